Context: an optimization exercise on an open-source flow, tuned for small area, a short achievable clock period and few clock cycles per item. The choices shown serve that exercise and are no tape-out recipe.
The RTL was checked by simulation tests, not by an equivalence proof against the original design.
The runs stand in the order in which they began. Some may have run side by side, so a run need not build on the results above it, and the first need not be the original design.
Some runs may be left out. An edit can pass the tests and still lose a function that they never use.
Power is estimated from default activity; no workload was simulated.

## design/flow/config.mk

```make
export PLATFORM = sky130hd
export DESIGN_NAME = tanh_neuron_backprop_unit
export DESIGN_NICKNAME = tanh_neuron_backprop_unit
export VERILOG_FILES = /design/flow/design.v
export SDC_FILE = /design/flow/constraint.sdc
export NUM_CORES = 4
export LEC_CHECK = 0
export CAP_MARGIN = 20
export CORE_MARGIN = 2
export CORE_UTILIZATION = 40
export SLEW_MARGIN = 20
```

## design/flow/constraint.sdc

```tcl
create_clock -name core_clock -period 12.0 [get_ports {clock}]
set_input_delay 2.4000 -clock core_clock [delete_from_list [all_inputs] [get_ports {clock}]]
set_output_delay 2.4000 -clock core_clock [all_outputs]
set_load 0.01 [all_outputs]
```

## design/flow/design.v

```verilog
`default_nettype none
module tnbp_tanh_lut (
   input  wire logic signed [31:0] sum,
   output logic signed [15:0]      tanh_value
);
   localparam int FRAC_BITS = 12;
   localparam int TANH_DEPTH = 256;
   localparam logic signed [31:0] LIM = 32'sd4 <<< FRAC_BITS;
   logic signed [31:0] clamped;
   logic [31:0]        offset;
   logic [31:0]        bin;
   always_comb begin
      if (sum < -LIM) begin
         clamped = -LIM;
      end else if (sum > LIM - 32'sd1) begin
         clamped = LIM - 32'sd1;
      end else begin
         clamped = sum;
      end
      offset = 32'(clamped + LIM);
      bin    = (offset * 32'(TANH_DEPTH)) >> (FRAC_BITS + 3);
   end
   always_comb begin
      case (bin[7:0])
         8'd0: tanh_value = 16'hf003;
         8'd1: tanh_value = 16'hf003;
         8'd2: tanh_value = 16'hf003;
         8'd3: tanh_value = 16'hf003;
         8'd4: tanh_value = 16'hf004;
         8'd5: tanh_value = 16'hf004;
         8'd6: tanh_value = 16'hf004;
         8'd7: tanh_value = 16'hf004;
         8'd8: tanh_value = 16'hf005;
         8'd9: tanh_value = 16'hf005;
         8'd10: tanh_value = 16'hf005;
         8'd11: tanh_value = 16'hf006;
         8'd12: tanh_value = 16'hf006;
         8'd13: tanh_value = 16'hf006;
         8'd14: tanh_value = 16'hf007;
         8'd15: tanh_value = 16'hf007;
         8'd16: tanh_value = 16'hf008;
         8'd17: tanh_value = 16'hf008;
         8'd18: tanh_value = 16'hf009;
         8'd19: tanh_value = 16'hf009;
         8'd20: tanh_value = 16'hf00a;
         8'd21: tanh_value = 16'hf00b;
         8'd22: tanh_value = 16'hf00b;
         8'd23: tanh_value = 16'hf00c;
         8'd24: tanh_value = 16'hf00d;
         8'd25: tanh_value = 16'hf00e;
         8'd26: tanh_value = 16'hf00e;
         8'd27: tanh_value = 16'hf00f;
         8'd28: tanh_value = 16'hf010;
         8'd29: tanh_value = 16'hf011;
         8'd30: tanh_value = 16'hf012;
         8'd31: tanh_value = 16'hf014;
         8'd32: tanh_value = 16'hf015;
         8'd33: tanh_value = 16'hf016;
         8'd34: tanh_value = 16'hf018;
         8'd35: tanh_value = 16'hf019;
         8'd36: tanh_value = 16'hf01b;
         8'd37: tanh_value = 16'hf01d;
         8'd38: tanh_value = 16'hf01e;
         8'd39: tanh_value = 16'hf020;
         8'd40: tanh_value = 16'hf022;
         8'd41: tanh_value = 16'hf025;
         8'd42: tanh_value = 16'hf027;
         8'd43: tanh_value = 16'hf029;
         8'd44: tanh_value = 16'hf02c;
         8'd45: tanh_value = 16'hf02f;
         8'd46: tanh_value = 16'hf032;
         8'd47: tanh_value = 16'hf035;
         8'd48: tanh_value = 16'hf039;
         8'd49: tanh_value = 16'hf03c;
         8'd50: tanh_value = 16'hf040;
         8'd51: tanh_value = 16'hf044;
         8'd52: tanh_value = 16'hf048;
         8'd53: tanh_value = 16'hf04d;
         8'd54: tanh_value = 16'hf052;
         8'd55: tanh_value = 16'hf057;
         8'd56: tanh_value = 16'hf05d;
         8'd57: tanh_value = 16'hf063;
         8'd58: tanh_value = 16'hf069;
         8'd59: tanh_value = 16'hf070;
         8'd60: tanh_value = 16'hf077;
         8'd61: tanh_value = 16'hf07e;
         8'd62: tanh_value = 16'hf086;
         8'd63: tanh_value = 16'hf08f;
         8'd64: tanh_value = 16'hf098;
         8'd65: tanh_value = 16'hf0a2;
         8'd66: tanh_value = 16'hf0ac;
         8'd67: tanh_value = 16'hf0b7;
         8'd68: tanh_value = 16'hf0c2;
         8'd69: tanh_value = 16'hf0ce;
         8'd70: tanh_value = 16'hf0db;
         8'd71: tanh_value = 16'hf0e9;
         8'd72: tanh_value = 16'hf0f8;
         8'd73: tanh_value = 16'hf107;
         8'd74: tanh_value = 16'hf117;
         8'd75: tanh_value = 16'hf129;
         8'd76: tanh_value = 16'hf13b;
         8'd77: tanh_value = 16'hf14f;
         8'd78: tanh_value = 16'hf163;
         8'd79: tanh_value = 16'hf179;
         8'd80: tanh_value = 16'hf190;
         8'd81: tanh_value = 16'hf1a9;
         8'd82: tanh_value = 16'hf1c3;
         8'd83: tanh_value = 16'hf1de;
         8'd84: tanh_value = 16'hf1fb;
         8'd85: tanh_value = 16'hf219;
         8'd86: tanh_value = 16'hf23a;
         8'd87: tanh_value = 16'hf25c;
         8'd88: tanh_value = 16'hf280;
         8'd89: tanh_value = 16'hf2a5;
         8'd90: tanh_value = 16'hf2cd;
         8'd91: tanh_value = 16'hf2f7;
         8'd92: tanh_value = 16'hf323;
         8'd93: tanh_value = 16'hf352;
         8'd94: tanh_value = 16'hf383;
         8'd95: tanh_value = 16'hf3b6;
         8'd96: tanh_value = 16'hf3ec;
         8'd97: tanh_value = 16'hf424;
         8'd98: tanh_value = 16'hf45f;
         8'd99: tanh_value = 16'hf49d;
         8'd100: tanh_value = 16'hf4dd;
         8'd101: tanh_value = 16'hf521;
         8'd102: tanh_value = 16'hf567;
         8'd103: tanh_value = 16'hf5b1;
         8'd104: tanh_value = 16'hf5fd;
         8'd105: tanh_value = 16'hf64c;
         8'd106: tanh_value = 16'hf69f;
         8'd107: tanh_value = 16'hf6f4;
         8'd108: tanh_value = 16'hf74d;
         8'd109: tanh_value = 16'hf7a9;
         8'd110: tanh_value = 16'hf807;
         8'd111: tanh_value = 16'hf869;
         8'd112: tanh_value = 16'hf8ce;
         8'd113: tanh_value = 16'hf935;
         8'd114: tanh_value = 16'hf9a0;
         8'd115: tanh_value = 16'hfa0d;
         8'd116: tanh_value = 16'hfa7c;
         8'd117: tanh_value = 16'hfaee;
         8'd118: tanh_value = 16'hfb63;
         8'd119: tanh_value = 16'hfbd9;
         8'd120: tanh_value = 16'hfc51;
         8'd121: tanh_value = 16'hfccb;
         8'd122: tanh_value = 16'hfd47;
         8'd123: tanh_value = 16'hfdc4;
         8'd124: tanh_value = 16'hfe42;
         8'd125: tanh_value = 16'hfec1;
         8'd126: tanh_value = 16'hff40;
         8'd127: tanh_value = 16'hffc0;
         8'd128: tanh_value = 16'h0040;
         8'd129: tanh_value = 16'h00c0;
         8'd130: tanh_value = 16'h013f;
         8'd131: tanh_value = 16'h01be;
         8'd132: tanh_value = 16'h023c;
         8'd133: tanh_value = 16'h02b9;
         8'd134: tanh_value = 16'h0335;
         8'd135: tanh_value = 16'h03af;
         8'd136: tanh_value = 16'h0427;
         8'd137: tanh_value = 16'h049d;
         8'd138: tanh_value = 16'h0512;
         8'd139: tanh_value = 16'h0584;
         8'd140: tanh_value = 16'h05f3;
         8'd141: tanh_value = 16'h0660;
         8'd142: tanh_value = 16'h06cb;
         8'd143: tanh_value = 16'h0732;
         8'd144: tanh_value = 16'h0797;
         8'd145: tanh_value = 16'h07f9;
         8'd146: tanh_value = 16'h0857;
         8'd147: tanh_value = 16'h08b3;
         8'd148: tanh_value = 16'h090c;
         8'd149: tanh_value = 16'h0961;
         8'd150: tanh_value = 16'h09b4;
         8'd151: tanh_value = 16'h0a03;
         8'd152: tanh_value = 16'h0a4f;
         8'd153: tanh_value = 16'h0a99;
         8'd154: tanh_value = 16'h0adf;
         8'd155: tanh_value = 16'h0b23;
         8'd156: tanh_value = 16'h0b63;
         8'd157: tanh_value = 16'h0ba1;
         8'd158: tanh_value = 16'h0bdc;
         8'd159: tanh_value = 16'h0c14;
         8'd160: tanh_value = 16'h0c4a;
         8'd161: tanh_value = 16'h0c7d;
         8'd162: tanh_value = 16'h0cae;
         8'd163: tanh_value = 16'h0cdd;
         8'd164: tanh_value = 16'h0d09;
         8'd165: tanh_value = 16'h0d33;
         8'd166: tanh_value = 16'h0d5b;
         8'd167: tanh_value = 16'h0d80;
         8'd168: tanh_value = 16'h0da4;
         8'd169: tanh_value = 16'h0dc6;
         8'd170: tanh_value = 16'h0de7;
         8'd171: tanh_value = 16'h0e05;
         8'd172: tanh_value = 16'h0e22;
         8'd173: tanh_value = 16'h0e3d;
         8'd174: tanh_value = 16'h0e57;
         8'd175: tanh_value = 16'h0e70;
         8'd176: tanh_value = 16'h0e87;
         8'd177: tanh_value = 16'h0e9d;
         8'd178: tanh_value = 16'h0eb1;
         8'd179: tanh_value = 16'h0ec5;
         8'd180: tanh_value = 16'h0ed7;
         8'd181: tanh_value = 16'h0ee9;
         8'd182: tanh_value = 16'h0ef9;
         8'd183: tanh_value = 16'h0f08;
         8'd184: tanh_value = 16'h0f17;
         8'd185: tanh_value = 16'h0f25;
         8'd186: tanh_value = 16'h0f32;
         8'd187: tanh_value = 16'h0f3e;
         8'd188: tanh_value = 16'h0f49;
         8'd189: tanh_value = 16'h0f54;
         8'd190: tanh_value = 16'h0f5e;
         8'd191: tanh_value = 16'h0f68;
         8'd192: tanh_value = 16'h0f71;
         8'd193: tanh_value = 16'h0f7a;
         8'd194: tanh_value = 16'h0f82;
         8'd195: tanh_value = 16'h0f89;
         8'd196: tanh_value = 16'h0f90;
         8'd197: tanh_value = 16'h0f97;
         8'd198: tanh_value = 16'h0f9d;
         8'd199: tanh_value = 16'h0fa3;
         8'd200: tanh_value = 16'h0fa9;
         8'd201: tanh_value = 16'h0fae;
         8'd202: tanh_value = 16'h0fb3;
         8'd203: tanh_value = 16'h0fb8;
         8'd204: tanh_value = 16'h0fbc;
         8'd205: tanh_value = 16'h0fc0;
         8'd206: tanh_value = 16'h0fc4;
         8'd207: tanh_value = 16'h0fc7;
         8'd208: tanh_value = 16'h0fcb;
         8'd209: tanh_value = 16'h0fce;
         8'd210: tanh_value = 16'h0fd1;
         8'd211: tanh_value = 16'h0fd4;
         8'd212: tanh_value = 16'h0fd7;
         8'd213: tanh_value = 16'h0fd9;
         8'd214: tanh_value = 16'h0fdb;
         8'd215: tanh_value = 16'h0fde;
         8'd216: tanh_value = 16'h0fe0;
         8'd217: tanh_value = 16'h0fe2;
         8'd218: tanh_value = 16'h0fe3;
         8'd219: tanh_value = 16'h0fe5;
         8'd220: tanh_value = 16'h0fe7;
         8'd221: tanh_value = 16'h0fe8;
         8'd222: tanh_value = 16'h0fea;
         8'd223: tanh_value = 16'h0feb;
         8'd224: tanh_value = 16'h0fec;
         8'd225: tanh_value = 16'h0fee;
         8'd226: tanh_value = 16'h0fef;
         8'd227: tanh_value = 16'h0ff0;
         8'd228: tanh_value = 16'h0ff1;
         8'd229: tanh_value = 16'h0ff2;
         8'd230: tanh_value = 16'h0ff2;
         8'd231: tanh_value = 16'h0ff3;
         8'd232: tanh_value = 16'h0ff4;
         8'd233: tanh_value = 16'h0ff5;
         8'd234: tanh_value = 16'h0ff5;
         8'd235: tanh_value = 16'h0ff6;
         8'd236: tanh_value = 16'h0ff7;
         8'd237: tanh_value = 16'h0ff7;
         8'd238: tanh_value = 16'h0ff8;
         8'd239: tanh_value = 16'h0ff8;
         8'd240: tanh_value = 16'h0ff9;
         8'd241: tanh_value = 16'h0ff9;
         8'd242: tanh_value = 16'h0ffa;
         8'd243: tanh_value = 16'h0ffa;
         8'd244: tanh_value = 16'h0ffa;
         8'd245: tanh_value = 16'h0ffb;
         8'd246: tanh_value = 16'h0ffb;
         8'd247: tanh_value = 16'h0ffb;
         8'd248: tanh_value = 16'h0ffc;
         8'd249: tanh_value = 16'h0ffc;
         8'd250: tanh_value = 16'h0ffc;
         8'd251: tanh_value = 16'h0ffc;
         8'd252: tanh_value = 16'h0ffd;
         8'd253: tanh_value = 16'h0ffd;
         8'd254: tanh_value = 16'h0ffd;
         8'd255: tanh_value = 16'h0ffd;
         default: tanh_value = 16'h0000;
      endcase
   end
endmodule
`default_nettype wire
`default_nettype none
module tanh_neuron_backprop_unit #(
   parameter int NUM_INPUTS = 64
) (
   input  wire logic               clock,
   input  wire logic               reset,
   input  wire logic               req_valid,
   output logic                    req_ready,
   input  wire logic [2:0]         req_cmd,
   input  wire logic [5:0]         req_element_index,
   input  wire logic signed [15:0] req_value,
   input  wire logic signed [15:0] req_link_weight,
   input  wire logic               req_last,
   output logic                    rsp_valid,
   input  wire logic               rsp_ready,
   output logic [1:0]              rsp_kind,
   output logic signed [15:0]      rsp_result_value,
   output logic [5:0]              rsp_result_index,
   output logic                    rsp_saturated,
   input  wire logic               csr_valid,
   output logic                    csr_ready,
   input  wire logic [1:0]         csr_index,
   input  wire logic [15:0]        csr_data
);
   localparam int FRAC_BITS = 12;
   localparam int VALUE_W   = 16;
   localparam int INDEX_W   = 6;
   localparam logic [2:0] CMD_FORWARD = 3'd0;
   localparam logic [2:0] CMD_TARGET  = 3'd1;
   localparam logic [2:0] CMD_HIDDEN  = 3'd2;
   localparam logic [2:0] CMD_UPDATE  = 3'd3;
   localparam logic [2:0] CMD_LOAD    = 3'd4;
   localparam logic [1:0] KIND_OUTPUT   = 2'd0;
   localparam logic [1:0] KIND_GRADIENT = 2'd1;
   localparam logic [1:0] KIND_WEIGHT   = 2'd2;
   localparam logic [1:0] CSR_LEARNING_RATE = 2'd0;
   localparam logic [1:0] CSR_MOMENTUM      = 2'd1;
   typedef struct packed {
      logic                       flag;
      logic signed [VALUE_W-1:0]  value;
   } sat_type;
   function automatic logic [VALUE_W:0] sat16(input logic signed [63:0] x);
      if (x < -64'sd32768) begin
         sat16 = {1'b1, 16'h8000};
      end else if (x > 64'sd32767) begin
         sat16 = {1'b1, 16'h7FFF};
      end else begin
         sat16 = {1'b0, x[VALUE_W-1:0]};
      end
   endfunction
   localparam int AW = (NUM_INPUTS > 1) ? $clog2(NUM_INPUTS) : 1;
   localparam int IW = (AW > INDEX_W) ? AW : INDEX_W;
   localparam logic signed [18:0] DERIV_ONE = 19'sd1 <<< FRAC_BITS;
   typedef enum logic [5:0] {
      ST_CLEAR = 6'b000001,
      ST_IDLE  = 6'b000010,
      ST_MUL1  = 6'b000100,
      ST_MUL2  = 6'b001000,
      ST_MUL3  = 6'b010000,
      ST_DONE  = 6'b100000
   } state_type;
   state_type state_ff, state_in;
   logic [AW-1:0] clr_ff, clr_in;
   logic signed [VALUE_W-1:0] weight_mem [NUM_INPUTS];
   logic signed [VALUE_W-1:0] delta_mem  [NUM_INPUTS];
   logic signed [VALUE_W-1:0] w_rd_ff, d_rd_ff;
   logic [15:0] eta_ff, alpha_ff;
   logic [2:0]                cmd_ff;
   logic [INDEX_W-1:0]        idx_ff;
   logic signed [VALUE_W-1:0] val_ff, link_ff;
   logic                      last_ff, ok_ff;
   logic signed [31:0]        acc_ff, acc_in;
   logic signed [VALUE_W-1:0] out_ff, out_in;
   logic signed [VALUE_W-1:0] grad_ff, grad_in;
   logic signed [33:0] p1_ff, p1_in;
   logic signed [32:0] q1_ff, q1_in;
   logic signed [49:0] p2_ff, p2_in;
   logic signed [50:0] p3_ff, p3_in;
   logic                      rsp_valid_ff;
   logic [1:0]                kind_ff;
   logic signed [VALUE_W-1:0] res_ff;
   logic [INDEX_W-1:0]        ridx_ff;
   logic                      sat_ff;
   logic                      accept, ok_in, done_go, emit;
   logic [IW-1:0]             idx_ext;
   logic [AW-1:0]             rd_addr, wr_addr;
   logic signed [VALUE_W-1:0] tanh_value;
   logic signed [32:0]        acc_sum;
   logic signed [18:0]        deriv;
   logic signed [16:0]        diff;
   sat_type                   g_sat, d_sat, w_sat;
   logic                      w_we, d_we;
   logic signed [VALUE_W-1:0] w_wd;
   logic [1:0]                kind_in;
   logic signed [VALUE_W-1:0] res_in;
   logic [INDEX_W-1:0]        ridx_in;
   logic                      sat_in;
   assign accept    = req_valid && req_ready;
   assign req_ready = (state_ff == ST_IDLE);
   assign csr_ready = 1'b1;
   assign idx_ext   = IW'(req_element_index);
   assign rd_addr   = idx_ext[AW-1:0];
   assign ok_in     = {{(32-INDEX_W){1'b0}}, req_element_index} < 32'(NUM_INPUTS);
   assign done_go   = (state_ff == ST_DONE) && (!rsp_valid_ff || rsp_ready);
   always_ff @(posedge clock) begin
      if (reset) begin
         eta_ff   <= 16'd9830;
         alpha_ff <= 16'd6554;
      end else if (csr_valid) begin
         if (csr_index == CSR_LEARNING_RATE) begin
            eta_ff <= csr_data;
         end else if (csr_index == CSR_MOMENTUM) begin
            alpha_ff <= csr_data;
         end
      end
   end
   always_comb begin
      state_in = state_ff;
      clr_in   = clr_ff;
      case (state_ff)
         ST_CLEAR: begin
            clr_in = clr_ff + AW'(1);
            if (clr_ff == AW'(NUM_INPUTS - 1)) begin
               state_in = ST_IDLE;
            end
         end
         ST_IDLE:  if (accept) state_in = ST_MUL1;
         ST_MUL1:  state_in = ST_MUL2;
         ST_MUL2:  state_in = ST_MUL3;
         ST_MUL3:  state_in = ST_DONE;
         ST_DONE:  if (done_go) state_in = ST_IDLE;
         default:  state_in = ST_IDLE;
      endcase
   end
   always_ff @(posedge clock) begin
      if (reset) begin
         state_ff <= ST_CLEAR;
         clr_ff   <= '0;
      end else begin
         state_ff <= state_in;
         clr_ff   <= clr_in;
      end
   end
   always_ff @(posedge clock) begin
      if (accept) begin
         cmd_ff  <= req_cmd;
         idx_ff  <= req_element_index;
         val_ff  <= req_value;
         link_ff <= req_link_weight;
         last_ff <= req_last;
         ok_ff   <= ok_in;
      end
   end
   assign wr_addr = (state_ff == ST_CLEAR) ? clr_ff : idx_ff[AW-1:0];
   always_ff @(posedge clock) begin
      if (w_we) begin
         weight_mem[wr_addr] <= w_wd;
      end
      if (accept) begin
         w_rd_ff <= weight_mem[rd_addr];
      end
   end
   always_ff @(posedge clock) begin
      if (d_we) begin
         delta_mem[wr_addr] <= (state_ff == ST_CLEAR) ? '0 : d_sat.value;
      end
      if (accept) begin
         d_rd_ff <= delta_mem[rd_addr];
      end
   end
   always_comb begin
      p1_in = '0;
      q1_in = 33'(signed'({1'b0, alpha_ff})) * 33'(d_rd_ff);
      case (cmd_ff)
         CMD_FORWARD: p1_in = 34'(val_ff) * 34'(ok_ff ? w_rd_ff : 16'sd0);
         CMD_HIDDEN:  p1_in = 34'(link_ff) * 34'(val_ff);
         CMD_UPDATE:  p1_in = 34'(signed'({1'b0, eta_ff})) * 34'(val_ff);
         default:     p1_in = '0;
      endcase
   end
   always_comb begin
      acc_sum = 33'(acc_ff) + 33'(p1_ff >>> FRAC_BITS);
      if (cmd_ff == CMD_UPDATE) begin
         p2_in = 50'(p1_ff) * 50'(grad_ff);
      end else begin
         p2_in = 50'(out_ff) * 50'(out_ff);
      end
   end
   always_comb begin
      deriv = DERIV_ONE - 19'(p2_ff >>> FRAC_BITS);
      diff  = 17'(val_ff) - 17'(out_ff);
      case (cmd_ff)
         CMD_TARGET: p3_in = 51'(diff) * 51'(deriv);
         CMD_HIDDEN: p3_in = 51'(acc_ff) * 51'(deriv);
         CMD_UPDATE: p3_in = 51'(p2_ff) + (51'(q1_ff) <<< FRAC_BITS);
         default:    p3_in = '0;
      endcase
   end
   always_ff @(posedge clock) begin
      if (state_ff == ST_MUL1) begin
         p1_ff <= p1_in;
         q1_ff <= q1_in;
      end
      if (state_ff == ST_MUL2) begin
         p2_ff <= p2_in;
      end
      if (state_ff == ST_MUL3) begin
         p3_ff <= p3_in;
      end
   end
   tnbp_tanh_lut u_tanh (
      .sum        (acc_ff),
      .tanh_value (tanh_value)
   );
   always_comb begin
      g_sat   = sat16(64'(p3_ff >>> FRAC_BITS));
      d_sat   = sat16(64'(p3_ff >>> (16 + FRAC_BITS)));
      w_sat   = sat16(64'(17'(w_rd_ff) + 17'(d_sat.value)));
      acc_in  = acc_ff;
      out_in  = out_ff;
      grad_in = grad_ff;
      w_we    = 1'b0;
      d_we    = (state_ff == ST_CLEAR);
      w_wd    = w_sat.value;
      emit    = 1'b0;
      kind_in = KIND_OUTPUT;
      res_in  = '0;
      ridx_in = '0;
      sat_in  = 1'b0;
      if (state_ff == ST_MUL2 && (cmd_ff == CMD_FORWARD || cmd_ff == CMD_HIDDEN)) begin
         if (acc_sum > 33'sh0_7FFF_FFFF) begin
            acc_in = 32'sh7FFF_FFFF;
         end else if (acc_sum < -33'sh0_8000_0000) begin
            acc_in = 32'sh8000_0000;
         end else begin
            acc_in = acc_sum[31:0];
         end
      end
      if (done_go) begin
         case (cmd_ff)
            CMD_FORWARD: if (last_ff) begin
               out_in  = tanh_value;
               acc_in  = '0;
               emit    = 1'b1;
               kind_in = KIND_OUTPUT;
               res_in  = tanh_value;
            end
            CMD_TARGET: begin
               grad_in = g_sat.value;
               emit    = 1'b1;
               kind_in = KIND_GRADIENT;
               res_in  = g_sat.value;
               sat_in  = g_sat.flag;
            end
            CMD_HIDDEN: if (last_ff) begin
               grad_in = g_sat.value;
               acc_in  = '0;
               emit    = 1'b1;
               kind_in = KIND_GRADIENT;
               res_in  = g_sat.value;
               sat_in  = g_sat.flag;
            end
            CMD_UPDATE: begin
               emit    = 1'b1;
               kind_in = KIND_WEIGHT;
               ridx_in = idx_ff;
               if (ok_ff) begin
                  w_we   = 1'b1;
                  d_we   = 1'b1;
                  res_in = w_sat.value;
                  sat_in = d_sat.flag || w_sat.flag;
               end
            end
            CMD_LOAD: begin
               w_we = ok_ff;
               w_wd = val_ff;
            end
            default: ;
         endcase
      end
   end
   always_ff @(posedge clock) begin
      if (reset) begin
         acc_ff  <= '0;
         out_ff  <= '0;
         grad_ff <= '0;
      end else begin
         acc_ff  <= acc_in;
         out_ff  <= out_in;
         grad_ff <= grad_in;
      end
   end
   always_ff @(posedge clock) begin
      if (reset) begin
         rsp_valid_ff <= 1'b0;
      end else if (emit) begin
         rsp_valid_ff <= 1'b1;
      end else if (rsp_ready) begin
         rsp_valid_ff <= 1'b0;
      end
   end
   always_ff @(posedge clock) begin
      if (emit) begin
         kind_ff <= kind_in;
         res_ff  <= res_in;
         ridx_ff <= ridx_in;
         sat_ff  <= sat_in;
      end
   end
   assign rsp_valid        = rsp_valid_ff;
   assign rsp_kind         = kind_ff;
   assign rsp_result_value = res_ff;
   assign rsp_result_index = ridx_ff;
   assign rsp_saturated    = sat_ff;
endmodule
`default_nettype wire
```

## design/flow/run.sh

```bash
#!/bin/bash
# synth_recipe.tcl (not shown) runs the flow's synth.tcl, then flattens the netlist and writes it again
# the make line also repeats each setting of config.mk as NAME=value (left out here)
make -C /OpenROAD-flow-scripts/flow DESIGN_CONFIG=/design/flow/config.mk WORK_HOME=/design/flow/orfs CLKGATE_MAP_FILE= SYNTH_SCRIPT=/design/flow/synth_recipe.tcl finish
```

==> results.sh, run 1 <==
export IMPL_status="finished clean"
export IMPL_final_max_slew_viol_count=0
export IMPL_postCtsSetupRepairBufs=0
export IMPL_synthCells=15800
export IMPL_cpPeakStageDelay_ns=0.65
export IMPL_postCtsResizedCells=0
export IMPL_tritoncts="done"
export IMPL_worstHoldStart="acc_ff[14]$_SDFF_PP0_"
export IMPL_critPathLaunch="out_ff[2]$_SDFFE_PP0P_"
export IMPL_r2r_start="out_ff[2]$_SDFFE_PP0P_"
export IMPL_first_iter_violations=10700
export IMPL_cts_sinks=2396
export IMPL_dpl_cell_count=22000
export IMPL_nets=19400
export IMPL_vias_per_cell=5.37
export IMPL_h_tree_depth=5
export IMPL_grt_pass1_vias=127000
export IMPL_die_area_um2=491000
export IMPL_ys_types=110
export IMPL_cts_root_buf="clkbuf_16"
export IMPL_routed_wl_um=546000
export IMPL_whs_ns=0.461
export IMPL_ctsLongestPathBuffers=4
export IMPL_crit_fanout=16
export IMPL_synth_avg_cell_area_um2=12.3
export IMPL_post_route_util_pct=44.0
export IMPL_grt_total_usage_pct=22.5
export IMPL_placement_io_buffers=91
export IMPL_initial_core_util_pct=40.2
export IMPL_leakagePower_nw=82.3
export IMPL_worst_setup_path_start_kind="register"
export IMPL_critPathCapture="p3_ff[36]$_SDFFCE_PP0P_"
export IMPL_die_w_um=700
export IMPL_cts_buffers=267
export IMPL_tns_ns=0
export IMPL_grt_max_degree=146
export IMPL_first_pass_iters=6
export IMPL_worst_r2r_path_depth=35
export IMPL_wl_per_cell_um=24.3
export IMPL_critical_path_required_ns=12.63
export IMPL_yosysWarnings=2
export IMPL_final_hold_viol_count=0
export IMPL_antenna_found_initial=36
export IMPL_max_slew_margin_pct=18.9
export IMPL_crit_arrival_ns=11.56
export IMPL_routed_via_count=121000
export IMPL_grt_pass1_wl_um=827000
export IMPL_overflow=0
export IMPL_core_area_um2=483000
export IMPL_hpwlAfterDp_um=393000
export IMPL_syn_area_um2=194000
export IMPL_drc_errors=0
export IMPL_setup_viol=0
export IMPL_async_reset_ff_share_pct=0
export IMPL_io_pins=93
export IMPL_powerDensity_nw_per_um2=189
export IMPL_drive_above_1_share_pct=10.1
export IMPL_end_kind="register"
export IMPL_finalWeightedCongestion=0.938
export IMPL_peakVddDrop_mv=0.492
export IMPL_drv_cap=0
export IMPL_ctsHoldBuffers=0
export IMPL_layout_cells_non_filler=22500
export IMPL_worstHoldPathType="reg2reg"
export IMPL_clk_latency_ns=0.92
export IMPL_fp_row_count=255
export IMPL_cp_slowest_cell="a21boi_0"
export IMPL_cpMostUsedCell="fa_1"
export IMPL_synthFlopType="edfxtp_1"
export IMPL_min_period_ns=10.94
export IMPL_fin_area_um2=212000
export IMPL_min_period_over_period_pct=91.1
export IMPL_seq_area_frac_synth_pct=36.5
export IMPL_r2r_end="p3_ff[36]$_SDFFCE_PP0P_"
export IMPL_placed_area_um2=204000
export IMPL_timing_fmax_mhz=91.4
export IMPL_rsz0062_at_grt="no"
export IMPL_worst_pin_slew_ns=1.22
export IMPL_path_class="reg2reg"
export IMPL_synth_edf_count=2290
export IMPL_die_h_um=700
export IMPL_area_growth_syn_to_layout_pct=9.38
export IMPL_clkTransAtPathRegs_ns=0.06
export IMPL_synth_seq_cells=2396
export IMPL_finClkSkew_ns=0.0802
export IMPL_ant_nets=0
export IMPL_reg2reg_slack_ns=1.06
export IMPL_synth_nets=19400
==> cell families after synthesis <==
group / Yosys count / share of synthesized area, %
simple gates: 3940 / 10.1
buf+inv: 3603 / 7.00
fa+ha+maj: 3499 / 32.4
flops: 2396 / 36.5
compound gates: 1320 / 4.37
mux: 684 / 7.87
xor+xnor: 378 / 1.71
other cells: 1 / 0.00193
==> how the worst min path moves through the flow <==
stage / slack [ns] / to / depth (start not counted)
after floorplan: 0.45 / out_ff[4]$_SDFFE_PP0P_ / 2
after global placement: 0.44 / acc_ff[14]$_SDFF_PP0_ / 2
after detailed placement: 0.45 / acc_ff[14]$_SDFF_PP0_ / 2
after CTS: 0.46 / acc_ff[14]$_SDFF_PP0_ / 2
after global routing: 0.48 / acc_ff[14]$_SDFF_PP0_ / 2
final: 0.46 / acc_ff[14]$_SDFF_PP0_ / 2
==> critical path, delay by kind of cell (launching register included) <==
| family | cells | cell delay, ns |
|---|---|---|
| AOI/OAI and AO/OA | 17 | 4.87 |
| adders and majority gates | 8 | 3.66 |
| buffers and inverters | 4 | 0.39 |
| DFF | 1 | 0.60 |
| and+or+nand+nor | 6 | 1.15 |
==> cell type report <==
class	count	area (um^2)
antenna	22	55.1
tap	6425	8040
multi-input combinational	9822	110000
timing repair buffer	484	3920
inverter	2868	10800
clock inverter	127	1230
clock buffer	343	7150
fill	44100	271000
sequential	2396	70900
==> layer usage <==
metal  global-route usage [%]  vias to the layer above  routed length, um
li1                         -                    52100                  -
met1                     31.0                    63200             228000
met2                     35.7                     4438             252000
met3                     4.14                      961              42700
met4                     8.06                       20              22900
met5                        0                        -                130
==> registers in the layout, indices dropped and copies added, names as in the netlist, 32 cells and up <==
signal,flops
delta_mem,1024
q1_ff,33
acc_ff,32
p3_ff,39
weight_mem,1024
p1_ff,33
p2_ff,38
==> where the power goes <==
group          switching (W)  leakage, nW  internal [W]  total (W)
Sequential          0.000144         21.6        0.0100     0.0102
Combinational         0.0133         56.7       0.00875     0.0220
Clock                0.00345         4.06       0.00453    0.00798
==> cell usage in the layout, fill, tap and decap left out, types with 34 or more instances in the layout <==
master / netlist / layout
o21bai_1: 41 / 39
nand2b_1: 125 / 125
and2_1: 1346 / 1345
o21ai_1: 44 / 43
o21ai_0: 264 / 255
dfxtp_1: 106 / 104
o211ai_1: 40 / 40
a211oi_1: 51 / 50
nand3_1: 93 / 93
nand4_1: 40 / 40
buf_4: 5 / 390
a21o_1: 123 / 123
inv_1: 2857 / 2855
a22oi_1: 37 / 37
clkbuf_1: 638 / 64
clkinv_1: 6 / 57
fa_1: 2538 / 2538
ha_1: 958 / 958
xnor2_1: 239 / 229
mux4_2: 672 / 672
nand3b_1: 38 / 38
edfxtp_1: 2290 / 2290
clkdlybuf4s50_1: 0 / 84
nand2_1: 1176 / 1175
o21a_1: 36 / 36
nor3_1: 103 / 87
a31oi_1: 36 / 34
a21oi_1: 393 / 384
nor2_1: 791 / 763
clkbuf_16: 0 / 273
xor2_1: 138 / 129
or2_2: 41 / 40
==> stage by stage <==
step / setup WS, ns / power, W
2_1_floorplan: 2.93 / 0.0261
3_3_place_gp: 1.36 / 0.0321
3_5_place_dp: 1.19 / 0.0322
4_1_cts: 1.21 / 0.0404
5_1_grt: 0.423 / 0.0433
6_report: 1.06 / 0.0402
==> Yosys cell counts, drive strengths merged (38+ instances only) <==
| master | instances | area [um^2] |
|---|---|---|
| dfxtp | 106 | 2120 |
| xnor2 | 240 | 2110 |
| nand2 | 1178 | 4430 |
| a21oi | 400 | 2030 |
| nor3 | 104 | 526 |
| edfxtp | 2290 | 68800 |
| or2 | 42 | 263 |
| mux4 | 672 | 15100 |
| nand4 | 41 | 263 |
| nand3b | 38 | 285 |
| a21o | 123 | 923 |
| ha | 958 | 12000 |
| a211oi | 51 | 383 |
| inv | 2862 | 10700 |
| fa | 2538 | 50800 |
| o21bai | 41 | 308 |
| o21ai | 310 | 1570 |
| and2 | 1348 | 8430 |
| xor2 | 138 | 1210 |
| clkbuf | 638 | 2390 |
| nand3 | 93 | 465 |
| buf | 97 | 412 |
| nor2 | 793 | 2980 |
| nand2b | 125 | 782 |
| o211ai | 40 | 300 |
Testbench counts, summed over its fixed seeds: cycles 44,480, commands 8,792.
==> run 2, diff against run 1 <==
==> design/flow/design.v (replaced) <==
`default_nettype none
module tnbp_tanh_lut (
   input  wire logic [7:0]         bin,
   output logic signed [15:0]      tanh_value,
   output logic [12:0]             deriv
);
   logic [6:0]  idx;
   logic [11:0] mag;
   logic signed [15:0] mag_s;
   assign idx = bin[7] ? bin[6:0] : ~bin[6:0];
   always_comb begin
      case (idx)
         7'd0: begin mag = 12'h040; deriv = 13'h0fff; end
         7'd1: begin mag = 12'h0c0; deriv = 13'h0ff7; end
         7'd2: begin mag = 12'h13f; deriv = 13'h0fe8; end
         7'd3: begin mag = 12'h1be; deriv = 13'h0fd0; end
         7'd4: begin mag = 12'h23c; deriv = 13'h0fb1; end
         7'd5: begin mag = 12'h2b9; deriv = 13'h0f8a; end
         7'd6: begin mag = 12'h335; deriv = 13'h0f5c; end
         7'd7: begin mag = 12'h3af; deriv = 13'h0f27; end
         7'd8: begin mag = 12'h427; deriv = 13'h0eed; end
         7'd9: begin mag = 12'h49d; deriv = 13'h0eac; end
         7'd10: begin mag = 12'h512; deriv = 13'h0e65; end
         7'd11: begin mag = 12'h584; deriv = 13'h0e1a; end
         7'd12: begin mag = 12'h5f3; deriv = 13'h0dca; end
         7'd13: begin mag = 12'h660; deriv = 13'h0d76; end
         7'd14: begin mag = 12'h6cb; deriv = 13'h0d1e; end
         7'd15: begin mag = 12'h732; deriv = 13'h0cc4; end
         7'd16: begin mag = 12'h797; deriv = 13'h0c67; end
         7'd17: begin mag = 12'h7f9; deriv = 13'h0c07; end
         7'd18: begin mag = 12'h857; deriv = 13'h0ba8; end
         7'd19: begin mag = 12'h8b3; deriv = 13'h0b46; end
         7'd20: begin mag = 12'h90c; deriv = 13'h0ae3; end
         7'd21: begin mag = 12'h961; deriv = 13'h0a81; end
         7'd22: begin mag = 12'h9b4; deriv = 13'h0a1e; end
         7'd23: begin mag = 12'ha03; deriv = 13'h09bd; end
         7'd24: begin mag = 12'ha4f; deriv = 13'h095c; end
         7'd25: begin mag = 12'ha99; deriv = 13'h08fc; end
         7'd26: begin mag = 12'hadf; deriv = 13'h089e; end
         7'd27: begin mag = 12'hb23; deriv = 13'h0840; end
         7'd28: begin mag = 12'hb63; deriv = 13'h07e6; end
         7'd29: begin mag = 12'hba1; deriv = 13'h078d; end
         7'd30: begin mag = 12'hbdc; deriv = 13'h0736; end
         7'd31: begin mag = 12'hc14; deriv = 13'h06e2; end
         7'd32: begin mag = 12'hc4a; deriv = 13'h0690; end
         7'd33: begin mag = 12'hc7d; deriv = 13'h0641; end
         7'd34: begin mag = 12'hcae; deriv = 13'h05f4; end
         7'd35: begin mag = 12'hcdd; deriv = 13'h05a9; end
         7'd36: begin mag = 12'hd09; deriv = 13'h0562; end
         7'd37: begin mag = 12'hd33; deriv = 13'h051d; end
         7'd38: begin mag = 12'hd5b; deriv = 13'h04db; end
         7'd39: begin mag = 12'hd80; deriv = 13'h049c; end
         7'd40: begin mag = 12'hda4; deriv = 13'h045f; end
         7'd41: begin mag = 12'hdc6; deriv = 13'h0425; end
         7'd42: begin mag = 12'hde7; deriv = 13'h03ec; end
         7'd43: begin mag = 12'he05; deriv = 13'h03b8; end
         7'd44: begin mag = 12'he22; deriv = 13'h0385; end
         7'd45: begin mag = 12'he3d; deriv = 13'h0355; end
         7'd46: begin mag = 12'he57; deriv = 13'h0326; end
         7'd47: begin mag = 12'he70; deriv = 13'h02f9; end
         7'd48: begin mag = 12'he87; deriv = 13'h02d0; end
         7'd49: begin mag = 12'he9d; deriv = 13'h02a8; end
         7'd50: begin mag = 12'heb1; deriv = 13'h0283; end
         7'd51: begin mag = 12'hec5; deriv = 13'h025e; end
         7'd52: begin mag = 12'hed7; deriv = 13'h023d; end
         7'd53: begin mag = 12'hee9; deriv = 13'h021b; end
         7'd54: begin mag = 12'hef9; deriv = 13'h01fe; end
         7'd55: begin mag = 12'hf08; deriv = 13'h01e1; end
         7'd56: begin mag = 12'hf17; deriv = 13'h01c5; end
         7'd57: begin mag = 12'hf25; deriv = 13'h01ab; end
         7'd58: begin mag = 12'hf32; deriv = 13'h0192; end
         7'd59: begin mag = 12'hf3e; deriv = 13'h017b; end
         7'd60: begin mag = 12'hf49; deriv = 13'h0166; end
         7'd61: begin mag = 12'hf54; deriv = 13'h0151; end
         7'd62: begin mag = 12'hf5e; deriv = 13'h013e; end
         7'd63: begin mag = 12'hf68; deriv = 13'h012b; end
         7'd64: begin mag = 12'hf71; deriv = 13'h011a; end
         7'd65: begin mag = 12'hf7a; deriv = 13'h0108; end
         7'd66: begin mag = 12'hf82; deriv = 13'h00f9; end
         7'd67: begin mag = 12'hf89; deriv = 13'h00eb; end
         7'd68: begin mag = 12'hf90; deriv = 13'h00dd; end
         7'd69: begin mag = 12'hf97; deriv = 13'h00d0; end
         7'd70: begin mag = 12'hf9d; deriv = 13'h00c4; end
         7'd71: begin mag = 12'hfa3; deriv = 13'h00b8; end
         7'd72: begin mag = 12'hfa9; deriv = 13'h00ad; end
         7'd73: begin mag = 12'hfae; deriv = 13'h00a3; end
         7'd74: begin mag = 12'hfb3; deriv = 13'h0099; end
         7'd75: begin mag = 12'hfb8; deriv = 13'h008f; end
         7'd76: begin mag = 12'hfbc; deriv = 13'h0087; end
         7'd77: begin mag = 12'hfc0; deriv = 13'h007f; end
         7'd78: begin mag = 12'hfc4; deriv = 13'h0078; end
         7'd79: begin mag = 12'hfc7; deriv = 13'h0072; end
         7'd80: begin mag = 12'hfcb; deriv = 13'h006a; end
         7'd81: begin mag = 12'hfce; deriv = 13'h0064; end
         7'd82: begin mag = 12'hfd1; deriv = 13'h005e; end
         7'd83: begin mag = 12'hfd4; deriv = 13'h0058; end
         7'd84: begin mag = 12'hfd7; deriv = 13'h0052; end
         7'd85: begin mag = 12'hfd9; deriv = 13'h004e; end
         7'd86: begin mag = 12'hfdb; deriv = 13'h004a; end
         7'd87: begin mag = 12'hfde; deriv = 13'h0044; end
         7'd88: begin mag = 12'hfe0; deriv = 13'h0040; end
         7'd89: begin mag = 12'hfe2; deriv = 13'h003c; end
         7'd90: begin mag = 12'hfe3; deriv = 13'h003a; end
         7'd91: begin mag = 12'hfe5; deriv = 13'h0036; end
         7'd92: begin mag = 12'hfe7; deriv = 13'h0032; end
         7'd93: begin mag = 12'hfe8; deriv = 13'h0030; end
         7'd94: begin mag = 12'hfea; deriv = 13'h002c; end
         7'd95: begin mag = 12'hfeb; deriv = 13'h002a; end
         7'd96: begin mag = 12'hfec; deriv = 13'h0028; end
         7'd97: begin mag = 12'hfee; deriv = 13'h0024; end
         7'd98: begin mag = 12'hfef; deriv = 13'h0022; end
         7'd99: begin mag = 12'hff0; deriv = 13'h0020; end
         7'd100: begin mag = 12'hff1; deriv = 13'h001e; end
         7'd101: begin mag = 12'hff2; deriv = 13'h001c; end
         7'd102: begin mag = 12'hff2; deriv = 13'h001c; end
         7'd103: begin mag = 12'hff3; deriv = 13'h001a; end
         7'd104: begin mag = 12'hff4; deriv = 13'h0018; end
         7'd105: begin mag = 12'hff5; deriv = 13'h0016; end
         7'd106: begin mag = 12'hff5; deriv = 13'h0016; end
         7'd107: begin mag = 12'hff6; deriv = 13'h0014; end
         7'd108: begin mag = 12'hff7; deriv = 13'h0012; end
         7'd109: begin mag = 12'hff7; deriv = 13'h0012; end
         7'd110: begin mag = 12'hff8; deriv = 13'h0010; end
         7'd111: begin mag = 12'hff8; deriv = 13'h0010; end
         7'd112: begin mag = 12'hff9; deriv = 13'h000e; end
         7'd113: begin mag = 12'hff9; deriv = 13'h000e; end
         7'd114: begin mag = 12'hffa; deriv = 13'h000c; end
         7'd115: begin mag = 12'hffa; deriv = 13'h000c; end
         7'd116: begin mag = 12'hffa; deriv = 13'h000c; end
         7'd117: begin mag = 12'hffb; deriv = 13'h000a; end
         7'd118: begin mag = 12'hffb; deriv = 13'h000a; end
         7'd119: begin mag = 12'hffb; deriv = 13'h000a; end
         7'd120: begin mag = 12'hffc; deriv = 13'h0008; end
         7'd121: begin mag = 12'hffc; deriv = 13'h0008; end
         7'd122: begin mag = 12'hffc; deriv = 13'h0008; end
         7'd123: begin mag = 12'hffc; deriv = 13'h0008; end
         7'd124: begin mag = 12'hffd; deriv = 13'h0006; end
         7'd125: begin mag = 12'hffd; deriv = 13'h0006; end
         7'd126: begin mag = 12'hffd; deriv = 13'h0006; end
         7'd127: begin mag = 12'hffd; deriv = 13'h0006; end
         default: begin mag = 12'h000; deriv = 13'h0000; end
      endcase
   end
   assign mag_s = {4'b0000, mag};
   assign tanh_value = bin[7] ? mag_s : -mag_s;
endmodule
`default_nettype wire
`default_nettype none
module tanh_neuron_backprop_unit #(
   parameter int NUM_INPUTS = 64
) (
   input  wire logic               clock,
   input  wire logic               reset,
   input  wire logic               req_valid,
   output logic                    req_ready,
   input  wire logic [2:0]         req_cmd,
   input  wire logic [5:0]         req_element_index,
   input  wire logic signed [15:0] req_value,
   input  wire logic signed [15:0] req_link_weight,
   input  wire logic               req_last,
   output logic                    rsp_valid,
   input  wire logic               rsp_ready,
   output logic [1:0]              rsp_kind,
   output logic signed [15:0]      rsp_result_value,
   output logic [5:0]              rsp_result_index,
   output logic                    rsp_saturated,
   input  wire logic               csr_valid,
   output logic                    csr_ready,
   input  wire logic [1:0]         csr_index,
   input  wire logic [15:0]        csr_data
);
   localparam logic [2:0] CMD_FORWARD = 3'd0;
   localparam logic [2:0] CMD_TARGET  = 3'd1;
   localparam logic [2:0] CMD_HIDDEN  = 3'd2;
   localparam logic [2:0] CMD_UPDATE  = 3'd3;
   localparam logic [2:0] CMD_LOAD    = 3'd4;
   localparam logic [1:0] KIND_OUTPUT   = 2'd0;
   localparam logic [1:0] KIND_GRADIENT = 2'd1;
   localparam logic [1:0] KIND_WEIGHT   = 2'd2;
   logic                      rdy_ff;
   logic                      s0_v, sk_v;
   logic [2:0]                s0_cmd, sk_cmd;
   logic [5:0]                s0_idx, sk_idx;
   logic signed [15:0]        s0_val, sk_val, s0_lw, sk_lw;
   logic                      s0_last, sk_last;
   logic                      accept, issue, s0_take;
   logic                      s0_v_in, sk_v_in;
   assign req_ready = rdy_ff;
   assign csr_ready = 1'b1;
   assign accept    = req_valid && rdy_ff;
   assign s0_take   = !s0_v || issue;
   always_ff @(posedge clock) begin
      if (accept) begin
         sk_cmd  <= req_cmd;
         sk_idx  <= req_element_index;
         sk_val  <= req_value;
         sk_lw   <= req_link_weight;
         sk_last <= req_last;
      end
      if (s0_take) begin
         if (sk_v) begin
            s0_cmd  <= sk_cmd;
            s0_idx  <= sk_idx;
            s0_val  <= sk_val;
            s0_lw   <= sk_lw;
            s0_last <= sk_last;
         end else begin
            s0_cmd  <= req_cmd;
            s0_idx  <= req_element_index;
            s0_val  <= req_value;
            s0_lw   <= req_link_weight;
            s0_last <= req_last;
         end
      end
   end
   always_comb begin
      if (s0_take) begin
         s0_v_in = sk_v || accept;
         sk_v_in = 1'b0;
      end else begin
         s0_v_in = 1'b1;
         sk_v_in = sk_v || accept;
      end
   end
   always_ff @(posedge clock) begin
      if (reset) begin
         s0_v   <= 1'b0;
         sk_v   <= 1'b0;
         rdy_ff <= 1'b1;
      end else begin
         s0_v   <= s0_v_in;
         sk_v   <= sk_v_in;
         rdy_ff <= !(s0_v_in && sk_v_in);
      end
   end
   logic [15:0]               eta_ff, alpha_ff;
   logic signed [31:0]        acc_ff;
   logic signed [15:0]        out_ff;
   logic [12:0]               deriv_ff;
   logic signed [15:0]        grad_ff;
   logic signed [31:0]        eg_ff;       
   logic                      eg_pend;
   logic signed [15:0]        wmem [64];
   logic signed [15:0]        dmem [64];
   logic                      s1_fwd, s1_tgt, s1_hid, s1_upd, s1_ld, s1_eg, s1_last;
   logic [5:0]                s1_idx;
   logic signed [15:0]        s1_w;
   logic signed [16:0]        m1a;
   logic signed [15:0]        m1b;
   logic signed [15:0]        m2b;
   logic                      s2_fwd, s2_tgt, s2_hid, s2_upd, s2_ld, s2_last;
   logic [5:0]                s2_idx;
   logic signed [15:0]        s2_w;
   logic signed [32:0]        p1_ff;
   logic signed [47:0]        p2_ff;
   logic                      s3_hl, s4_hl;
   logic s0_fwd, s0_tgt, s0_hid, s0_upd, s0_ld, s0_res;
   logic hz_mem, hz_out, hz_ord, hz_eg, hz_cred, eg_go;
   logic [2:0] pcnt;
   logic signed [15:0] w_rd, d_rd;
   logic signed [15:0] g_src;
   logic signed [16:0] m1a_in;
   logic signed [15:0] m1b_in;
   assign s0_fwd = (s0_cmd == CMD_FORWARD);
   assign s0_tgt = (s0_cmd == CMD_TARGET);
   assign s0_hid = (s0_cmd == CMD_HIDDEN);
   assign s0_upd = (s0_cmd == CMD_UPDATE);
   assign s0_ld  = (s0_cmd == CMD_LOAD);
   assign s0_res = (s0_fwd && s0_last) || s0_tgt || (s0_hid && s0_last) || s0_upd;
   assign hz_mem  = (s0_fwd || s0_upd) &&
                    (((s1_upd || s1_ld) && s1_idx == s0_idx) ||
                     ((s2_upd || s2_ld) && s2_idx == s0_idx));
   assign hz_out  = s0_tgt && ((s1_fwd && s1_last) || (s2_fwd && s2_last));
   assign hz_ord  = s0_res && ((s1_hid && s1_last) || (s2_hid && s2_last));
   assign hz_eg   = s0_upd && eg_pend;
   assign hz_cred = s0_res && (pcnt == 3'd4);
   assign eg_go   = eg_pend && !(s1_tgt || (s1_hid && s1_last) || (s2_hid && s2_last) || s3_hl);
   assign issue   = s0_v && !eg_go && !hz_mem && !hz_out && !hz_ord && !hz_eg && !hz_cred;
   logic signed [16:0] eta_s, alpha_s;
   logic signed [15:0] deriv_s;
   assign eta_s   = {1'b0, eta_ff};
   assign alpha_s = {1'b0, alpha_ff};
   assign deriv_s = {3'b000, deriv_ff};
   assign w_rd = wmem[s0_idx];
   assign d_rd = dmem[s0_idx];
   logic signed [15:0] g2_val, g4_val;
   logic               g2_flag, g4_flag;
   always_comb begin
      if (s2_tgt) g_src = g2_val;
      else if (s4_hl) g_src = g4_val;
      else g_src = grad_ff;
   end
   always_comb begin
      if (eg_go) begin
         m1a_in = eta_s;
         m1b_in = g_src;
      end else begin
         case (s0_cmd)
            CMD_TARGET: begin
               m1a_in = 17'(s0_val) - 17'(out_ff);
               m1b_in = deriv_s;
            end
            CMD_HIDDEN: begin
               m1a_in = 17'(s0_val);
               m1b_in = s0_lw;
            end
            CMD_UPDATE: begin
               m1a_in = alpha_s;
               m1b_in = d_rd;
            end
            default: begin
               m1a_in = 17'(s0_val);
               m1b_in = w_rd;
            end
         endcase
      end
   end
   always_ff @(posedge clock) begin
      m1a    <= m1a_in;
      m1b    <= m1b_in;
      s1_idx <= s0_idx;
      s1_last <= s0_last;
      s1_w   <= s0_ld ? s0_val : w_rd;
      m2b    <= (s2_hid && s2_last) ? deriv_s : s0_val;
   end
   always_ff @(posedge clock) begin
      if (reset) begin
         s1_fwd <= 1'b0;
         s1_tgt <= 1'b0;
         s1_hid <= 1'b0;
         s1_upd <= 1'b0;
         s1_ld  <= 1'b0;
         s1_eg  <= 1'b0;
      end else begin
         s1_fwd <= issue && s0_fwd;
         s1_tgt <= issue && s0_tgt;
         s1_hid <= issue && s0_hid;
         s1_upd <= issue && s0_upd;
         s1_ld  <= issue && s0_ld;
         s1_eg  <= eg_go;
      end
   end
   logic signed [32:0] m1_prod;
   logic signed [47:0] m2_prod;
   assign m1_prod = 33'(m1a) * 33'(m1b);
   assign m2_prod = 48'(eg_ff) * 48'(m2b);
   always_ff @(posedge clock) begin
      p1_ff   <= m1_prod;
      p2_ff   <= m2_prod;
      s2_idx  <= s1_idx;
      s2_last <= s1_last;
      s2_w    <= s1_w;
   end
   always_ff @(posedge clock) begin
      if (reset) begin
         s2_fwd <= 1'b0;
         s2_tgt <= 1'b0;
         s2_hid <= 1'b0;
         s2_upd <= 1'b0;
         s2_ld  <= 1'b0;
         s3_hl  <= 1'b0;
         s4_hl  <= 1'b0;
      end else begin
         s2_fwd <= s1_fwd;
         s2_tgt <= s1_tgt;
         s2_hid <= s1_hid;
         s2_upd <= s1_upd;
         s2_ld  <= s1_ld;
         s3_hl  <= s2_hid && s2_last;
         s4_hl  <= s3_hl;
      end
   end
   logic signed [32:0] acc_sum;
   logic signed [31:0] acc_sat;
   logic               acc_inr;
   logic [7:0]         bin;
   logic signed [15:0] tanh_value;
   logic [12:0]        tanh_deriv;
   assign acc_sum = 33'(acc_ff) + 33'(p1_ff >>> 12);
   always_comb begin
      if (acc_sum[32] != acc_sum[31]) begin
         acc_sat = acc_sum[32] ? 32'sh8000_0000 : 32'sh7FFF_FFFF;
      end else begin
         acc_sat = acc_sum[31:0];
      end
   end
   assign acc_inr = (acc_sum[32:14] == '0) || (acc_sum[32:14] == '1);
   always_comb begin
      if (acc_inr) bin = {~acc_sum[14], acc_sum[13:7]};
      else bin = acc_sum[32] ? 8'd0 : 8'd255;
   end
   tnbp_tanh_lut u_tanh (
      .bin        (bin),
      .tanh_value (tanh_value),
      .deriv      (tanh_deriv)
   );
   logic signed [20:0] p1_hi;
   assign p1_hi = p1_ff[32:12];
   always_comb begin
      if (p1_hi > 21'sd32767) begin
         g2_val = 16'sh7FFF; g2_flag = 1'b1;
      end else if (p1_hi < -21'sd32768) begin
         g2_val = 16'sh8000; g2_flag = 1'b1;
      end else begin
         g2_val = p1_hi[15:0]; g2_flag = 1'b0;
      end
   end
   logic signed [35:0] p2_hi;
   assign p2_hi = p2_ff[47:12];
   always_comb begin
      if (p2_hi > 36'sd32767) begin
         g4_val = 16'sh7FFF; g4_flag = 1'b1;
      end else if (p2_hi < -36'sd32768) begin
         g4_val = 16'sh8000; g4_flag = 1'b1;
      end else begin
         g4_val = p2_hi[15:0]; g4_flag = 1'b0;
      end
   end
   logic signed [35:0] upd_x;
   logic signed [19:0] d_raw;
   logic signed [15:0] d_val, w_val;
   logic               d_flag, w_flag;
   logic signed [16:0] w_raw;
   assign upd_x = p2_hi + 36'(p1_ff);
   assign d_raw = upd_x[35:16];
   always_comb begin
      if (d_raw > 20'sd32767) begin
         d_val = 16'sh7FFF; d_flag = 1'b1;
      end else if (d_raw < -20'sd32768) begin
         d_val = 16'sh8000; d_flag = 1'b1;
      end else begin
         d_val = d_raw[15:0]; d_flag = 1'b0;
      end
   end
   assign w_raw = 17'(s2_w) + 17'(d_val);
   always_comb begin
      if (w_raw > 17'sd32767) begin
         w_val = 16'sh7FFF; w_flag = 1'b1;
      end else if (w_raw < -17'sd32768) begin
         w_val = 16'sh8000; w_flag = 1'b1;
      end else begin
         w_val = w_raw[15:0]; w_flag = 1'b0;
      end
   end
   logic signed [15:0] w_wd, d_wd;
   assign w_wd = s2_ld ? s2_w : w_val;
   assign d_wd = reset ? 16'sd0 : d_val;
   always_ff @(posedge clock) begin
      for (int k = 0; k < 64; k++) begin
         if ((s2_upd || s2_ld) && s2_idx == 6'(k)) begin
            wmem[k] <= w_wd;
         end
         if (reset || (s2_upd && s2_idx == 6'(k))) begin
            dmem[k] <= d_wd;
         end
      end
   end
   always_ff @(posedge clock) begin
      if (reset) begin
         acc_ff   <= '0;
         out_ff   <= '0;
         deriv_ff <= 13'd4096;
         grad_ff  <= '0;
      end else begin
         if (s2_fwd || s2_hid) begin
            acc_ff <= s2_last ? 32'sd0 : acc_sat;
         end
         if (s2_fwd && s2_last) begin
            out_ff   <= tanh_value;
            deriv_ff <= tanh_deriv;
         end
         if (s2_tgt) begin
            grad_ff <= g2_val;
         end else if (s4_hl) begin
            grad_ff <= g4_val;
         end
      end
   end
   always_ff @(posedge clock) begin
      if (reset) begin
         eg_ff <= '0;
      end else if (s1_eg) begin
         eg_ff <= m1_prod[31:0];
      end else if (s2_hid && s2_last) begin
         eg_ff <= acc_sat;
      end
   end
   always_ff @(posedge clock) begin
      if (reset) begin
         eg_pend <= 1'b0;
      end else if ((issue && (s0_tgt || (s0_hid && s0_last))) ||
                   (csr_valid && csr_index == 2'd0)) begin
         eg_pend <= 1'b1;
      end else if (eg_go) begin
         eg_pend <= 1'b0;
      end
   end
   always_ff @(posedge clock) begin
      if (reset) begin
         eta_ff   <= 16'd9830;
         alpha_ff <= 16'd6554;
      end else if (csr_valid) begin
         if (csr_index == 2'd0) begin
            eta_ff <= csr_data;
         end else if (csr_index == 2'd1) begin
            alpha_ff <= csr_data;
         end
      end
   end
   logic        q_we;
   logic [24:0] q_wd;
   logic [24:0] q_mem [4];
   logic [1:0]  q_wp, q_rp;
   logic        xfer;
   logic [24:0] q_head;
   always_comb begin
      q_we = 1'b1;
      if (s2_fwd && s2_last) q_wd = {KIND_OUTPUT, tanh_value, 6'd0, 1'b0};
      else if (s2_tgt)       q_wd = {KIND_GRADIENT, g2_val, 6'd0, g2_flag};
      else if (s2_upd)       q_wd = {KIND_WEIGHT, w_val, s2_idx, d_flag || w_flag};
      else begin
         q_wd = {KIND_GRADIENT, g4_val, 6'd0, g4_flag};
         q_we = s4_hl;
      end
   end
   assign xfer = rsp_valid && rsp_ready;
   always_ff @(posedge clock) begin
      if (q_we) q_mem[q_wp] <= q_wd;
   end
   always_ff @(posedge clock) begin
      if (reset) begin
         q_wp <= '0;
         q_rp <= '0;
         pcnt <= '0;
      end else begin
         if (q_we) q_wp <= q_wp + 2'd1;
         if (xfer) q_rp <= q_rp + 2'd1;
         pcnt <= pcnt + 3'(issue && s0_res) - 3'(xfer);
      end
   end
   logic [2:0] q_cnt;
   logic       rv_ff;
   logic [2:0] q_cnt_in;
   assign q_cnt_in = q_cnt + 3'(q_we) - 3'(xfer);
   always_ff @(posedge clock) begin
      if (reset) begin
         q_cnt <= '0;
         rv_ff <= 1'b0;
      end else begin
         q_cnt <= q_cnt_in;
         rv_ff <= (q_cnt_in != 3'd0);
      end
   end
   assign rsp_valid = rv_ff;
   assign q_head           = q_mem[q_rp];
   assign rsp_kind         = q_head[24:23];
   assign rsp_result_value = q_head[22:7];
   assign rsp_result_index = q_head[6:1];
   assign rsp_saturated    = q_head[0];
endmodule
`default_nettype wire
==> results.sh, run 2 <==
export IMPL_finClkSkew_ns=0.0853
export IMPL_ctsLongestPathBuffers=4
export IMPL_path_class="reg2reg"
export IMPL_fp_row_count=207
export IMPL_core_area_um2=318000
export IMPL_die_h_um=569
export IMPL_clk_latency_ns=0.90
export IMPL_worstHoldStart="s1_w[12]$_DFF_P_"
export IMPL_wl_per_cell_um=36.2
export IMPL_worstHoldPathType="reg2reg"
export IMPL_synth_most_common_cell="edfxtp_1"
export IMPL_ys_types=112
export IMPL_synth_edf_count=2232
export IMPL_reg2reg_slack_ns=2.56
export IMPL_final_hold_viol_count=0
export IMPL_drv_cap=0
export IMPL_first_iter_violations=14600
export IMPL_final_common_cell="edfxtp_1"
export IMPL_wl_met1_um=177000
export IMPL_tritoncts="done"
export IMPL_wl_met2_um=235000
export IMPL_mostFrequentLayoutCells="2,232 x edfxtp_1, 854 x inv_1, 851 x nand2_1"
export IMPL_synth_seq_cells=2567
export IMPL_synth_area_leaders="edfxtp_1 52%, fa_1 12%, dfxtp_1 5.2%"
export IMPL_synth_nets=11000
export IMPL_max_slew_margin_pct=13.5
export IMPL_first_pass_iters=7
export IMPL_r2r_end="q_mem[0][17]$_DFFE_PP_"
export IMPL_area_growth_syn_to_layout_pct=13.3
export IMPL_multi_input_area_um2=50500
export IMPL_worst_setup_path_start_kind="register"
export IMPL_hold_end="s2_w[12]$_DFF_P_"
export IMPL_min_period_ns=9.44
export IMPL_rsz0062_at_grt="no"
export IMPL_hpwlAfterDp_um=329000
export IMPL_crit_fanout=16
export IMPL_status="finished clean"
export IMPL_async_reset_ff_share_pct=0
export IMPL_placement_io_buffers=91
export IMPL_die_w_um=569
export IMPL_finalWeightedCongestion=0.934
export IMPL_ant_nets=0
export IMPL_top_regs="dmem x1024, wmem x1024, q_mem x100"
export IMPL_die_area_um2=324000
export IMPL_cpMostUsedCell="a21oi_1"
export IMPL_routed_wl_met3_um=66800
export IMPL_critical_path_required_ns=12.56
export IMPL_initial_core_util_pct=40.2
export IMPL_grt_max_degree=83
export IMPL_postCtsResizedCells=0
export IMPL_cp_slowest_cell="o21ai_0"
export IMPL_final_max_slew_viol_count=0
export IMPL_seq_area_frac_synth_pct=57.6
export IMPL_grt_pass1_wl_um=715000
export IMPL_clkTransAtPathRegs_ns=0.06
export IMPL_synthFlopType="edfxtp_1"
export IMPL_worst_r2r_path_depth=34
export IMPL_top_layer_used="met5"
export IMPL_setup_viol=0
export IMPL_vias_per_cell=6.38
export IMPL_antenna_found_initial=19
export IMPL_r2r_start="p2_ff[13]$_DFF_P_"
export IMPL_cts_buffers=274
export IMPL_end_kind="register"
export IMPL_nets=11200
export IMPL_postCtsSetupRepairBufs=0
export IMPL_timing_fmax_mhz=106
export IMPL_synth_top_area_cell="edfxtp_1"
export IMPL_syn_area_um2=128000
export IMPL_io_pins=93
export IMPL_routed_via_count=92100
export IMPL_grt_pass1_vias=89300
export IMPL_routed_wl_um=522000
export IMPL_drive_above_1_share_pct=10.8
export IMPL_crit_arrival_ns=9.99
export IMPL_synth_top_area_share_pct=52.4
export IMPL_drc_errors=0
export IMPL_min_period_over_period_pct=78.6
export IMPL_overflow=0
export IMPL_synth_common_cells="2,232 x edfxtp_1, 855 x inv_1, 854 x nand2_1"
export IMPL_worst_pin_slew_ns=1.29
export IMPL_cpPeakStageDelay_ns=0.90
export IMPL_min_path_cells=0
export IMPL_grt_total_usage_pct=31.6
export IMPL_regArea_um2=73700
export IMPL_cts_sinks=2567
export IMPL_tns_ns=0
export IMPL_ctsHoldBuffers=0
export IMPL_synth_avg_cell_area_um2=13.0
export IMPL_n_fill_cell=28200
export IMPL_h_tree_depth=5
export IMPL_cts_root_buf="clkbuf_16"
export IMPL_synthCells=9867
export IMPL_yosysWarnings=4
## run 2: changes by cell type in the layout (fill, tap and decap cells not counted), moves of 620 or more
cell     change
fa_1      -1772
and2_1    -1038
a22oi_1    +620
ha_1       -641
mux4_2     -647
inv_1     -2001
## run 2: how the worst max path moves through the flow
stage / start / endpoint / slack, ns
after floorplan: p1_ff[1]$_DFF_P_ / wmem[0][12]$_DFFE_PP_ / 2.57
after global placement: p1_ff[1]$_DFF_P_ / q_mem[0][17]$_DFFE_PP_ / 2.99
after detailed placement: p2_ff[13]$_DFF_P_ / q_mem[3][13]$_DFFE_PP_ / 2.88
after CTS: p2_ff[13]$_DFF_P_ / q_mem[0][13]$_DFFE_PP_ / 2.80
after global routing: p2_ff[13]$_DFF_P_ / q_mem[0][17]$_DFFE_PP_ / 1.89
final: p2_ff[13]$_DFF_P_ / q_mem[0][17]$_DFFE_PP_ / 2.56
## run 2: final cells by class
class                      count  share of cell area [%]
antenna                       16                  0.0276
clock buffer                 343                    5.08
timing repair buffer         441                    2.66
clock inverter               135                   0.720
multi-input combinational   5893                    34.8
tap                         4180                    3.61
sequential                  2567                    50.9
inverter                     856                    2.22
## run 2: logic make-up after synthesis
logic type               share of synthesized area, %
buffers and inverters                            4.17
adder cells (fa/ha/maj)                          15.1
AO/OA/AOI/OAI                                    11.9
flip-flops                                       57.6
other                                         0.00293
multiplexers                                    0.985
AND/OR/NAND/NOR                                  8.96
XOR/XNOR                                         1.25
## run 2: critical path, delay by kind of cell (launching register included)
kind	cells	cell delay (ns)
flops	1	0.32
fa+ha+maj	3	0.94
simple gates	7	1.40
compound gates	24	6.46
## run 2: routing by layer
layer	vias to the layer above	track usage, %
met4	11	20.1
met2	7076	49.7
li1	36400	-
met5	-	0.253
met3	1810	8.83
met1	46800	38.4
## run 2: through the flow
step	std cells	area [um^2]	utilization, %	worst slack [ns]	hold WS (ns)
5_1_grt	14400	145000	45.6	1.89	0.324
3_3_place_gp	13900	136000	42.8	2.99	0.310
6_report	14400	145000	45.6	2.56	0.321
3_5_place_dp	13900	136000	42.9	2.88	0.315
4_1_cts	14400	145000	45.5	2.80	0.325
2_1_floorplan	9867	128000	-	2.57	0.310
Testbench counts for the RTL of run 2, summed over its fixed seeds: cycles 9,208, commands 8,792.
Power of run 2 is not shown: default switching activity piles up to over one toggle a cycle in this logic, so the estimate is an artifact.
--- run 3: outline of the changes from run 2 ---
design/flow/design.v: 561 -> 2152 lines; modules unchanged: 1
  tnbp_mul17x16: new, 554 lines, not shown
  tnbp_mul32x16: new, 989 lines, shown in part
  tanh_neuron_backprop_unit: edited, 412 -> 458 lines
  code outside the modules changed too, not shown
==> module tnbp_mul32x16 as of run 3, first 37 of 989 lines <==
module tnbp_mul32x16 (
   input  wire logic signed [31:0] a,
   input  wire logic signed [15:0] b,
   output logic [47:0] ps,
   output logic [47:0] pc
);
   logic [16:0] bx;
   assign bx = {b, 1'b0};
   logic [32:0] ax;
   assign ax = {a[31], a};
   logic one0, two0, neg0;
   assign one0 = bx[1] ^ bx[0];
   assign two0 = (bx[2] & ~bx[1] & ~bx[0]) | (~bx[2] & bx[1] & bx[0]);
   assign neg0 = bx[2];
   logic [32:0] r0;
   assign r0[0] = ((one0 & ax[0]) | (two0 & 1'b0)) ^ neg0;
   assign r0[1] = ((one0 & ax[1]) | (two0 & ax[0])) ^ neg0;
   assign r0[2] = ((one0 & ax[2]) | (two0 & ax[1])) ^ neg0;
   assign r0[3] = ((one0 & ax[3]) | (two0 & ax[2])) ^ neg0;
   assign r0[4] = ((one0 & ax[4]) | (two0 & ax[3])) ^ neg0;
   assign r0[5] = ((one0 & ax[5]) | (two0 & ax[4])) ^ neg0;
   assign r0[6] = ((one0 & ax[6]) | (two0 & ax[5])) ^ neg0;
   assign r0[7] = ((one0 & ax[7]) | (two0 & ax[6])) ^ neg0;
   assign r0[8] = ((one0 & ax[8]) | (two0 & ax[7])) ^ neg0;
   assign r0[9] = ((one0 & ax[9]) | (two0 & ax[8])) ^ neg0;
   assign r0[10] = ((one0 & ax[10]) | (two0 & ax[9])) ^ neg0;
   assign r0[11] = ((one0 & ax[11]) | (two0 & ax[10])) ^ neg0;
   assign r0[12] = ((one0 & ax[12]) | (two0 & ax[11])) ^ neg0;
   assign r0[13] = ((one0 & ax[13]) | (two0 & ax[12])) ^ neg0;
   assign r0[14] = ((one0 & ax[14]) | (two0 & ax[13])) ^ neg0;
   assign r0[15] = ((one0 & ax[15]) | (two0 & ax[14])) ^ neg0;
   assign r0[16] = ((one0 & ax[16]) | (two0 & ax[15])) ^ neg0;
   assign r0[17] = ((one0 & ax[17]) | (two0 & ax[16])) ^ neg0;
   assign r0[18] = ((one0 & ax[18]) | (two0 & ax[17])) ^ neg0;
   assign r0[19] = ((one0 & ax[19]) | (two0 & ax[18])) ^ neg0;
   assign r0[20] = ((one0 & ax[20]) | (two0 & ax[19])) ^ neg0;
   assign r0[21] = ((one0 & ax[21]) | (two0 & ax[20])) ^ neg0;
==> module tanh_neuron_backprop_unit as of run 3 <==
module tanh_neuron_backprop_unit #(
   parameter int NUM_INPUTS = 64
) (
   input  wire logic               clock,
   input  wire logic               reset,
   input  wire logic               req_valid,
   output logic                    req_ready,
   input  wire logic [2:0]         req_cmd,
   input  wire logic [5:0]         req_element_index,
   input  wire logic signed [15:0] req_value,
   input  wire logic signed [15:0] req_link_weight,
   input  wire logic               req_last,
   output logic                    rsp_valid,
   input  wire logic               rsp_ready,
   output logic [1:0]              rsp_kind,
   output logic signed [15:0]      rsp_result_value,
   output logic [5:0]              rsp_result_index,
   output logic                    rsp_saturated,
   input  wire logic               csr_valid,
   output logic                    csr_ready,
   input  wire logic [1:0]         csr_index,
   input  wire logic [15:0]        csr_data
);
   localparam logic [2:0] CMD_FORWARD = 3'd0;
   localparam logic [2:0] CMD_TARGET  = 3'd1;
   localparam logic [2:0] CMD_HIDDEN  = 3'd2;
   localparam logic [2:0] CMD_UPDATE  = 3'd3;
   localparam logic [2:0] CMD_LOAD    = 3'd4;
   localparam logic [1:0] KIND_OUTPUT   = 2'd0;
   localparam logic [1:0] KIND_GRADIENT = 2'd1;
   localparam logic [1:0] KIND_WEIGHT   = 2'd2;
   logic                      rdy_ff;
   logic                      s0_v, sk_v;
   logic [2:0]                s0_cmd, sk_cmd;
   logic [5:0]                s0_idx, sk_idx;
   logic signed [15:0]        s0_val, sk_val, s0_lw, sk_lw;
   logic                      s0_last, sk_last;
   logic                      accept, issue, s0_take;
   logic                      s0_v_in, sk_v_in;
   assign req_ready = rdy_ff;
   assign csr_ready = 1'b1;
   assign accept    = req_valid && rdy_ff;
   assign s0_take   = !s0_v || issue;
   always_ff @(posedge clock) begin
      if (accept) begin
         sk_cmd  <= req_cmd;
         sk_idx  <= req_element_index;
         sk_val  <= req_value;
         sk_lw   <= req_link_weight;
         sk_last <= req_last;
      end
      if (s0_take) begin
         if (sk_v) begin
            s0_cmd  <= sk_cmd;
            s0_idx  <= sk_idx;
            s0_val  <= sk_val;
            s0_lw   <= sk_lw;
            s0_last <= sk_last;
         end else begin
            s0_cmd  <= req_cmd;
            s0_idx  <= req_element_index;
            s0_val  <= req_value;
            s0_lw   <= req_link_weight;
            s0_last <= req_last;
         end
      end
   end
   always_comb begin
      if (s0_take) begin
         s0_v_in = sk_v || accept;
         sk_v_in = 1'b0;
      end else begin
         s0_v_in = 1'b1;
         sk_v_in = sk_v || accept;
      end
   end
   always_ff @(posedge clock) begin
      if (reset) begin
         s0_v   <= 1'b0;
         sk_v   <= 1'b0;
         rdy_ff <= 1'b1;
      end else begin
         s0_v   <= s0_v_in;
         sk_v   <= sk_v_in;
         rdy_ff <= !(s0_v_in && sk_v_in);
      end
   end
   logic [15:0]               eta_ff, alpha_ff;
   logic signed [31:0]        acc_ff;
   logic signed [15:0]        out_ff;
   logic [12:0]               deriv_ff;
   logic signed [15:0]        grad_ff;
   logic signed [31:0]        eg_ff;       
   logic                      eg_pend;
   logic signed [15:0]        wmem [64];
   logic signed [15:0]        dmem [64];
   logic                      s1_fwd, s1_tgt, s1_hid, s1_upd, s1_ld, s1_eg, s1_last;
   logic [5:0]                s1_idx;
   logic signed [15:0]        s1_w;
   logic signed [16:0]        m1a;
   logic signed [15:0]        m1b;
   logic signed [15:0]        m2b;
   logic                      s2_fwd, s2_tgt, s2_hid, s2_upd, s2_ld, s2_eg, s2_last;
   logic [5:0]                s2_idx;
   logic signed [15:0]        s2_w;
   logic [44:0]               p1s_ff, p1c_ff;
   logic [47:0]               p2s_ff, p2c_ff;
   logic                      s3_fl, s3_tgt, s3_upd, s3_ld, s3_hl, s3_gflag, s3_dflag;
   logic [5:0]                s3_idx;
   logic signed [15:0]        s3_w, s3_d;
   logic [7:0]                s3_bin;
   logic                      s4_hl, s5_hl, s5_gflag;
   logic                      s1_hl, s2_hl, s1_fl, s2_fl;
   assign s1_hl = s1_hid && s1_last;
   assign s2_hl = s2_hid && s2_last;
   assign s1_fl = s1_fwd && s1_last;
   assign s2_fl = s2_fwd && s2_last;
   logic s0_fwd, s0_tgt, s0_hid, s0_upd, s0_ld, s0_res;
   logic hz_mem, hz_out, hz_ord, hz_eg, hz_cred, eg_go, xfer;
   logic [2:0] pcnt;
   logic signed [15:0] w_rd, d_rd;
   logic signed [15:0] g_src;
   logic signed [16:0] m1a_in;
   logic signed [15:0] m1b_in;
   logic signed [15:0] lut_tanh;
   logic [12:0]        lut_deriv;
   logic [12:0]        deriv_cur;
   assign s0_fwd = (s0_cmd == CMD_FORWARD);
   assign s0_tgt = (s0_cmd == CMD_TARGET);
   assign s0_hid = (s0_cmd == CMD_HIDDEN);
   assign s0_upd = (s0_cmd == CMD_UPDATE);
   assign s0_ld  = (s0_cmd == CMD_LOAD);
   assign s0_res = (s0_fwd && s0_last) || s0_tgt || (s0_hid && s0_last) || s0_upd;
   assign hz_mem  = (s0_fwd || s0_upd) &&
                    (((s1_upd || s1_ld) && s1_idx == s0_idx) ||
                     ((s2_upd || s2_ld) && s2_idx == s0_idx) ||
                     ((s3_upd || s3_ld) && s3_idx == s0_idx));
   assign hz_out  = s0_tgt && (s1_fl || s2_fl || s3_fl);
   assign hz_ord  = (s0_res && s1_hl) || s2_hl;
   assign hz_eg   = s0_upd && (eg_pend || s1_eg);
   assign hz_cred = s0_res && (pcnt == 3'd4) && !xfer;
   assign eg_go   = eg_pend && !(s1_tgt || s1_hl || s2_hl || s3_hl || s4_hl);
   assign issue   = s0_v && !eg_go && !hz_mem && !hz_out && !hz_ord && !hz_eg && !hz_cred;
   logic signed [16:0] eta_s, alpha_s;
   logic signed [15:0] deriv_s;
   assign eta_s   = {1'b0, eta_ff};
   assign alpha_s = {1'b0, alpha_ff};
   assign deriv_cur = s3_fl ? lut_deriv : deriv_ff;
   assign deriv_s   = {3'b000, deriv_cur};
   assign w_rd = wmem[s0_idx];
   assign d_rd = dmem[s0_idx];
   logic signed [15:0] g2_val, g4_val;
   logic               g2_flag, g4_flag;
   always_comb begin
      if (s2_tgt) g_src = g2_val;
      else g_src = grad_ff;
   end
   always_comb begin
      if (eg_go) begin
         m1a_in = eta_s;
         m1b_in = g_src;
      end else begin
         case (s0_cmd)
            CMD_TARGET: begin
               m1a_in = 17'(s0_val) - 17'(out_ff);
               m1b_in = {3'b000, deriv_ff};
            end
            CMD_HIDDEN: begin
               m1a_in = 17'(s0_val);
               m1b_in = s0_lw;
            end
            CMD_UPDATE: begin
               m1a_in = alpha_s;
               m1b_in = d_rd;
            end
            default: begin
               m1a_in = 17'(s0_val);
               m1b_in = w_rd;
            end
         endcase
      end
   end
   always_ff @(posedge clock) begin
      m1a     <= m1a_in;
      m1b     <= (issue || eg_go) ? m1b_in : 16'sd0;
      s1_idx  <= s0_idx;
      s1_last <= s0_last;
      s1_w    <= s0_ld ? s0_val : w_rd;
      m2b     <= s2_hl ? deriv_s : s0_val;
   end
   always_ff @(posedge clock) begin
      if (reset) begin
         s1_fwd <= 1'b0;
         s1_tgt <= 1'b0;
         s1_hid <= 1'b0;
         s1_upd <= 1'b0;
         s1_ld  <= 1'b0;
         s1_eg  <= 1'b0;
      end else begin
         s1_fwd <= issue && s0_fwd;
         s1_tgt <= issue && s0_tgt;
         s1_hid <= issue && s0_hid;
         s1_upd <= issue && s0_upd;
         s1_ld  <= issue && s0_ld;
         s1_eg  <= eg_go;
      end
   end
   logic [44:0] m1_ps, m1_pc;
   logic [47:0] m2_ps, m2_pc;
   tnbp_mul17x16 u_m1 (.a(m1a), .b(m1b), .ps(m1_ps), .pc(m1_pc));
   tnbp_mul32x16 u_m2 (.a(eg_ff), .b(m2b), .ps(m2_ps), .pc(m2_pc));
   always_ff @(posedge clock) begin
      p1s_ff  <= m1_ps;
      p1c_ff  <= m1_pc;
      p2s_ff  <= m2_ps;
      p2c_ff  <= m2_pc;
      s2_idx  <= s1_idx;
      s2_last <= s1_last;
      s2_w    <= s1_w;
   end
   always_ff @(posedge clock) begin
      if (reset) begin
         s2_fwd <= 1'b0;
         s2_tgt <= 1'b0;
         s2_hid <= 1'b0;
         s2_upd <= 1'b0;
         s2_ld  <= 1'b0;
         s2_eg  <= 1'b0;
      end else begin
         s2_fwd <= s1_fwd;
         s2_tgt <= s1_tgt;
         s2_hid <= s1_hid;
         s2_upd <= s1_upd;
         s2_ld  <= s1_ld;
         s2_eg  <= s1_eg;
      end
   end
   logic [44:0]        aa_x, aa_s, aa_c, aa_sum;
   logic signed [32:0] acc_sum;
   logic signed [31:0] acc_sat;
   logic               acc_inr;
   logic [7:0]         bin;
   assign aa_x   = (s2_fwd || s2_hid) ? {acc_ff[31], acc_ff, 12'd0} : 45'd0;
   assign aa_s   = aa_x ^ p1s_ff ^ p1c_ff;
   assign aa_c   = {((aa_x[43:0] & p1s_ff[43:0]) | (aa_x[43:0] & p1c_ff[43:0]) |
                     (p1s_ff[43:0] & p1c_ff[43:0])), 1'b0};
   assign aa_sum = aa_s + aa_c;
   assign acc_sum = aa_sum[44:12];
   always_comb begin
      if (acc_sum[32] != acc_sum[31]) begin
         acc_sat = acc_sum[32] ? 32'sh8000_0000 : 32'sh7FFF_FFFF;
      end else begin
         acc_sat = acc_sum[31:0];
      end
   end
   assign acc_inr = (acc_sum[32:14] == '0) || (acc_sum[32:14] == '1);
   always_comb begin
      if (acc_inr) bin = {~acc_sum[14], acc_sum[13:7]};
      else bin = acc_sum[32] ? 8'd0 : 8'd255;
   end
   always_comb begin
      if (acc_sum > 33'sd32767) begin
         g2_val = 16'sh7FFF; g2_flag = 1'b1;
      end else if (acc_sum < -33'sd32768) begin
         g2_val = 16'sh8000; g2_flag = 1'b1;
      end else begin
         g2_val = acc_sum[15:0]; g2_flag = 1'b0;
      end
   end
   logic [47:0] ab_a, ab_b, ab_s1, ab_c1, ab_s2, ab_c2, ab_sum;
   assign ab_a  = {p1s_ff[35:0], 12'd0};
   assign ab_b  = {p1c_ff[35:0], 12'd0};
   assign ab_s1 = p2s_ff ^ p2c_ff ^ ab_a;
   assign ab_c1 = {((p2s_ff[46:0] & p2c_ff[46:0]) | (p2s_ff[46:0] & ab_a[46:0]) |
                    (p2c_ff[46:0] & ab_a[46:0])), 1'b0};
   assign ab_s2 = ab_s1 ^ ab_c1 ^ ab_b;
   assign ab_c2 = {((ab_s1[46:0] & ab_c1[46:0]) | (ab_s1[46:0] & ab_b[46:0]) |
                    (ab_c1[46:0] & ab_b[46:0])), 1'b0};
   assign ab_sum = ab_s2 + ab_c2;
   logic signed [19:0] d_raw;
   logic signed [15:0] d_val;
   logic               d_flag;
   assign d_raw = ab_sum[47:28];
   always_comb begin
      if (d_raw > 20'sd32767) begin
         d_val = 16'sh7FFF; d_flag = 1'b1;
      end else if (d_raw < -20'sd32768) begin
         d_val = 16'sh8000; d_flag = 1'b1;
      end else begin
         d_val = d_raw[15:0]; d_flag = 1'b0;
      end
   end
   logic signed [35:0] h_raw;
   assign h_raw = ab_sum[47:12];
   always_comb begin
      if (h_raw > 36'sd32767) begin
         g4_val = 16'sh7FFF; g4_flag = 1'b1;
      end else if (h_raw < -36'sd32768) begin
         g4_val = 16'sh8000; g4_flag = 1'b1;
      end else begin
         g4_val = h_raw[15:0]; g4_flag = 1'b0;
      end
   end
   always_ff @(posedge clock) begin
      s3_idx   <= s2_idx;
      s3_w     <= s2_w;
      s3_d     <= d_val;
      s3_dflag <= d_flag;
      s3_gflag <= g2_flag;
      s3_bin   <= bin;
      s5_gflag <= g4_flag;
   end
   always_ff @(posedge clock) begin
      if (reset) begin
         s3_fl  <= 1'b0;
         s3_tgt <= 1'b0;
         s3_upd <= 1'b0;
         s3_ld  <= 1'b0;
         s3_hl  <= 1'b0;
         s4_hl  <= 1'b0;
         s5_hl  <= 1'b0;
      end else begin
         s3_fl  <= s2_fl;
         s3_tgt <= s2_tgt;
         s3_upd <= s2_upd;
         s3_ld  <= s2_ld;
         s3_hl  <= s2_hl;
         s4_hl  <= s3_hl;
         s5_hl  <= s4_hl;
      end
   end
   tnbp_tanh_lut u_tanh (
      .bin        (s3_bin),
      .tanh_value (lut_tanh),
      .deriv      (lut_deriv)
   );
   logic signed [16:0] w_raw;
   logic signed [15:0] w_val;
   logic               w_flag;
   assign w_raw = 17'(s3_w) + 17'(s3_d);
   always_comb begin
      if (w_raw > 17'sd32767) begin
         w_val = 16'sh7FFF; w_flag = 1'b1;
      end else if (w_raw < -17'sd32768) begin
         w_val = 16'sh8000; w_flag = 1'b1;
      end else begin
         w_val = w_raw[15:0]; w_flag = 1'b0;
      end
   end
   logic signed [15:0] w_wd, d_wd;
   assign w_wd = s3_ld ? s3_w : w_val;
   assign d_wd = reset ? 16'sd0 : s3_d;
   always_ff @(posedge clock) begin
      for (int k = 0; k < 64; k++) begin
         if ((s3_upd || s3_ld) && s3_idx == 6'(k)) begin
            wmem[k] <= w_wd;
         end
         if (reset || (s3_upd && s3_idx == 6'(k))) begin
            dmem[k] <= d_wd;
         end
      end
   end
   always_ff @(posedge clock) begin
      if (reset) begin
         acc_ff   <= '0;
         out_ff   <= '0;
         deriv_ff <= 13'd4096;
         grad_ff  <= '0;
      end else begin
         if (s2_fwd || s2_hid) begin
            acc_ff <= s2_last ? 32'sd0 : acc_sat;
         end
         if (s3_fl) begin
            out_ff   <= lut_tanh;
            deriv_ff <= lut_deriv;
         end
         if (s2_tgt) begin
            grad_ff <= g2_val;
         end else if (s4_hl) begin
            grad_ff <= g4_val;
         end
      end
   end
   always_ff @(posedge clock) begin
      if (reset) begin
         eg_ff <= '0;
      end else if (s2_eg) begin
         eg_ff <= aa_sum[31:0];
      end else if (s2_hl) begin
         eg_ff <= acc_sat;
      end
   end
   always_ff @(posedge clock) begin
      if (reset) begin
         eg_pend <= 1'b0;
      end else if ((issue && (s0_tgt || (s0_hid && s0_last))) ||
                   (csr_valid && csr_index == 2'd0)) begin
         eg_pend <= 1'b1;
      end else if (eg_go) begin
         eg_pend <= 1'b0;
      end
   end
   always_ff @(posedge clock) begin
      if (reset) begin
         eta_ff   <= 16'd9830;
         alpha_ff <= 16'd6554;
      end else if (csr_valid) begin
         if (csr_index == 2'd0) begin
            eta_ff <= csr_data;
         end else if (csr_index == 2'd1) begin
            alpha_ff <= csr_data;
         end
      end
   end
   logic        q_we;
   logic [24:0] q_wd;
   logic [24:0] q_mem [4];
   logic [1:0]  q_wp, q_rp;
   logic [24:0] q_head;
   logic [2:0]  q_cnt, q_cnt_in;
   logic        rv_ff;
   always_comb begin
      q_we = 1'b1;
      if (s3_fl)       q_wd = {KIND_OUTPUT, lut_tanh, 6'd0, 1'b0};
      else if (s3_tgt) q_wd = {KIND_GRADIENT, grad_ff, 6'd0, s3_gflag};
      else if (s3_upd) q_wd = {KIND_WEIGHT, w_val, s3_idx, s3_dflag || w_flag};
      else begin
         q_wd = {KIND_GRADIENT, grad_ff, 6'd0, s5_gflag};
         q_we = s5_hl;
      end
   end
   assign xfer     = rv_ff && rsp_ready;
   assign q_cnt_in = q_cnt + 3'(q_we) - 3'(xfer);
   always_ff @(posedge clock) begin
      if (q_we) q_mem[q_wp] <= q_wd;
   end
   always_ff @(posedge clock) begin
      if (reset) begin
         q_wp  <= '0;
         q_rp  <= '0;
         q_cnt <= '0;
         rv_ff <= 1'b0;
         pcnt  <= '0;
      end else begin
         if (q_we) q_wp <= q_wp + 2'd1;
         if (xfer) q_rp <= q_rp + 2'd1;
         q_cnt <= q_cnt_in;
         rv_ff <= (q_cnt_in != 3'd0);
         pcnt  <= pcnt + 3'(issue && s0_res) - 3'(xfer);
      end
   end
   assign q_head           = q_mem[q_rp];
   assign rsp_valid        = rv_ff;
   assign rsp_kind         = q_head[24:23];
   assign rsp_result_value = q_head[22:7];
   assign rsp_result_index = q_head[6:1];
   assign rsp_saturated    = q_head[0];
endmodule
--- a/design/flow/config.mk
+++ b/design/flow/config.mk
@@ -8,4 +8,5 @@
 export CAP_MARGIN = 20
 export CORE_MARGIN = 2
-export CORE_UTILIZATION = 40
+export CORE_UTILIZATION = 55
+export SETUP_SLACK_MARGIN = 5
 export SLEW_MARGIN = 20
==> results.sh, run 3 <==
export IMPL_die_w_um=490
export IMPL_fp_row_count=178
export IMPL_tritoncts="done"
export IMPL_postCtsSetupRepairBufs=0
export IMPL_drc_errors=0
export IMPL_leakagePower_nw=51.3
export IMPL_worstSetupPathDepth=16
export IMPL_synth_edf_count=2232
export IMPL_peakVddDrop_mv=0.623
export IMPL_cts_buffers=294
export IMPL_overflow=0
export IMPL_critPathTopFamily="compound AO/OA/AOI/OAI gates"
export IMPL_synth_seq_cells=2709
export IMPL_clkTransAtPathRegs_ns=0.06
export IMPL_synth_area_leaders="edfxtp_1 52%, dfxtp_1 7.3%, fa_1 5.5%"
export IMPL_setup_viol=0
export IMPL_async_reset_ff_share_pct=0
export IMPL_synth_top_area_share_pct=51.5
export IMPL_max_slew_margin_pct=11.1
export IMPL_powerDensity_nw_per_um2=306
export IMPL_tns_ns=0
export IMPL_seq_area_frac_synth_pct=58.9
export IMPL_min_path_cells=0
export IMPL_grt_pass1_vias=94000
export IMPL_syn_area_um2=130000
export IMPL_cp_slowest_cell="ha_1"
export IMPL_path_buf_inv=3
export IMPL_nets=11700
export IMPL_fin_total_pwr_w=0.0446
export IMPL_status="finished clean"
export IMPL_mostFrequentLayoutCells="2,232 x edfxtp_1, 1,063 x nand2_1, 833 x a22oi_1"
export IMPL_synthCells=11100
export IMPL_final_max_slew_viol_count=0
export IMPL_ctsLongestPathBuffers=4
export IMPL_worst_pin_slew_ns=1.32
export IMPL_ys_types=96
export IMPL_die_area_um2=240000
export IMPL_core_area_um2=235000
export IMPL_ctsHoldBuffers=0
export IMPL_finalWeightedCongestion=0.991
export IMPL_first_iter_violations=16900
export IMPL_drive_above_1_share_pct=10.9
export IMPL_multi_input_area_um2=49200
export IMPL_first_pass_iters=8
export IMPL_crit_chain="xor2_1 > buf_4 > clkinv_1 > ha_1 > inv_1 > a21boi_0 > o311ai_0 > a211o_1 > o2111ai_1 > a22oi_1 > nand3_1 > nor3_1 > a41oi_1 > xor2_1 > nand2_1 > o21ai_0"
export IMPL_path_class="reg2reg"
export IMPL_vias_per_cell=7.11
export IMPL_min_period_ns=6.58
export IMPL_grt_pass1_wl_um=748000
export IMPL_rsz0062_at_grt="no"
export IMPL_grt_total_usage_pct=44.3
export IMPL_synth_top_area_cell="edfxtp_1"
export IMPL_clk_latency_ns=0.99
export IMPL_cts_sinks=2709
export IMPL_grt_max_degree=88
export IMPL_initial_core_util_pct=55.3
export IMPL_routed_wl_um=546000
export IMPL_placement_io_buffers=91
export IMPL_min_period_over_period_pct=54.8
export IMPL_n_fill_cell=18500
export IMPL_cts_root_buf="clkbuf_16"
export IMPL_synth_common_cells="2,232 x edfxtp_1, 1,069 x nand2_1, 833 x a22oi_1"
export IMPL_synth_nets=11800
export IMPL_area_growth_syn_to_layout_pct=12.0
export IMPL_finClkSkew_ns=0.119
export IMPL_wl_per_cell_um=37.9
export IMPL_synthFlopType="edfxtp_1"
export IMPL_cpMostUsedCell="xor2_1"
export IMPL_h_tree_depth=5
export IMPL_crit_fanout=23
export IMPL_final_common_cell="edfxtp_1"
export IMPL_synth_avg_cell_area_um2=11.7
export IMPL_top_regs="dmem x1024, wmem x1024, q_mem x100"
export IMPL_antenna_found_initial=28
export IMPL_regArea_um2=76600
export IMPL_crit_arrival_ns=7.19
export IMPL_timing_fmax_mhz=152
export IMPL_routed_via_count=103000
export IMPL_worst_r2r_path_depth=16
export IMPL_worstHoldPathType="reg2reg"
export IMPL_yosysWarnings=4
export IMPL_worst_setup_path_start_kind="register"
export IMPL_drv_cap=0
export IMPL_final_hold_viol_count=0
export IMPL_hpwlAfterDp_um=341000
export IMPL_ant_nets=0
export IMPL_io_pins=93
export IMPL_cpPeakStageDelay_ns=0.90
export IMPL_critical_path_required_ns=12.61
export IMPL_die_h_um=490
export IMPL_synth_most_common_cell="edfxtp_1"
export IMPL_end_kind="register"
==> run 3: cell types whose count changed after synthesis, sizes merged, moves of 142 or more <==
cell    delta
fa       -411
a21oi    +350
and2     -276
clkbuf   +250
o21ai    +245
nand2    +214
nor2     +207
inv      -181
a22oi    +175
dfxtp    +142
==> run 3: power breakdown <==
group,switching (W),leakage (nW),internal (W)
logic,0.0149,21.7,0.00579
clock network,0.00373,4.42,0.00506
registers,0.000602,25.2,0.0145
==> run 3: metal layers <==
| metal | vias up | routed length (um) | track usage [%] | share of wire, % |
|---|---|---|---|---|
| met4 | 18 | 46200 | 29.8 | 8.5 |
| met3 | 2050 | 76600 | 13.1 | 14 |
| met1 | 50600 | 190000 | 57.1 | 35 |
| met2 | 8619 | 234000 | 65.0 | 43 |
| met5 | - | 151 | 0 | 0.028 |
| li1 | 41200 | - | - | - |
==> run 3: cells by family (layout without fill, tap and decap cells) <==
logic type | Yosys count | after routing | share of synthesized area (%)
AO/OA/AOI/OAI | 3244 | 3244 | 16.8
flip-flops | 2709 | 2709 | 58.9
AND/OR/NAND/NOR | 2627 | 2627 | 9.10
buffers and inverters | 1563 | 1702 | 4.54
adder cells (fa/ha/maj) | 647 | 647 | 8.17
XOR/XNOR | 211 | 211 | 1.42
multiplexers | 101 | 101 | 1.09
other | 1 | 23 | 0.00288
==> run 3: worst paths after layout <==
| check | startpoint | end | slack (ns) |
|---|---|---|---|
| max | s3_bin[1]$_DFF_P_ | q_mem[2][17]$_DFFE_PP_ | 5.42 |
| min | s1_w[8]$_DFF_P_ | s2_w[8]$_DFF_P_ | 0.30 |
| max reg2reg | s3_bin[1]$_DFF_P_ | q_mem[2][17]$_DFFE_PP_ | 5.42 |
| min reg2reg | s1_w[8]$_DFF_P_ | s2_w[8]$_DFF_P_ | 0.30 |
==> run 3: worst reg2reg max path, stage by stage (launching register included) <==
cell and delay, ns:
dfxtp_2 0.83, xor2_1 0.22, buf_4 0.24, clkinv_1 0.53, ha_1 0.91, inv_1 0.56
a21boi_0 0.15, o311ai_0 0.67, a211o_1 0.20, o2111ai_1 0.19, a22oi_1 0.49, nand3_1 0.23
nor3_1 0.34, a41oi_1 0.18, xor2_1 0.20, nand2_1 0.13, o21ai_0 0.19
==> run 3: cell type report <==
cell class,instances,share of cell area (%)
clock buffers,369,5.34
multi-input cells,6831,33.8
inverters,681,1.76
clock inverters,136,0.895
flip-flops and latches,2709,52.6
well taps,3150,2.71
diodes,22,0.0378
repair buffers,516,2.86
==> run 3: timing repair <==
| action | CTS | global route |
|---|---|---|
| setup endpoints to repair | 2 | 22 |
| gates resized for setup | 1 | 2 |
| endpoints found under the hold margin | 0 | 0 |
==> run 3: per-stage QoR <==
step / hold slack (ns) / utilization (%) / instances / worst slack (ns) / area, um^2
floorplan: 0.310 / - / 11100 / 5.80 / 130000
global placement: 0.310 / 58.0 / 13900 / 5.13 / 136000
detailed placement: 0.313 / 58.0 / 13900 / 5.09 / 136000
CTS: 0.298 / 61.9 / 14400 / 5.23 / 145000
global route: 0.311 / 61.9 / 14400 / 5.20 / 146000
finish: 0.304 / 61.9 / 14400 / 5.42 / 146000
Testbench counts for the RTL of run 3, summed over its fixed seeds: cycles 9,409, commands 8,792.
==> run 4, diff against run 3 <==
==> design/flow/flow/run.sh (new file) <==
#!/bin/bash
set -uo pipefail
cd "$(dirname "$0")/.."
bash standard.sh SETUP_SLACK_MARGIN=7 finish > standard_make.log 2>&1
==> design/flow/standard.sh (new file) <==
#!/bin/bash
# synth_recipe.tcl (not shown) runs the flow's synth.tcl, then flattens the netlist and writes it again
# the make line also repeats each setting of config.mk as NAME=value (left out here)
make -C /OpenROAD-flow-scripts/flow DESIGN_CONFIG=/design/flow/config.mk WORK_HOME=/design/flow/orfs CLKGATE_MAP_FILE= SYNTH_SCRIPT=/design/flow/synth_recipe.tcl "${@:-finish}"
--- a/design/flow/config.mk
+++ b/design/flow/config.mk
@@ -9,4 +9,3 @@
 export CORE_MARGIN = 2
 export CORE_UTILIZATION = 55
-export SETUP_SLACK_MARGIN = 5
 export SLEW_MARGIN = 20
removed: design/flow/run.sh
==> results.sh, run 4 <==
export IMPL_status="finished clean"
export IMPL_die_h_um=490
export IMPL_min_period_ns=5.09
export IMPL_die_area_um2=240000
export IMPL_dp_slack_ns=4.99
export IMPL_routed_wl_um=556000
export IMPL_setup_viol=0
export IMPL_core_area_um2=235000
export IMPL_final_hold_viol_count=0
export IMPL_tns_ns=0
export IMPL_syn_area_um2=130000
export IMPL_drc_errors=0
export IMPL_fp_row_count=178
export IMPL_tritoncts="done"
export IMPL_seq_area_frac_synth_pct=58.9
export IMPL_grt_pass1_vias=95200
export IMPL_overflow=0
export IMPL_cts_root_buf="clkbuf_16"
export IMPL_cts_sinks=2709
export IMPL_min_period_over_period_pct=42.4
export IMPL_grt_total_usage_pct=45.2
export IMPL_post_route_util_pct=63.3
export IMPL_grt_pass1_wl_um=761000
export IMPL_first_pass_iters=10
export IMPL_drv_cap=0
export IMPL_routed_via_count=103000
export IMPL_synth_nets=11800
export IMPL_synth_most_common_cell="edfxtp_1"
export IMPL_synth_top_area_share_pct=51.5
export IMPL_h_tree_depth=5
export IMPL_timing_fmax_mhz=196
export IMPL_worstHoldPathType="reg2reg"
export IMPL_layout_cells_non_filler=14500
export IMPL_ys_types=96
export IMPL_leakagePower_nw=52.3
export IMPL_drive_above_1_share_pct=14.2
export IMPL_synthFlopType="edfxtp_1"
export IMPL_grt_max_degree=88
export IMPL_p_sw_w=0.0208
export IMPL_end_kind="register"
export IMPL_synth_seq_cells=2709
export IMPL_vias_per_cell=7.11
export IMPL_final_common_cell="edfxtp_1"
export IMPL_async_reset_ff_share_pct=0
export IMPL_clkTransAtPathRegs_ns=0.06
export IMPL_synth_edf_count=2232
export IMPL_wl_per_cell_um=38.2
export IMPL_ant_nets=0
export IMPL_ctsHoldBuffers=0
export IMPL_finClkSkew_ns=0.127
export IMPL_clk_latency_ns=1.00
export IMPL_critical_path_required_ns=12.81
export IMPL_die_w_um=490
export IMPL_synth_top_area_cell="edfxtp_1"
export IMPL_worst_setup_path_start_kind="register"
export IMPL_first_iter_violations=18100
export IMPL_synth_common_cells="2,232 x edfxtp_1, 1,069 x nand2_1, 833 x a22oi_1"
export IMPL_combPwrFrac_pct=50.4
export IMPL_dpl_cell_count=13900
export IMPL_synthCells=11100
export IMPL_top_regs="dmem x1024, wmem x1024, q_mem x100"
export IMPL_peakVddDrop_mv=0.418
export IMPL_finalWeightedCongestion=0.978
export IMPL_internal_power_w=0.0273
export IMPL_hpwlAfterDp_um=343000
export IMPL_final_max_slew_viol_count=0
export IMPL_antenna_found_initial=27
export IMPL_path_class="reg2reg"
export IMPL_mostFrequentLayoutCells="2,232 x edfxtp_1, 1,054 x nand2_1, 831 x a22oi_1"
export IMPL_crit_fanout=17
export IMPL_fin_total_pwr_w=0.0481
export IMPL_io_pins=93
export IMPL_worst_pin_slew_ns=1.27
export IMPL_crit_arrival_ns=5.90
export IMPL_switching_share_pct=43.2
export IMPL_n_fill_cell=18300
export IMPL_power_share_clock_pct=18.2
export IMPL_yosysWarnings=4
export IMPL_synth_avg_cell_area_um2=11.7
export IMPL_cts_buffers=299
export IMPL_fin_ws_ns=6.91
export IMPL_ctsLongestPathBuffers=4
export IMPL_powerDensity_nw_per_um2=323
export IMPL_max_slew_margin_pct=15.0
export IMPL_placement_io_buffers=91
export IMPL_initial_core_util_pct=55.3
export IMPL_synth_area_leaders="edfxtp_1 52%, dfxtp_1 7.3%, fa_1 5.5%"
export IMPL_p_seq_share_pct=31.4
export IMPL_nets=11800
export IMPL_rsz0062_at_grt="yes"
export IMPL_area_growth_syn_to_layout_pct=14.4
run 4: cell counts after synthesis:
Identical to the previous run, type by type.
run 4: path summary, 6_finish.rpt:
check	endpoint	cells after the start	slack, ns	startpoint
worst min-delay path	s2_w[12]$_DFF_P_	0	0.29	s1_w[12]$_DFF_P_
worst min register to register	s2_w[12]$_DFF_P_	0	0.29	s1_w[12]$_DFF_P_
worst max-delay path	m1b[1]$_SDFF_PN0_	11	6.91	s0_idx[1]$_DFFE_PN_
worst max register to register	m1b[1]$_SDFF_PN0_	11	6.91	s0_idx[1]$_DFFE_PN_
run 4: critical path: stages (launching register included):
cell,delay [ns]
edfxtp_1,0.69
nor2b_1,0.33
nand3_1,0.43
nor2_4,0.28
buf_4,0.61
buf_4,0.73
a22oi_1,0.17
nand4_1,0.15
nor4_1,0.07
a21oi_1,0.85
o31ai_1,0.47
o21ai_2,0.16
run 4: layer usage:
metal	up-vias	track usage, %	routed length (um)
met5	-	0	112
met2	8985	66.6	238000
met3	2105	12.7	77800
met4	18	31.1	50100
li1	41500	-	-
met1	50900	58.0	190000
run 4: layout make-up:
class	instances	area (um^2)	area share, %
Antenna cell	25	62.6	0.0420
Clock buffer	372	7900	5.31
Clock inverter	138	1180	0.795
Inverter	681	2580	1.74
Multi-Input combinational cell	6834	51100	34.4
Sequential cell	2709	76600	51.5
Tap cell	3150	3940	2.65
Timing Repair Buffer	633	5350	3.60
run 4: logic make-up (layout without fill, tap and decap cells):
| group | Yosys count | count (layout) | share of synthesized area, % |
|---|---|---|---|
| AOI/OAI and AO/OA | 3244 | 3245 | 16.8 |
| xor gates and xnor gates | 211 | 211 | 1.42 |
| adders and majority gates | 647 | 647 | 8.17 |
| buffers and inverters | 1563 | 1824 | 4.54 |
| DFF | 2709 | 2709 | 58.9 |
| muxes | 101 | 101 | 1.09 |
| other | 1 | 26 | 0.00288 |
| and+or+nand+nor | 2627 | 2629 | 9.10 |
run 4: power groups by stage:
| stage | registers (W) | clock network (W) | logic, W |
|---|---|---|---|
| finish | 0.0151 | 0.00875 | 0.0243 |
| floorplan | 0.0151 | 0 | 0.0124 |
| CTS | 0.0151 | 0.00873 | 0.0216 |
| global placement | 0.0153 | 0 | 0.0201 |
| global route | 0.0152 | 0.00910 | 0.0257 |
| detailed placement | 0.0153 | 0 | 0.0201 |
run 4: what timing repair did:
item | 4_1_cts | 5_1_grt
endpoints found under the setup margin | 630 | 508
pin swaps | 33 | 95
hold endpoints to repair | 0 | 0
resized for setup | 231 | 216
gates cloned | 5 | 2
setup buffers | 37 | 70
run 4: through the flow:
step | cell area, um^2 | hold slack (ns)
after floorplan | 130000 | 0.310
after global routing | 149000 | 0.288
final | 149000 | 0.287
after CTS | 147000 | 0.281
after global placement | 136000 | 0.312
after detailed placement | 137000 | 0.312
==> run 5, diff against run 4 <==
--- a/design/flow/design.v
+++ b/design/flow/design.v
@@ -1799,9 +1799,10 @@
    logic [44:0]               p1s_ff, p1c_ff;
    logic [47:0]               p2s_ff, p2c_ff;
-   logic                      s3_fl, s3_tgt, s3_upd, s3_ld, s3_hl, s3_gflag, s3_dflag;
+   logic                      s3_fl, s3_tgt, s3_upd, s3_ld, s3_hl, s3_gflag;
    logic [5:0]                s3_idx;
-   logic signed [15:0]        s3_w, s3_d;
+   logic signed [15:0]        s3_w;
+   logic signed [19:0]        s3_draw;
    logic [7:0]                s3_bin;
-   logic                      s4_hl, s5_hl, s5_gflag;
+   logic                      s4_hl, s5_hl, s5_gflag, s4_fl;
    logic                      s1_hl, s2_hl, s1_fl, s2_fl;
    assign s1_hl = s1_hid && s1_last;
@@ -1830,8 +1831,8 @@
                      ((s3_upd || s3_ld) && s3_idx == s0_idx));
    assign hz_out  = s0_tgt && (s1_fl || s2_fl || s3_fl);
-   assign hz_ord  = (s0_res && s1_hl) || s2_hl;
+   assign hz_ord  = (s0_res && (s1_hl || ((s0_upd || s0_tgt) && s1_fl))) || s2_hl;
    assign hz_eg   = s0_upd && (eg_pend || s1_eg);
    assign hz_cred = s0_res && (pcnt == 3'd4) && !xfer;
-   assign eg_go   = eg_pend && !(s1_tgt || s1_hl || s2_hl || s3_hl || s4_hl);
+   assign eg_go   = eg_pend && !(s1_tgt || s1_hl || s2_hl || s3_hl);
    assign issue   = s0_v && !eg_go && !hz_mem && !hz_out && !hz_ord && !hz_eg && !hz_cred;
    logic signed [16:0] eta_s, alpha_s;
@@ -1847,4 +1848,5 @@
    always_comb begin
       if (s2_tgt) g_src = g2_val;
+      else if (s4_hl) g_src = g4_val;
       else g_src = grad_ff;
    end
@@ -1934,5 +1936,5 @@
    logic               acc_inr;
    logic [7:0]         bin;
-   assign aa_x   = (s2_fwd || s2_hid) ? {acc_ff[31], acc_ff, 12'd0} : 45'd0;
+   assign aa_x   = {acc_ff[31], acc_ff, 12'd0};
    assign aa_s   = aa_x ^ p1s_ff ^ p1c_ff;
    assign aa_c   = {((aa_x[43:0] & p1s_ff[43:0]) | (aa_x[43:0] & p1c_ff[43:0]) |
@@ -1952,11 +1954,15 @@
       else bin = acc_sum[32] ? 8'd0 : 8'd255;
    end
+   logic [32:0]        ap_sum;
+   logic signed [20:0] ap_hi;
+   assign ap_sum = p1s_ff[32:0] + p1c_ff[32:0];
+   assign ap_hi  = ap_sum[32:12];
    always_comb begin
-      if (acc_sum > 33'sd32767) begin
+      if (ap_hi > 21'sd32767) begin
          g2_val = 16'sh7FFF; g2_flag = 1'b1;
-      end else if (acc_sum < -33'sd32768) begin
+      end else if (ap_hi < -21'sd32768) begin
          g2_val = 16'sh8000; g2_flag = 1'b1;
       end else begin
-         g2_val = acc_sum[15:0]; g2_flag = 1'b0;
+         g2_val = ap_hi[15:0]; g2_flag = 1'b0;
       end
    end
@@ -1971,19 +1977,8 @@
                     (ab_c1[46:0] & ab_b[46:0])), 1'b0};
    assign ab_sum = ab_s2 + ab_c2;
-   logic signed [19:0] d_raw;
-   logic signed [15:0] d_val;
-   logic               d_flag;
-   assign d_raw = ab_sum[47:28];
-   always_comb begin
-      if (d_raw > 20'sd32767) begin
-         d_val = 16'sh7FFF; d_flag = 1'b1;
-      end else if (d_raw < -20'sd32768) begin
-         d_val = 16'sh8000; d_flag = 1'b1;
-      end else begin
-         d_val = d_raw[15:0]; d_flag = 1'b0;
-      end
-   end
+   logic [47:0] ah_sum;
+   assign ah_sum = p2s_ff + p2c_ff;
    logic signed [35:0] h_raw;
-   assign h_raw = ab_sum[47:12];
+   assign h_raw = ah_sum[47:12];
    always_comb begin
       if (h_raw > 36'sd32767) begin
@@ -1998,10 +1993,20 @@
       s3_idx   <= s2_idx;
       s3_w     <= s2_w;
-      s3_d     <= d_val;
-      s3_dflag <= d_flag;
+      s3_draw  <= ab_sum[47:28];
       s3_gflag <= g2_flag;
       s3_bin   <= bin;
       s5_gflag <= g4_flag;
    end
+   logic signed [15:0] d_val;
+   logic               d_flag;
+   always_comb begin
+      if (s3_draw > 20'sd32767) begin
+         d_val = 16'sh7FFF; d_flag = 1'b1;
+      end else if (s3_draw < -20'sd32768) begin
+         d_val = 16'sh8000; d_flag = 1'b1;
+      end else begin
+         d_val = s3_draw[15:0]; d_flag = 1'b0;
+      end
+   end
    always_ff @(posedge clock) begin
       if (reset) begin
@@ -2013,4 +2018,5 @@
          s4_hl  <= 1'b0;
          s5_hl  <= 1'b0;
+         s4_fl  <= 1'b0;
       end else begin
          s3_fl  <= s2_fl;
@@ -2020,4 +2026,5 @@
          s3_hl  <= s2_hl;
          s4_hl  <= s3_hl;
+         s4_fl  <= s3_fl;
          s5_hl  <= s4_hl;
       end
@@ -2031,5 +2038,5 @@
    logic signed [15:0] w_val;
    logic               w_flag;
-   assign w_raw = 17'(s3_w) + 17'(s3_d);
+   assign w_raw = 17'(s3_w) + 17'(d_val);
    always_comb begin
       if (w_raw > 17'sd32767) begin
@@ -2043,5 +2050,5 @@
    logic signed [15:0] w_wd, d_wd;
    assign w_wd = s3_ld ? s3_w : w_val;
-   assign d_wd = reset ? 16'sd0 : s3_d;
+   assign d_wd = reset ? 16'sd0 : d_val;
    always_ff @(posedge clock) begin
       for (int k = 0; k < 64; k++) begin
@@ -2079,5 +2086,5 @@
          eg_ff <= '0;
       end else if (s2_eg) begin
-         eg_ff <= aa_sum[31:0];
+         eg_ff <= ap_sum[31:0];
       end else if (s2_hl) begin
          eg_ff <= acc_sat;
@@ -2108,14 +2115,13 @@
    logic        q_we;
    logic [24:0] q_wd;
-   logic [24:0] q_mem [4];
-   logic [1:0]  q_wp, q_rp;
-   logic [24:0] q_head;
+   logic [24:0] q_e [4];
    logic [2:0]  q_cnt, q_cnt_in;
+   logic [2:0]  q_tgt;
    logic        rv_ff;
    always_comb begin
       q_we = 1'b1;
-      if (s3_fl)       q_wd = {KIND_OUTPUT, lut_tanh, 6'd0, 1'b0};
+      if (s4_fl)       q_wd = {KIND_OUTPUT, out_ff, 6'd0, 1'b0};
       else if (s3_tgt) q_wd = {KIND_GRADIENT, grad_ff, 6'd0, s3_gflag};
-      else if (s3_upd) q_wd = {KIND_WEIGHT, w_val, s3_idx, s3_dflag || w_flag};
+      else if (s3_upd) q_wd = {KIND_WEIGHT, w_val, s3_idx, d_flag || w_flag};
       else begin
          q_wd = {KIND_GRADIENT, grad_ff, 6'd0, s5_gflag};
@@ -2125,17 +2131,20 @@
    assign xfer     = rv_ff && rsp_ready;
    assign q_cnt_in = q_cnt + 3'(q_we) - 3'(xfer);
+   assign q_tgt    = q_cnt - 3'(xfer);
    always_ff @(posedge clock) begin
-      if (q_we) q_mem[q_wp] <= q_wd;
+      for (int k = 0; k < 4; k++) begin
+         if (q_we && q_tgt == 3'(k)) begin
+            q_e[k] <= q_wd;
+         end else if (xfer && k < 3) begin
+            q_e[k] <= q_e[(k + 1) % 4];
+         end
+      end
    end
    always_ff @(posedge clock) begin
       if (reset) begin
-         q_wp  <= '0;
-         q_rp  <= '0;
          q_cnt <= '0;
          rv_ff <= 1'b0;
          pcnt  <= '0;
       end else begin
-         if (q_we) q_wp <= q_wp + 2'd1;
-         if (xfer) q_rp <= q_rp + 2'd1;
          q_cnt <= q_cnt_in;
          rv_ff <= (q_cnt_in != 3'd0);
@@ -2143,10 +2152,9 @@
       end
    end
-   assign q_head           = q_mem[q_rp];
    assign rsp_valid        = rv_ff;
-   assign rsp_kind         = q_head[24:23];
-   assign rsp_result_value = q_head[22:7];
-   assign rsp_result_index = q_head[6:1];
-   assign rsp_saturated    = q_head[0];
+   assign rsp_kind         = q_e[0][24:23];
+   assign rsp_result_value = q_e[0][22:7];
+   assign rsp_result_index = q_e[0][6:1];
+   assign rsp_saturated    = q_e[0][0];
 endmodule
 `default_nettype wire
==> design/flow/flow/run.sh (replaced) <==
#!/bin/bash
set -uo pipefail
cd "$(dirname "$0")/.."
bash standard.sh SETUP_SLACK_MARGIN=8 finish > standard_make.log 2>&1
--- a/design/flow/config.mk
+++ b/design/flow/config.mk
@@ -6,4 +6,5 @@
 export NUM_CORES = 4
 export LEC_CHECK = 0
+export ABC_AREA = 1
 export CAP_MARGIN = 20
 export CORE_MARGIN = 2
==> results.sh, run 5 <==
export IMPL_status="finished clean"
export IMPL_n_fill_cell=18400
export IMPL_timing_fmax_mhz=247
export IMPL_die_h_um=490
export IMPL_top_regs="dmem x1024, wmem x1024, q_e x100"
export IMPL_fp_row_count=178
export IMPL_die_area_um2=240000
export IMPL_finClkSkew_ns=0.114
export IMPL_synth_top_area_share_pct=51.6
export IMPL_cp_slowest_cell="dfxtp_2"
export IMPL_final_hold_viol_count=0
export IMPL_die_w_um=490
export IMPL_synth_seq_cells=2707
export IMPL_clk_latency_ns=0.97
export IMPL_synth_top_area_cell="edfxtp_1"
export IMPL_drc_errors=0
export IMPL_ctsHoldBuffers=0
export IMPL_final_max_slew_viol_count=0
export IMPL_io_pins=93
export IMPL_hpwlAfterDp_um=338000
export IMPL_synthCells=12100
export IMPL_worst_pin_slew_ns=1.21
export IMPL_ctsLongestPathBuffers=4
export IMPL_worst_r2r_path_depth=23
export IMPL_first_iter_violations=13300
export IMPL_routed_via_count=99400
export IMPL_cpPeakStageDelay_ns=0.35
export IMPL_h_tree_depth=5
export IMPL_nets=13200
export IMPL_grt_total_usage_pct=40.5
export IMPL_path_class="reg2reg"
export IMPL_final_common_cell="nand2_1"
export IMPL_path_buf_inv=6
export IMPL_synth_edf_count=2232
export IMPL_synth_most_common_cell="nand2_1"
export IMPL_min_period_over_period_pct=33.8
export IMPL_antenna_found_initial=22
export IMPL_ant_nets=0
export IMPL_wl_per_cell_um=31.9
export IMPL_finalWeightedCongestion=1.03
export IMPL_synthFlopType="edfxtp_1"
export IMPL_end_kind="register"
export IMPL_min_period_ns=4.06
export IMPL_tns_ns=0
export IMPL_synth_common_cells="3,072 x nand2_1, 2,232 x edfxtp_1, 1,121 x inv_1"
export IMPL_core_area_um2=235000
export IMPL_syn_area_um2=130000
export IMPL_first_pass_iters=9
export IMPL_worstSetupPathDepth=23
export IMPL_overflow=0
export IMPL_setup_viol=0
export IMPL_placement_io_buffers=91
export IMPL_drv_cap=0
export IMPL_tritoncts="done"
export IMPL_yosysWarnings=5
export IMPL_seq_area_frac_synth_pct=58.9
export IMPL_synth_area_leaders="edfxtp_1 52%, nand2_1 8.9%, dfxtp_1 7.3%"
export IMPL_synth_avg_cell_area_um2=10.7
export IMPL_cts_root_buf="clkbuf_16"
export IMPL_mostFrequentLayoutCells="3,008 x nand2_1, 2,232 x edfxtp_1, 1,084 x inv_1"
export IMPL_cts_buffers=297
export IMPL_cts_sinks=2707
export IMPL_async_reset_ff_share_pct=0
export IMPL_area_growth_syn_to_layout_pct=15.1
export IMPL_routed_wl_um=505000
export IMPL_min_path_cells=0
export IMPL_ys_types=77
export IMPL_initial_core_util_pct=55.3
export IMPL_grt_pass1_wl_um=686000
export IMPL_crit_chain="inv_1 > a31oi_4 > buf_8 > nor2_2 > nor2_1 > ha_1 > nand3_1 > nand2_1 > nand2_1 > nand2_1 > nand3_1 > nand2_2 > a21boi_2 > o21ai_2 > xor2_2 > buf_4 > buf_4 > nor2_4 > buf_4 > o21ai_2 > nand2_1 > nand2_4 > clkbuf_16"
export IMPL_max_slew_margin_pct=19.4
export IMPL_grt_pass1_vias=94700
export IMPL_drive_above_1_share_pct=11.6
export IMPL_vias_per_cell=6.28
export IMPL_synth_nets=12800
export IMPL_cpMostUsedCell="nand2_1"
export IMPL_worst_setup_path_start_kind="register"
export IMPL_clkTransAtPathRegs_ns=0.06
export IMPL_grt_max_degree=75
export IMPL_crit_arrival_ns=4.66
export IMPL_critical_path_required_ns=12.60
export IMPL_rsz0062_at_grt="yes"
export IMPL_crit_fanout=16
export IMPL_critPathTopFamily="simple AND/OR/NAND/NOR gates"
export IMPL_worstHoldPathType="reg2reg"
==> run 5: final timing paths <==
kind                           endpoint  slack [ns]           startpoint
setup reg to reg  wmem[12][3]$_DFFE_PP_        7.94  s3_draw[15]$_DFF_P_
setup / recovery  wmem[12][3]$_DFFE_PP_        7.94  s3_draw[15]$_DFF_P_
hold reg to reg        s2_w[10]$_DFF_P_        0.31     s1_w[10]$_DFF_P_
hold / removal         s2_w[10]$_DFF_P_        0.31     s1_w[10]$_DFF_P_
==> run 5: logic make-up after synthesis <==
logic type | Yosys count | share of synthesized area (%)
AOI/OAI and AO/OA | 1877 | 9.28
xor gates and xnor gates | 511 | 3.51
adders and majority gates | 664 | 8.56
buffers and inverters | 1681 | 4.99
DFF | 2707 | 58.9
muxes | 1 | 0.00867
other | 1 | 0.00289
and+or+nand+nor | 4656 | 14.7
==> run 5: repair_timing <==
action,4_1_cts,5_1_grt
setup buffers,86,70
setup endpoints to repair,2057,1292
gates cloned,15,42
resized for setup,366,274
pin swaps,22,36
==> run 5: per-stage QoR <==
step                      hold slack, ns  utilization (%)  worst slack, ns  std cells  area (um^2)
after CTS                          0.312             62.6             7.85      15700       147000
final                              0.310             63.6             7.94      15800       149000
after global routing               0.312             63.6             7.85      15800       149000
after floorplan                    0.310                -             7.61      12100       130000
after detailed placement           0.312             57.8             6.31      15100       136000
after global placement             0.311             57.8             6.33      15100       136000
==> run 5: per-layer routing <==
layer	wire, um	track usage (%)
met1	174000	49.1
met4	46700	30.3
met2	229000	63.8
met5	94	0
met3	54100	8.91
==> run 5: final cells by class <==
cell class	count	area (um^2)	share of cell area [%]
Inverter	1158	4510	3.02
Timing Repair inverter	4	27.5	0.0184
Antenna cell	9	22.5	0.0151
Clock buffer	377	7960	5.32
Tap cell	3150	3940	2.64
Multi-Input combinational cell	7725	49600	33.2
Timing Repair Buffer	573	5600	3.75
Clock inverter	134	1120	0.751
Sequential cell	2707	76600	51.3
Testbench counts for the RTL of run 5, summed over its fixed seeds: cycles 9,362, commands 8,792.
Power of run 5 is not shown: the default activity estimate is doubtful for this run.
==> run 6, diff against run 5 <==
--- a/design/flow/design.v
+++ b/design/flow/design.v
@@ -1831,5 +1831,5 @@
                      ((s3_upd || s3_ld) && s3_idx == s0_idx));
    assign hz_out  = s0_tgt && (s1_fl || s2_fl || s3_fl);
-   assign hz_ord  = (s0_res && (s1_hl || ((s0_upd || s0_tgt) && s1_fl))) || s2_hl;
+   assign hz_ord  = s0_res && (s1_hl || s2_hl || ((s0_upd || s0_tgt) && s1_fl));
    assign hz_eg   = s0_upd && (eg_pend || s1_eg);
    assign hz_cred = s0_res && (pcnt == 3'd4) && !xfer;
@@ -1842,6 +1842,16 @@
    assign deriv_cur = s3_fl ? lut_deriv : deriv_ff;
    assign deriv_s   = {3'b000, deriv_cur};
-   assign w_rd = wmem[s0_idx];
-   assign d_rd = dmem[s0_idx];
+   logic [63:0] rd_sel;
+   always_comb begin
+      for (int k = 0; k < 64; k++) rd_sel[k] = (s0_idx == 6'(k));
+   end
+   always_comb begin
+      w_rd = '0;
+      d_rd = '0;
+      for (int k = 0; k < 64; k++) begin
+         w_rd = w_rd | (wmem[k] & {16{rd_sel[k]}});
+         d_rd = d_rd | (dmem[k] & {16{rd_sel[k]}});
+      end
+   end
    logic signed [15:0] g2_val, g4_val;
    logic               g2_flag, g4_flag;
@@ -1878,5 +1888,5 @@
    always_ff @(posedge clock) begin
       m1a     <= m1a_in;
-      m1b     <= (issue || eg_go) ? m1b_in : 16'sd0;
+      m1b     <= m1b_in;
       s1_idx  <= s0_idx;
       s1_last <= s0_last;
@@ -2116,6 +2126,5 @@
    logic [24:0] q_wd;
    logic [24:0] q_e [4];
-   logic [2:0]  q_cnt, q_cnt_in;
-   logic [2:0]  q_tgt;
+   logic [4:0]  q_oh, q_oh_in;    
    logic        rv_ff;
    always_comb begin
@@ -2130,9 +2139,12 @@
    end
    assign xfer     = rv_ff && rsp_ready;
-   assign q_cnt_in = q_cnt + 3'(q_we) - 3'(xfer);
-   assign q_tgt    = q_cnt - 3'(xfer);
+   always_comb begin
+      if (q_we && !xfer) q_oh_in = {q_oh[3:0], 1'b0};
+      else if (!q_we && xfer) q_oh_in = {1'b0, q_oh[4:1]};
+      else q_oh_in = q_oh;
+   end
    always_ff @(posedge clock) begin
       for (int k = 0; k < 4; k++) begin
-         if (q_we && q_tgt == 3'(k)) begin
+         if (q_we && (xfer ? q_oh[k + 1] : q_oh[k])) begin
             q_e[k] <= q_wd;
          end else if (xfer && k < 3) begin
@@ -2143,10 +2155,10 @@
    always_ff @(posedge clock) begin
       if (reset) begin
-         q_cnt <= '0;
+         q_oh  <= 5'b00001;
          rv_ff <= 1'b0;
          pcnt  <= '0;
       end else begin
-         q_cnt <= q_cnt_in;
-         rv_ff <= (q_cnt_in != 3'd0);
+         q_oh  <= q_oh_in;
+         rv_ff <= !q_oh_in[0];
          pcnt  <= pcnt + 3'(issue && s0_res) - 3'(xfer);
       end
--- a/design/flow/config.mk
+++ b/design/flow/config.mk
@@ -9,4 +9,4 @@
 export CAP_MARGIN = 20
 export CORE_MARGIN = 2
-export CORE_UTILIZATION = 55
+export CORE_UTILIZATION = 50
 export SLEW_MARGIN = 20
==> results.sh, run 6 <==
export IMPL_min_period_ns=4.22
export IMPL_cp_slowest_cell="buf_4"
export IMPL_ant_nets=0
export IMPL_synthFlopType="edfxtp_1"
export IMPL_cpPeakStageDelay_ns=0.80
export IMPL_path_class="reg2reg"
export IMPL_wl_per_cell_um=36.9
export IMPL_cts_sinks=2709
export IMPL_worstHoldStart="s2_w[8]$_DFF_P_"
export IMPL_final_common_cell="nand2_1"
export IMPL_tns_ns=0
export IMPL_end_kind="register"
export IMPL_drv_cap=0
export IMPL_fin_area_um2=150000
export IMPL_timing_fmax_mhz=237
export IMPL_placement_io_buffers=91
export IMPL_nets=12900
export IMPL_drive_above_1_share_pct=12.4
export IMPL_async_reset_ff_share_pct=0
export IMPL_synth_seq_cells=2709
export IMPL_finalWeightedCongestion=1.08
export IMPL_cpMostUsedCell="nor2_1"
export IMPL_routed_wl_um=585000
export IMPL_synth_nets=12600
export IMPL_grt_pass1_wl_um=791000
export IMPL_critical_path_required_ns=12.66
export IMPL_synth_avg_cell_area_um2=10.9
export IMPL_dpl_cell_count=15100
export IMPL_worst_pin_slew_ns=1.30
export IMPL_critPathLaunch="s0_idx[3]$_DFFE_PN_"
export IMPL_core_area_um2=257000
export IMPL_min_period_over_period_pct=35.1
export IMPL_die_w_um=513
export IMPL_path_buf_inv=4
export IMPL_layout_cells_non_filler=15800
export IMPL_first_pass_iters=9
export IMPL_overflow=0
export IMPL_finClkSkew_ns=0.127
export IMPL_initial_core_util_pct=50.4
export IMPL_cts_root_buf="clkbuf_16"
export IMPL_crit_chain="inv_1 > nand2_1 > nor2_1 > nand2_1 > inv_2 > buf_4 > a22o_1 > nor2_1 > nand4_1 > nor2_1 > nand4_1 > nor2_2 > buf_4 > o21ai_1"
export IMPL_critPathTopFamily="simple AND/OR/NAND/NOR gates"
export IMPL_tritoncts="done"
export IMPL_r2r_start="s0_idx[3]$_DFFE_PN_"
export IMPL_top_regs="dmem x1024, wmem x1024, q_e x100"
export IMPL_synth_area_leaders="edfxtp_1 52%, nand2_1 7.8%, dfxtp_1 7.4%"
export IMPL_mostFrequentLayoutCells="2,615 x nand2_1, 2,232 x edfxtp_1, 1,089 x inv_1"
export IMPL_die_area_um2=263000
export IMPL_setup_viol=0
export IMPL_cts_buffers=295
export IMPL_status="finished clean"
export IMPL_clk_latency_ns=0.91
export IMPL_final_hold_viol_count=0
export IMPL_antenna_found_initial=49
export IMPL_synth_common_cells="2,680 x nand2_1, 2,232 x edfxtp_1, 1,128 x inv_1"
export IMPL_ys_types=72
export IMPL_synth_top_area_share_pct=51.7
export IMPL_worst_setup_path_start_kind="register"
export IMPL_n_fill_cell=21400
export IMPL_synth_top_area_cell="edfxtp_1"
export IMPL_vias_per_cell=6.52
export IMPL_drc_errors=0
export IMPL_grt_max_degree=65
export IMPL_syn_area_um2=130000
export IMPL_synth_edf_count=2232
export IMPL_grt_total_usage_pct=43.4
export IMPL_worstHoldPathType="reg2reg"
export IMPL_synth_most_common_cell="nand2_1"
export IMPL_synthCells=11800
export IMPL_final_max_slew_viol_count=0
export IMPL_h_tree_depth=5
export IMPL_placed_area_um2=136000
export IMPL_routed_via_count=103000
export IMPL_fp_row_count=186
export IMPL_ctsLongestPathBuffers=4
export IMPL_crit_arrival_ns=4.88
export IMPL_clkTransAtPathRegs_ns=0.06
export IMPL_die_h_um=513
export IMPL_max_slew_margin_pct=13.5
export IMPL_area_growth_syn_to_layout_pct=16.0
export IMPL_hpwlAfterDp_um=388000
export IMPL_crit_fanout=28
export IMPL_rsz0062_at_grt="yes"
export IMPL_yosysWarnings=5
export IMPL_seq_area_frac_synth_pct=59.1
export IMPL_first_iter_violations=16700
export IMPL_grt_pass1_vias=97600
export IMPL_io_pins=93
## run 6: changes by cell type after synthesis, moves of 23 or more
cell | previous run | this run
a21oi_1 | 379 | 410
nand4_1 | 323 | 278
nand3_1 | 253 | 312
o22ai_1 | 408 | 384
nand2_1 | 3072 | 2680
nor3_1 | 93 | 70
o21ai_0 | 388 | 473
nor2_1 | 786 | 717
a221oi_1 | 135 | 210
a22o_1 | 244 | 307
o21ai_1 | 45 | 16
## run 6: routing by layer
| metal | up-vias | part of all wire (%) | GRT usage (%) |
|---|---|---|---|
| met1 | 51000 | 35 | 54.2 |
| met3 | 1950 | 13 | 11.8 |
| li1 | 42200 | - | - |
| met5 | - | 0.030 | 0 |
| met2 | 8067 | 44 | 66.5 |
| met4 | 26 | 8.1 | 28.5 |
## run 6: cells by family after synthesis
logic type | synth area share (%)
AOI/OAI and AO/OA | 10.6
and+or+nand+nor | 13.2
adders and majority gates | 8.54
DFF | 59.1
xor gates and xnor gates | 3.50
other | 0.00289
buffers and inverters | 5.05
## run 6: worst paths after layout
kind	depth (start not counted)	to	slack, ns
hold reg to reg	0	s3_w[8]$_DFF_P_	0.30
hold / removal	0	s3_w[8]$_DFF_P_	0.30
setup / recovery	14	s1_w[3]$_DFF_P_	7.78
setup reg to reg	14	s1_w[3]$_DFF_P_	7.78
## run 6: metrics by stage
stage	hold WS (ns)	utilization [%]	worst slack, ns
6_report	0.300	58.4	7.78
2_1_floorplan	0.310	-	7.77
5_1_grt	0.301	58.4	7.83
3_5_place_dp	0.313	53.0	6.49
3_3_place_gp	0.312	53.0	6.74
4_1_cts	0.293	57.6	7.87
## run 6: final cells by class
cell class | instances | area [um^2] | area share (%)
sequential | 2709 | 76700 | 51.0
multi-input combinational | 7438 | 49400 | 32.9
timing repair inverter | 2 | 15.0 | 0.00999
timing repair buffer | 564 | 5600 | 3.73
clock inverter | 152 | 1620 | 1.08
clock buffer | 378 | 7970 | 5.30
tap | 3384 | 4230 | 2.82
antenna | 34 | 85.1 | 0.0566
inverter | 1184 | 4580 | 3.05
## run 6: what timing repair did
| action | in CTS | in global routing |
|---|---|---|
| hold endpoints to repair | 0 | 0 |
| gates cloned | 17 | 17 |
| gates resized for setup | 465 | 281 |
| pin swaps | 34 | 61 |
| setup buffers | 73 | 75 |
| setup endpoints to repair | 1593 | 1281 |
| hold buffers | 0 | 0 |
Testbench counts for the RTL of run 6, summed over its fixed seeds: cycles 9,362, commands 8,792.
Power of run 6 is not shown: the default activity estimate is doubtful for this run.
==> run 7, diff against run 6 <==
--- a/design/flow/config.mk
+++ b/design/flow/config.mk
@@ -9,4 +9,4 @@
 export CAP_MARGIN = 20
 export CORE_MARGIN = 2
-export CORE_UTILIZATION = 50
+export CORE_UTILIZATION = 60
 export SLEW_MARGIN = 20
==> results.sh, run 7 <==
export IMPL_cts_buffers=291
export IMPL_min_period_over_period_pct=35.8
export IMPL_tns_ns=0
export IMPL_mostFrequentLayoutCells="2,607 x nand2_1, 2,232 x edfxtp_1, 1,098 x inv_1"
export IMPL_initial_core_util_pct=60.4
export IMPL_worstHoldStart="s2_w[9]$_DFF_P_"
export IMPL_routed_via_count=106000
export IMPL_max_slew_margin_pct=6.17
export IMPL_h_tree_depth=5
export IMPL_critPathLaunch="s0_idx[5]$_DFFE_PN_"
export IMPL_crit_arrival_ns=5.10
export IMPL_n_fill_cell=15300
export IMPL_overflow=0
export IMPL_rsz0062_at_grt="yes"
export IMPL_reg2reg_slack_ns=7.71
export IMPL_multi_input_area_um2=49400
export IMPL_first_pass_iters=7
export IMPL_syn_area_um2=130000
export IMPL_synth_most_common_cell="nand2_1"
export IMPL_synth_avg_cell_area_um2=10.9
export IMPL_crit_fanout=32
export IMPL_worst_setup_path_start_kind="register"
export IMPL_top_regs="dmem x1024, wmem x1024, q_e x100"
export IMPL_first_iter_violations=18500
export IMPL_cts_root_buf="clkbuf_16"
export IMPL_critPathCapture="m1b[15]$_DFF_P_"
export IMPL_r2r_end="m1b[15]$_DFF_P_"
export IMPL_synth_seq_cells=2709
export IMPL_io_pins=93
export IMPL_clkTransAtPathRegs_ns=0.06
export IMPL_vias_per_cell=6.96
export IMPL_die_area_um2=220000
export IMPL_routed_wl_um=559000
export IMPL_synthFlopType="edfxtp_1"
export IMPL_grt_max_degree=65
export IMPL_critical_path_required_ns=12.81
export IMPL_finalWeightedCongestion=1.10
export IMPL_ant_nets=0
export IMPL_wl_met2_um=234000
export IMPL_antenna_found_initial=48
export IMPL_wl_met1_um=178000
export IMPL_ys_types=72
export IMPL_timing_fmax_mhz=233
export IMPL_synth_top_area_share_pct=51.7
export IMPL_drc_errors=0
export IMPL_top_layer_used="met5"
export IMPL_synthCells=11800
export IMPL_finClkSkew_ns=0.131
export IMPL_final_hold_viol_count=0
export IMPL_synth_top_area_cell="edfxtp_1"
export IMPL_die_h_um=469
export IMPL_die_w_um=469
export IMPL_cts_sinks=2709
export IMPL_async_reset_ff_share_pct=0
export IMPL_core_area_um2=215000
export IMPL_grt_total_usage_pct=49.9
export IMPL_grt_pass1_wl_um=757000
export IMPL_drv_cap=0
export IMPL_ctsHoldBuffers=0
export IMPL_synth_common_cells="2,680 x nand2_1, 2,232 x edfxtp_1, 1,128 x inv_1"
export IMPL_status="finished clean"
export IMPL_setup_viol=0
export IMPL_min_period_ns=4.29
export IMPL_worst_pin_slew_ns=1.40
export IMPL_area_growth_syn_to_layout_pct=14.5
export IMPL_end_kind="register"
export IMPL_worst_r2r_path_depth=14
export IMPL_ctsLongestPathBuffers=4
export IMPL_grt_pass1_vias=99500
export IMPL_tritoncts="done"
export IMPL_path_class="reg2reg"
export IMPL_r2r_start="s0_idx[5]$_DFFE_PN_"
export IMPL_yosysWarnings=5
export IMPL_final_max_slew_viol_count=0
export IMPL_clk_latency_ns=1.00
export IMPL_post_route_util_pct=69.1
export IMPL_final_common_cell="nand2_1"
export IMPL_worstHoldPathType="reg2reg"
export IMPL_hpwlAfterDp_um=363000
export IMPL_synth_area_leaders="edfxtp_1 52%, nand2_1 7.8%, dfxtp_1 7.4%"
export IMPL_routed_wl_met3_um=89200
export IMPL_placement_io_buffers=91
export IMPL_nets=12900
export IMPL_synth_nets=12600
export IMPL_drive_above_1_share_pct=11.7
export IMPL_synth_edf_count=2232
export IMPL_seq_area_frac_synth_pct=59.1
export IMPL_fp_row_count=170
export IMPL_regArea_um2=76700
export IMPL_wl_per_cell_um=36.8
-- run 7: cell counts after synthesis --
Identical to the previous run, type by type.
-- run 7: final cells by class --
class | count | area share (%)
multi-input cells | 7438 | 33.3
flip-flops and latches | 2709 | 51.7
clock buffers | 364 | 5.21
clock inverters | 128 | 0.773
well taps | 2838 | 2.39
diodes | 43 | 0.0726
repair buffers | 502 | 3.43
repair inverters | 1 | 0.00506
inverters | 1184 | 3.10
-- run 7: worst max-delay path, stage by stage (launching register included) --
cell	delay, ns
edfxtp_1	0.48
inv_2	0.21
nor2_4	0.13
clkinvlp_4	0.19
buf_4	0.15
nor2_4	0.03
buf_4	0.38
a22oi_1	0.32
nand4_1	0.45
nor4_4	0.72
nand2_1	0.29
nor3_4	0.35
o21ai_0	0.14
o21ai_1	0.15
nand2_1	0.06
-- run 7: worst min path at each step --
stage	cells past startpoint	endpoint
CTS	0	s3_w[9]$_DFF_P_
floorplan	0	s2_w[0]$_DFF_P_
finish	0	s3_w[9]$_DFF_P_
global placement	0	s3_w[14]$_DFF_P_
detailed placement	0	s3_w[9]$_DFF_P_
global route	0	s3_w[9]$_DFF_P_
-- run 7: repair_timing --
| action | in CTS | in global routing |
|---|---|---|
| endpoints found under the setup margin | 1773 | 1339 |
| gates cloned | 12 | 19 |
| resized for setup | 415 | 285 |
| endpoints found under the hold margin | 0 | 0 |
| setup buffers | 68 | 71 |
| pin swaps | 27 | 62 |
-- run 7: through the flow --
stage	cell area [um^2]	std cells	setup WS [ns]	hold slack [ns]
global placement	135000	14500	6.60	0.310
detailed placement	135000	14500	6.42	0.312
global route	148000	15200	7.79	0.274
CTS	146000	15100	7.80	0.257
finish	148000	15200	7.71	0.256
floorplan	130000	11800	7.77	0.310
-- run 7: per-layer routing --
layer	GRT usage (%)	vias to the layer above
met5	0.974	-
met4	40.9	46
met3	19.3	2912
met2	71.5	10200
met1	59.7	50600
li1	-	42100
-- run 7: kinds of logic (layout without fill, tap and decap cells) --
logic type                 count (synthesis)  count (layout)  synth area share [%]
xor gates and xnor gates                 510             510                  3.50
adders and majority gates                661             661                  8.54
DFF                                     2709            2709                  59.1
other                                      1              44               0.00289
AOI/OAI and AO/OA                       2095            2099                  10.6
and+or+nand+nor                         4159            4167                  13.2
buffers and inverters                   1702            2179                  5.05
Power of run 7 is left out: the tool's default activity adds up to more than one toggle a clock period on the data nets, which glitch-free logic cannot reach.

port drivers added, routing unchanged:
The flow's constraints put no driver on any port. The routed layouts listed below were extracted and timed again, unchanged, in two steps. Step 1 assumes that a clkbuf_16 drives the clock port and a buf_2 every other input. Step 2 moves the port delays by t, midway between the first and last clock arrival at a register: inputs arrive t later, outputs are due t later. That takes back most of the time a late clock gives input paths. a / b / c = ideal ports / drivers / drivers and shift; a / b = the first two.
run | t (ns) | setup WS [ns] | slew at the worst register clock pin (ns)
run 1 | 0.990 | 1.065 / 1.065 / 1.065 | 0.07 / 0.07
run 2 | 0.949 | 2.564 / 2.564 / 2.564 | 0.07 / 0.07
run 3 | 1.028 | 5.420 / 5.420 / 5.420 | 0.07 / 0.07
run 4 | 1.030 | 6.907 / 6.907 / 6.106 | 0.07 / 0.07
run 5 | 1.017 | 7.944 / 7.872 / 7.060 | 0.07 / 0.07
run 6 | 0.962 | 7.784 / 7.774 / 7.126 | 0.07 / 0.07
run 7 | 1.044 | 7.709 / 7.695 / 7.014 | 0.07 / 0.07
After both steps every run listed still meets setup and hold. For run 5, which loses most, drivers alone change the setup slack by -0.072 ns; drivers and shift together by -0.884 ns.
